From an optimization exercise on the open Yosys and OpenROAD flow, aimed at small area; shortcuts taken in it are not production practice. Where RTL was checked, it was by simulation tests only, not by an equivalence proof against the original. Order is by start time. A run may have started before the one above it ended, and the first run may already hold edits. The series may have gaps, and a smaller design here may also do less where the tests do not look. The RTL of runs 2 to 4 was laid out without a check of its function. Power figures rest on the tool's default switching activity, not on a simulated workload.

==> flow/design.v <==
module multi_tick_counter #(
    parameter int CLK_FREQ     = 50_000,
    parameter int NUM_CH       = 8,
    parameter int BIT_WIDTH    = 32,
    parameter int DVSR_W       = 16,
    parameter int DEFAULT_DVSR = 50_000,
    parameter int LED_CH       = 0
) (
    input  logic                        clk,
    input  logic                        rst,
    input  logic [NUM_CH-1:0]           ch_en,
    input  logic [NUM_CH-1:0]           ch_up,
    input  logic [NUM_CH-1:0]           ch_oneshot,
    input  logic [NUM_CH-1:0]           clr,
    input  logic                        cfg_wr,
    input  logic [$clog2(NUM_CH):0]     cfg_ch,
    input  logic [DVSR_W-1:0]           cfg_dvsr,
    input  logic [BIT_WIDTH-1:0]        cfg_limit,
    output logic [NUM_CH*BIT_WIDTH-1:0] count_out,
    output logic [NUM_CH-1:0]           tc_pulse,
    output logic [NUM_CH-1:0]           done,
    output logic                        heartbeat,
    output logic [3:0]                  led
);
    localparam int CH_W = $clog2(NUM_CH) + 1;
    localparam int HB_W = (CLK_FREQ > 1) ? $clog2(CLK_FREQ) : 1;
    localparam logic [DVSR_W-1:0]    DVSR_RST = DVSR_W'(DEFAULT_DVSR);
    localparam logic [DVSR_W-1:0]    Q_ONE    = DVSR_W'(1);
    localparam logic [BIT_WIDTH-1:0] CNT_ONE  = BIT_WIDTH'(1);
    localparam logic [HB_W-1:0]      HB_LAST  = HB_W'(CLK_FREQ - 1);
    localparam logic [HB_W-1:0]      HB_ONE   = HB_W'(1);
    logic [NUM_CH-1:0][DVSR_W-1:0]    q_q, q_d;
    logic [NUM_CH-1:0][DVSR_W-1:0]    dvsr_q, dvsr_d;
    logic [NUM_CH-1:0][BIT_WIDTH-1:0] count_q, count_d;
    logic [NUM_CH-1:0][BIT_WIDTH-1:0] limit_q, limit_d;
    logic [NUM_CH-1:0]                done_q, done_d;
    logic [NUM_CH-1:0]                tc_q, tc_d;
    logic [NUM_CH-1:0]                tick;
    logic [NUM_CH-1:0]                cfg_hit;
    logic [HB_W-1:0] hb_cnt_q, hb_cnt_d;
    logic            heartbeat_q, heartbeat_d;
    logic            hb_wrap;
    logic [3:0]      led_q, led_d;
    always_comb begin
        tick    = '0;
        cfg_hit = '0;
        for (int i = 0; i < NUM_CH; i++) begin
            tick[i]    = ch_en[i] && (q_q[i] == dvsr_q[i]);
            cfg_hit[i] = cfg_wr && (cfg_ch == CH_W'(i));
        end
    end
    always_comb begin
        q_d     = q_q;
        count_d = count_q;
        dvsr_d  = dvsr_q;
        limit_d = limit_q;
        done_d  = done_q;
        tc_d    = '0;
        for (int i = 0; i < NUM_CH; i++) begin
            if (ch_en[i]) begin
                q_d[i] = tick[i] ? '0 : q_q[i] + Q_ONE;
            end
            if (tick[i] && !(ch_oneshot[i] && done_q[i])) begin
                if (ch_up[i]) begin
                    if (count_q[i] < limit_q[i]) begin
                        count_d[i] = count_q[i] + CNT_ONE;
                    end else begin
                        tc_d[i] = 1'b1;
                        if (ch_oneshot[i]) begin
                            done_d[i] = 1'b1;
                        end else begin
                            count_d[i] = '0;
                        end
                    end
                end else begin
                    if (count_q[i] != '0) begin
                        count_d[i] = count_q[i] - CNT_ONE;
                    end else begin
                        tc_d[i] = 1'b1;
                        if (ch_oneshot[i]) begin
                            done_d[i] = 1'b1;
                        end else begin
                            count_d[i] = limit_q[i];
                        end
                    end
                end
            end
            if (cfg_hit[i]) begin
                dvsr_d[i]  = cfg_dvsr;
                limit_d[i] = cfg_limit;
                q_d[i]     = '0;
                done_d[i]  = 1'b0;
            end
            if (clr[i]) begin
                q_d[i]     = '0;
                done_d[i]  = 1'b0;
                tc_d[i]    = 1'b0;
                count_d[i] = ch_up[i] ? '0 : limit_d[i];
            end
        end
    end
    always_comb begin
        hb_wrap     = (hb_cnt_q == HB_LAST);
        hb_cnt_d    = hb_wrap ? '0 : hb_cnt_q + HB_ONE;
        heartbeat_d = heartbeat_q ^ hb_wrap;
        led_d       = count_q[LED_CH][BIT_WIDTH-1 -: 4];
    end
    always_ff @(posedge clk or posedge rst) begin
        if (rst) begin
            q_q         <= '0;
            count_q     <= '0;
            dvsr_q      <= {NUM_CH{DVSR_RST}};
            limit_q     <= '1;
            done_q      <= '0;
            tc_q        <= '0;
            hb_cnt_q    <= '0;
            heartbeat_q <= 1'b0;
            led_q       <= '0;
        end else begin
            q_q         <= q_d;
            count_q     <= count_d;
            dvsr_q      <= dvsr_d;
            limit_q     <= limit_d;
            done_q      <= done_d;
            tc_q        <= tc_d;
            hb_cnt_q    <= hb_cnt_d;
            heartbeat_q <= heartbeat_d;
            led_q       <= led_d;
        end
    end
    assign count_out = count_q;
    assign tc_pulse  = tc_q;
    assign done      = done_q;
    assign heartbeat = heartbeat_q;
    assign led       = led_q;
endmodule
==> flow/run.sh <==
#!/bin/bash
# synth_recipe.tcl (not shown) runs the flow's synth.tcl, then flattens the netlist and writes it again
# the make line also repeats each setting of config.mk as NAME=value (left out here)
make -C /OpenROAD-flow-scripts/flow DESIGN_CONFIG=/design/flow/config.mk WORK_HOME=/design/flow/orfs CLKGATE_MAP_FILE= SYNTH_SCRIPT=/design/flow/synth_recipe.tcl finish
==> flow/config.mk <==
export PLATFORM = sky130hd
export DESIGN_NAME = multi_tick_counter
export DESIGN_NICKNAME = multi_tick_counter
export VERILOG_FILES = /design/flow/design.v
export SDC_FILE = /design/flow/constraint.sdc
export NUM_CORES = 4
export LEC_CHECK = 0
export CAP_MARGIN = 20
export CORE_MARGIN = 2
export CORE_UTILIZATION = 40
export SLEW_MARGIN = 20
==> flow/constraint.sdc <==
create_clock -name core_clock -period 5.0 [get_ports {clk}]
set_input_delay 1.0000 -clock core_clock [delete_from_list [all_inputs] [get_ports {clk}]]
set_output_delay 1.0000 -clock core_clock [all_outputs]
set_load 0.01 [all_outputs]
==> results.py, run 1 <==
metrics = {
    "clock_network": {
        "cts_max_path_buffers": 3,
        "h-tree-depth": 3,
        "cts_buffers": 98,
        "hold_buffers": 0,
        "post-cts-setup-buffers": 0,
        "cts_tree": "done",
        "path_clk_slew_ns": 0.06,
        "cts_sinks": 805,
        "ctsResizeCount": 0,
        "insertion_delay_ns": 0.74,
        "clock-root-buffer": "clkbuf_16",
    },
    "yosys": {
        "synth_cells": 6975,
        "ys_types": 100,
        "synth_top_area_cell": "dfrtp_1",
        "yosysTopAreaCellShare_pct": 22.0,
        "synthArstFlopShare_pct": 100,
        "yosys_warnings": 1,
        "avgSynthCellArea_sq_um": 8.17,
        "syn_area_sq_um": 57000,
        "yosysSeqAreaShare_pct": 36.0,
        "synth_top_cells_by_area": "dfrtp_1 22%, dfstp_2 14%, ha_1 6.2%, nand2_1 5.8%, o21ai_0 5.0%",
        "synthFlopType": "dfrtp_1",
        "synth_edf_count": 0,
        "ys_seq_elements": 805,
    },
    "timing": {
        "slew_headroom_pct": 17.1,
        "rsz0062_at_grt": "false",
        "fin_ws_ns": 1.03,
        "whs_ns": 0.466,
        "hold_violations": 0,
        "clock_skew_ns": 0.0446,
        "finalSetupViolCount": 0,
        "worstMarginPinSlew_ns": 1.24,
        "slew_viol_final": 0,
        "setup_tns_ns": 0,
        "layout_min_cycle_time_ns": 3.97,
        "fmaxAchievable_ghz": 0.252,
        "post-route-period-util_pct": 79.5,
    },
    "finish": {
        "area_delta_synth_final_pct": 15.7,
        "drive_gt1_share_pct": 11.8,
        "final_core_util_pct": 46.6,
        "n_fill_cell": 13800,
        "layout.nets": 7479,
    },
    "worst_setup_path": {
        "cp_max_fo": 24,
        "start_kind": "flip-flop",
        "crit_arrival_ns": 4.57,
        "required_ns": 5.59,
        "path_class": "flip-flop to flip-flop",
        "endpoint_kind": "flip-flop",
        "rrSetupSlack_ns": 1.03,
    },
    "placement": {
        "pre_cts_slack_ns": 0.804,
        "gp_congestion": 0.937,
        "port-buffer-count": 363,
        "dpl.hpwl_microns": 153000,
    },
    "floorplan": {
        "io_pins": 364,
        "die_w_microns": 382,
        "fp.dieArea_sq_um": 146000,
        "initial_core_util_pct": 40.3,
        "core-area_sq_um": 142000,
        "die_h_microns": 382,
        "row_count": 138,
    },
    "drt": {
        "vias": 54900,
        "vias_per_cell": 6.03,
        "drtIter0Drc": 6101,
        "wire_per_inst_microns": 24.0,
        "dr.pass1.iters": 6,
        "antenna_left": 0,
        "routed_wl_microns": 219000,
        "drc_errors": 0,
    },
    "grt": {
        "grt_overflow": 0,
        "grt_max_degree": 134,
        "antenna_found_initial": 37,
        "gr-usage-all-layers_pct": 29.2,
        "grt_pass1_vias": 52000,
        "grt_pass1_wl_microns": 330000,
    },
    "power": {
        "power.total_mw": 26.5,
        "p_leak_nw": 26.4,
        "powerDensity_nw_per_um2": 402,
        "ir_drop_mv": 0.259,
    },
    "worst_hold_path": {
        "hp-class": "flip-flop to flip-flop",
    },
    "run_status": {
        "outcome": "timing/DRC/antenna clean",
    },
    "job": {
        "cap_violations": 0,
    },
}
[state kept, by name, indices dropped and copies added (netlist names)]
name         flops
limit_q        256
dvsr_q         128
led_q            4
q_q            128
tc_q             8
count_q        256
hb_cnt_q        16
done_q           8
heartbeat_q      1
[cells by family (layout without fill, tap and decap cells)]
group | count (synthesis) | after routing | synth area share, %
AND/OR/NAND/NOR | 2559 | 2559 | 21.8
adder cells (fa/ha/maj) | 281 | 281 | 6.17
multiplexers | 130 | 130 | 2.52
buffers and inverters | 941 | 1163 | 6.58
other | 0 | 19 | 0
AO/OA/AOI/OAI | 1812 | 1812 | 20.0
XOR/XNOR | 447 | 447 | 6.87
flip-flops | 805 | 805 | 36.0
[critical path, cell delays in order (launching register included)]
cell and delay [ns]:
dfrtp_1 0.51, nor4_1 0.54, nand2_1 0.52, or4_1 1.08, buf_4 0.41, nor2_1 0.13, a211oi_1 0.06, a21oi_1 0.21
o22ai_1 0.11, a22o_1 0.26
[cells in the final DEF, fill, tap and decap left out, types with 27 or more instances in the layout]
| master | count |
|---|---|
| or4_1 | 39 |
| nor4_1 | 123 |
| a22o_1 | 50 |
| ha_1 | 281 |
| o22ai_1 | 78 |
| nor3b_1 | 28 |
| dfstp_2 | 304 |
| nand3_1 | 214 |
| a211oi_1 | 123 |
| nor2_1 | 535 |
| clkdlybuf4s50_1 | 354 |
| xor2_1 | 192 |
| a21oi_1 | 398 |
| xnor2_1 | 255 |
| and3_1 | 73 |
| nand4_1 | 143 |
| o21ai_1 | 38 |
| nor3_1 | 224 |
| a31oi_1 | 62 |
| nand2_1 | 874 |
| a21o_1 | 29 |
| inv_1 | 432 |
| o21ai_0 | 573 |
| and2_1 | 30 |
| buf_4 | 165 |
| o211ai_1 | 53 |
| and4_1 | 35 |
| o32a_1 | 27 |
| mux2_2 | 107 |
| or3_1 | 85 |
| clkbuf_16 | 98 |
| o31ai_1 | 49 |
| dfrtp_1 | 501 |
| a22oi_1 | 27 |
[Yosys cell counts, types with 123 or more instances]
cell / instances
nand3_1: 214
xnor2_1: 255
nor3_1: 228
ha_1: 281
a211oi_1: 123
clkbuf_1: 367
inv_1: 433
nor2_1: 542
dfrtp_1: 501
a21oi_1: 400
xor2_1: 192
dfstp_2: 304
nand4_1: 143
o21ai_0: 573
nor4_1: 124
nand2_1: 874
[area by class of cell]
cell class,count,area (sq um),area share [%]
Tap cell,1890,2360,3.58
Timing Repair Buffer,540,5070,7.68
Antenna cell,19,47.5,0.0721
Multi-Input combinational cell,5229,32900,49.9
Clock buffer,141,2840,4.31
Inverter,437,1640,2.49
Sequential cell,805,20500,31.1
Clock inverter,45,593,0.899
[power by group]
group	total, mW	internal, mW	switching, mW
Clock	7.71	4.54	3.17
Sequential	10.1	8.12	2.01
Combinational	8.68	3.78	4.89
[per-stage QoR]
step	cells	instance area, sq um
global route	9095	65900
CTS	9087	65900
finish	9106	66000
floorplan	6975	57000
global placement	8901	62500
detailed placement	8901	62500
[layer usage]
| layer | part of all wire [%] | global-route usage [%] | wire, microns | vias to the layer above |
|---|---|---|---|---|
| li1 | - | - | - | 25200 |
| met1 | 42 | 40.1 | 92800 | 26500 |
| met2 | 43 | 44.1 | 95100 | 2656 |
| met3 | 9.2 | 5.62 | 20100 | 513 |
| met4 | 4.9 | 13.9 | 10700 | 22 |
| met5 | 0.068 | 0 | 149 | - |
[final timing paths]
kind,from,end,cells past startpoint
min in group asynchronous,rst,count_q[201],2
worst min register to register,dvsr_q[70],dvsr_q[70],2
worst max-delay path,count_q[172],count_q[169],9
worst min-delay path,dvsr_q[70],dvsr_q[70],2
max in group asynchronous,rst,hb_cnt_q[14],4
worst max register to register,count_q[172],count_q[169],9
==> run 2, diff against run 1 <==
==> flow/design.v (replaced) <==
module multi_tick_counter #(
    parameter int CLK_FREQ     = 50_000,
    parameter int NUM_CH       = 8,
    parameter int BIT_WIDTH    = 32,
    parameter int DVSR_W       = 16,
    parameter int DEFAULT_DVSR = 50_000,
    parameter int LED_CH       = 0
) (
    input  logic                        clk,
    input  logic                        rst,
    input  logic [NUM_CH-1:0]           ch_en,
    input  logic [NUM_CH-1:0]           ch_up,
    input  logic [NUM_CH-1:0]           ch_oneshot,
    input  logic [NUM_CH-1:0]           clr,
    input  logic                        cfg_wr,
    input  logic [$clog2(NUM_CH):0]     cfg_ch,
    input  logic [DVSR_W-1:0]           cfg_dvsr,
    input  logic [BIT_WIDTH-1:0]        cfg_limit,
    output logic [NUM_CH*BIT_WIDTH-1:0] count_out,
    output logic [NUM_CH-1:0]           tc_pulse,
    output logic [NUM_CH-1:0]           done,
    output logic                        heartbeat,
    output logic [3:0]                  led
);
    localparam int CH_W = $clog2(NUM_CH) + 1;
    localparam int HB_W = (CLK_FREQ > 1) ? $clog2(CLK_FREQ) : 1;
    localparam logic [DVSR_W-1:0] DVSR_RST = DVSR_W'(DEFAULT_DVSR);
    logic [NUM_CH-1:0][DVSR_W-1:0]    q_q;
    logic [NUM_CH-1:0][DVSR_W-1:0]    dvsr_q;
    logic [NUM_CH-1:0][BIT_WIDTH-1:0] count_q;
    logic [NUM_CH-1:0][BIT_WIDTH-1:0] limit_q;
    logic [NUM_CH-1:0]                done_q;
    logic [NUM_CH-1:0]                tc_q;
    logic [3:0]                       led_q;
    logic                             heartbeat_q;
    for (genvar i = 0; i < NUM_CH; i++) begin : g_ch
        logic                 cfg_hit;
        logic [DVSR_W-1:0]    dvsr_d, q_d, q_t;
        logic [BIT_WIDTH-1:0] limit_d, count_d, c_t, ld_val;
        logic                 q_eq, tick, active, lt, nz, term, step, load, tc_d, done_d;
        assign cfg_hit = cfg_wr && (cfg_ch == CH_W'(i));
        assign dvsr_d  = cfg_hit ? cfg_dvsr  : dvsr_q[i];
        assign limit_d = cfg_hit ? cfg_limit : limit_q[i];
        always_comb begin
            q_eq   = 1'b1;
            q_t[0] = 1'b1;
            for (int b = 0; b < DVSR_W; b++) begin
                q_eq = q_eq & ~(q_q[i][b] ^ dvsr_q[i][b]);
                if (b > 0) q_t[b] = q_t[b-1] & q_q[i][b-1];
            end
        end
        assign tick = ch_en[i] & q_eq;
        assign q_d = (tick | cfg_hit | clr[i]) ? '0 : (q_q[i] ^ (q_t & {DVSR_W{ch_en[i]}}));
        always_comb begin
            lt     = 1'b0;
            nz     = 1'b0;
            c_t[0] = 1'b1;
            for (int b = 0; b < BIT_WIDTH; b++) begin
                lt = (~count_q[i][b] & limit_q[i][b]) | (~(count_q[i][b] ^ limit_q[i][b]) & lt);
                nz = nz | count_q[i][b];
                if (b > 0) c_t[b] = c_t[b-1] & ~(count_q[i][b-1] ^ ch_up[i]);
            end
        end
        assign active = tick & ~(ch_oneshot[i] & done_q[i]);
        assign term   = ch_up[i] ? ~lt : ~nz;
        assign step   = active & ~term & ~clr[i];
        assign load   = clr[i] | (active & term & ~ch_oneshot[i]);
        assign ld_val = ch_up[i] ? '0 : (clr[i] ? limit_d : limit_q[i]);
        assign count_d = load ? ld_val : (count_q[i] ^ (c_t & {BIT_WIDTH{step}}));
        assign tc_d   = active & term & ~clr[i];
        assign done_d = (clr[i] | cfg_hit) ? 1'b0 : (done_q[i] | (active & term & ch_oneshot[i]));
        always_ff @(posedge clk or posedge rst) begin
            if (rst) begin
                q_q[i]     <= '0;
                count_q[i] <= '0;
                dvsr_q[i]  <= DVSR_RST;
                limit_q[i] <= '1;
                done_q[i]  <= 1'b0;
                tc_q[i]    <= 1'b0;
            end else begin
                q_q[i]     <= q_d;
                count_q[i] <= count_d;
                dvsr_q[i]  <= dvsr_d;
                limit_q[i] <= limit_d;
                done_q[i]  <= done_d;
                tc_q[i]    <= tc_d;
            end
        end
    end
    logic hb_wrap;
    if (CLK_FREQ == 50_000) begin : g_hb_lfsr
        localparam logic [15:0] HB_R = 16'h2004;
        localparam logic [15:0] HB_E = 16'hb002;
        logic [15:0] hb_q, hb_d;
        assign hb_wrap = (hb_q == HB_E);
        always_comb begin
            hb_d     = {hb_q[14:0], ~(hb_q[15] ^ hb_q[11] ^ hb_q[6] ^ hb_q[0])};
            hb_d[14] = hb_q[13] ^ hb_wrap;
        end
        always_ff @(posedge clk or posedge rst) begin
            if (rst) hb_q <= HB_R;
            else     hb_q <= hb_d;
        end
    end else begin : g_hb_bin
        localparam logic [HB_W-1:0] HB_LAST = HB_W'(CLK_FREQ - 1);
        logic [HB_W-1:0] hb_q;
        assign hb_wrap = (hb_q == HB_LAST);
        always_ff @(posedge clk or posedge rst) begin
            if (rst)          hb_q <= '0;
            else if (hb_wrap) hb_q <= '0;
            else              hb_q <= hb_q + HB_W'(1);
        end
    end
    always_ff @(posedge clk or posedge rst) begin
        if (rst) begin
            heartbeat_q <= 1'b0;
            led_q       <= '0;
        end else begin
            heartbeat_q <= heartbeat_q ^ hb_wrap;
            led_q       <= count_q[LED_CH][BIT_WIDTH-1 -: 4];
        end
    end
    assign count_out = count_q;
    assign tc_pulse  = tc_q;
    assign done      = done_q;
    assign heartbeat = heartbeat_q;
    assign led       = led_q;
endmodule
==> flow/flow/run.sh (new file) <==
#!/bin/bash
# Standard ORFS layout (standard.sh, unchanged synthesis), with two placement/CTS
# options changed: ports are buffered with the smallest buffer, and CTS adds no dummy loads.
set -euo pipefail
bash standard.sh \
  "BUFFER_PORTS_ARGS=-buffer_cell sky130_fd_sc_hd__buf_1" \
  "CTS_ARGS=-sink_clustering_enable -repair_clock_nets -dont_use_dummy_load -buf_list sky130_fd_sc_hd__clkbuf_4" \
  finish > standard_make.log 2>&1
==> flow/standard.sh (new file) <==
#!/bin/bash
# synth_recipe.tcl (not shown) runs the flow's synth.tcl, then flattens the netlist and writes it again
# the make line also repeats each setting of config.mk as NAME=value (left out here)
make -C /OpenROAD-flow-scripts/flow DESIGN_CONFIG=/design/flow/config.mk WORK_HOME=/design/flow/orfs CLKGATE_MAP_FILE= SYNTH_SCRIPT=/design/flow/synth_recipe.tcl "${@:-finish}"
removed: flow/run.sh
==> run 2 against run 1 <==
  * Wire length is 23% lower
  * Setup slack worse by 0.27 ns
  * Hold slack worse by 0.24 ns
  * Sequential share of layout area is 6.6 points higher
  * Power is 27% lower
  * Synthesized cell count is 24% lower
  * Sequential cell count stayed put
  * Cell count is 19% lower
  * Combinational power is 36% lower
  * Non-clock buffer count is 47 lower
  * Core utilization is 1.8 points lower
  * Critical endpoint is now count_q[204]
  * Largest power group unchanged
==> results.py, run 2 <==
metrics = {
    "run_status": {
        "outcome": "timing/DRC/antenna clean",
    },
    "yosys": {
        "synthTopCellsByCount": "765 x nand2_1, 499 x dfrtp_1, 436 x nor2_1",
        "yosys_warnings": 1,
        "yosysSeqAreaShare_pct": 41.8,
        "synth_top_area_cell": "dfrtp_1",
        "yosysTopAreaCellShare_pct": 25.4,
        "synth_edf_count": 0,
        "avgSynthCellArea_sq_um": 9.22,
        "yosys.cell_count.top_type": "nand2_1",
        "synth_cells": 5322,
        "synth_top_cells_by_area": "dfrtp_1 25%, dfstp_2 16%, xnor2_1 7.1%, ha_1 6.5%, nand2_1 5.9%",
        "ys_seq_elements": 805,
        "synthArstFlopShare_pct": 100,
        "syn_area_sq_um": 49100,
        "ys_types": 79,
        "synthFlopType": "dfrtp_1",
    },
    "floorplan": {
        "fp.dieArea_sq_um": 126000,
        "io_pins": 364,
        "row_count": 128,
        "die_h_microns": 354,
        "die_w_microns": 354,
        "initial_core_util_pct": 40.3,
        "core-area_sq_um": 122000,
    },
    "placement": {
        "placed_area_sq_um": 52700,
        "pre_cts_slack_ns": 0.760,
        "gp_congestion": 0.916,
        "dpl.cell_count": 7185,
        "port-buffer-count": 363,
        "dpl.hpwl_microns": 117000,
    },
    "worst_setup_path": {
        "rr_startpoint": "count_q[211]",
        "cp_max_fo": 17,
        "endpoint_kind": "flip-flop",
        "required_ns": 6.03,
        "path_class": "flip-flop to flip-flop",
        "start_kind": "flip-flop",
        "startpoint": "count_q[211]",
        "crit_arrival_ns": 5.27,
    },
    "finish": {
        "drive_gt1_share_pct": 16.0,
        "final_core_util_pct": 44.7,
        "layout.nets": 6131,
        "final_common_cell": "nand2_1",
        "finalInstanceArea_sq_um": 54500,
        "stdcell_count": 7418,
        "reg_top3": "count_q x256, limit_q x256",
        "layout_common_cells": "765 x nand2_1, 499 x dfrtp_1, 430 x nor2_1",
        "area_delta_synth_final_pct": 11.0,
        "n_fill_cell": 12000,
    },
    "clock_network": {
        "clock-root-buffer": "clkbuf_4",
        "cts_max_path_buffers": 3,
        "cts_tree": "done",
        "cts_sinks": 805,
        "cts_buffers": 223,
        "insertion_delay_ns": 1.16,
        "h-tree-depth": 4,
        "ctsResizeCount": 0,
        "path_clk_slew_ns": 0.06,
    },
    "timing": {
        "rsz0062_at_grt": "false",
        "post-route-period-util_pct": 84.9,
        "fmaxAchievable_ghz": 0.236,
        "clock_skew_ns": 0.0743,
        "slew_viol_final": 0,
        "hold_violations": 0,
        "worstMarginPinSlew_ns": 1.22,
        "setup_tns_ns": 0,
        "finalSetupViolCount": 0,
        "layout_min_cycle_time_ns": 4.24,
        "fin_ws_ns": 0.756,
        "slew_headroom_pct": 18.5,
    },
    "power": {
        "ir_drop_mv": 0.251,
        "powerDensity_nw_per_um2": 354,
        "p_leak_nw": 23.0,
    },
    "drt": {
        "vias_per_cell": 5.68,
        "dr.pass1.iters": 5,
        "antenna_left": 0,
        "drtIter0Drc": 3339,
        "routed_wl_microns": 169000,
        "wire_per_inst_microns": 22.8,
        "drc_errors": 0,
        "vias": 42100,
    },
    "grt": {
        "gr-usage-all-layers_pct": 26.5,
        "grt_overflow": 0,
        "grt_pass1_vias": 41000,
        "antenna_found_initial": 23,
        "grt_max_degree": 125,
        "grt_pass1_wl_microns": 256000,
    },
    "job": {
        "cap_violations": 0,
    },
    "worst_hold_path": {
        "holdCritStartpoint": "ch_up[3]",
        "hp-class": "primary input to flip-flop",
    },
}
run 2: kinds of logic after synthesis:
| kind of cell | share of synthesized area [%] |
|---|---|
| AND/OR/NAND/NOR | 20.2 |
| flip-flops | 41.8 |
| buffers and inverters | 4.30 |
| adder cells (fa/ha/maj) | 6.53 |
| XOR/XNOR | 9.98 |
| multiplexers | 7.19 |
| AO/OA/AOI/OAI | 9.99 |
run 2: path summary, 6_finish.rpt:
check / to / slack [ns] / depth (start not counted)
worst min register to register: g_hb_lfsr.hb_q[9] / 0.37 / 0
max in group asynchronous: q_q[80] / 3.18 / 4
worst min-delay path: count_q[96] / 0.23 / 2
worst max register to register: count_q[204] / 0.76 / 11
min in group asynchronous: count_q[250] / 0.54 / 3
worst max-delay path: count_q[204] / 0.76 / 11
run 2: metal layers:
layer,vias to the layer above,GRT usage (%),share of wire (%)
li1,19600,-,-
met1,20700,35.8,43
met2,1496,40.2,44
met3,352,6.03,8.0
met4,8,12.6,4.5
met5,-,0,0.031
run 2: repair_timing:
| action | in CTS | in global routing |
|---|---|---|
| endpoints found under the hold margin | 4 | 0 |
| endpoints found under the setup margin | 0 | 0 |
| hold buffers | 2 | 0 |
| setup buffers | 0 | 0 |
run 2: critical path, cell delays in order, from the launching register on:
cell and delay [ns]:
dfrtp_1 0.38, inv_1 0.11, ha_1 0.32, a21o_1 0.18, a2111oi_0 0.80, o211ai_1 0.23, a211oi_1 0.45, nor2_2 0.15
nor4_4 0.61, a21oi_2 0.38, or3_1 0.43, o21ai_0 0.09
run 2: power by group:
| part | switching, mW | internal [mW] | total (mW) |
|---|---|---|---|
| registers | 1.18 | 7.91 | 9.09 |
| clock network | 2.63 | 2.00 | 4.62 |
| logic | 3.23 | 2.33 | 5.56 |
run 2: per-stage QoR:
step,hold slack [ns],power [mW]
6_report,0.225,19.3
5_1_grt,0.138,20.5
4_1_cts,0.0523,19.4
3_5_place_dp,0.361,14.7
3_3_place_gp,0.353,14.5
2_1_floorplan,0.347,12.7
run 2: cell type report:
class / instances / area [sq um] / area share [%]
timing repair buffer: 493 / 2500 / 4.60
clock buffer: 223 / 1670 / 3.07
antenna: 7 / 17.5 / 0.0322
tap: 1625 / 2030 / 3.73
multi-input combinational: 3959 / 26600 / 48.8
inverter: 306 / 1150 / 2.12
sequential: 805 / 20500 / 37.7
==> run 3, diff against run 2 <==
--- a/flow/design.v
+++ b/flow/design.v
@@ -45,12 +45,12 @@
             q_eq   = 1'b1;
             q_t[0] = 1'b1;
             for (int b = 0; b < DVSR_W; b++) begin
-                q_eq = q_eq & ~(q_q[i][b] ^ dvsr_q[i][b]);
-                if (b > 0) q_t[b] = q_t[b-1] & q_q[i][b-1];
+                q_eq = q_eq & ~q_q[i][b];
+                if (b > 0) q_t[b] = q_t[b-1] & ~q_q[i][b-1];
             end
         end
         assign tick = ch_en[i] & q_eq;
-        assign q_d = (tick | cfg_hit | clr[i]) ? '0 : (q_q[i] ^ (q_t & {DVSR_W{ch_en[i]}}));
+        assign q_d = (tick | cfg_hit | clr[i]) ? dvsr_d : (q_q[i] ^ (q_t & {DVSR_W{ch_en[i]}}));
         always_comb begin
             lt     = 1'b0;
             nz     = 1'b0;
@@ -71,7 +71,7 @@
         assign done_d = (clr[i] | cfg_hit) ? 1'b0 : (done_q[i] | (active & term & ch_oneshot[i]));
         always_ff @(posedge clk or posedge rst) begin
             if (rst) begin
-                q_q[i]     <= '0;
+                q_q[i]     <= DVSR_RST;
                 count_q[i] <= '0;
                 dvsr_q[i]  <= DVSR_RST;
                 limit_q[i] <= '1;
==> flow/flow/run.sh (replaced) <==
#!/bin/bash
# Standard ORFS layout (standard.sh, unchanged synthesis), with placement/CTS options
# changed: ports are buffered with the smallest buffer, and CTS uses small clock buffers in
# clusters of at most 8 sinks and adds no dummy loads.
set -euo pipefail
bash standard.sh \
  "BUFFER_PORTS_ARGS=-buffer_cell sky130_fd_sc_hd__buf_1" \
  "CTS_ARGS=-sink_clustering_enable -repair_clock_nets -dont_use_dummy_load -buf_list sky130_fd_sc_hd__clkbuf_4 -sink_clustering_size 8 -sink_clustering_max_diameter 50" \
  finish > standard_make.log 2>&1
==> run 3 against run 2 <==
  * Cell count decreased by 4.5%
  * Still clean
  * Largest cell class unchanged
  * Hold slack improved by 0.00067 ns
  * First-iteration DRC count increased by 19%
==> results.py, run 3 <==
metrics = {
    "run_status": {
        "outcome": "timing/DRC/antenna clean",
    },
    "clock_network": {
        "cts_buffers": 137,
        "ctsResizeCount": 0,
        "h-tree-depth": 4,
        "path_clk_slew_ns": 0.10,
        "cts_sinks": 805,
        "insertion_delay_ns": 1.12,
        "clock-root-buffer": "clkbuf_4",
        "cts_max_path_buffers": 3,
        "cts_tree": "done",
    },
    "finish": {
        "final_common_cell": "dfrtp_1",
        "reg_top3": "count_q x256, limit_q x256",
        "drive_gt1_share_pct": 21.4,
        "final_core_util_pct": 44.3,
        "layout.nets": 5773,
        "finalInstanceArea_sq_um": 53900,
        "layout_common_cells": "451 x dfrtp_1, 442 x nor2_1, 417 x mux2_2",
        "area_delta_synth_final_pct": 10.1,
    },
    "yosys": {
        "ys_types": 89,
        "synth_cells": 5028,
        "yosys_warnings": 1,
        "synthFlopType": "dfrtp_1",
        "yosysTopAreaCellShare_pct": 23.1,
        "synth_top_area_cell": "dfrtp_1",
        "yosys.cell_count.top_type": "dfrtp_1",
        "synth_edf_count": 0,
        "synthTopCellsByCount": "451 x dfrtp_1, 446 x nor2_1, 417 x mux2_2",
        "synth_top_cells_by_area": "dfrtp_1 23%, dfstp_2 19%, mux2_2 9.6%, ha_1 6.5%, xnor2_1 5.0%",
        "yosysSeqAreaShare_pct": 42.1,
        "ys_seq_elements": 805,
        "syn_area_sq_um": 48900,
        "synthArstFlopShare_pct": 100,
        "avgSynthCellArea_sq_um": 9.74,
    },
    "placement": {
        "dpl.hpwl_microns": 117000,
        "gp_congestion": 0.925,
        "placed_area_sq_um": 52800,
        "port-buffer-count": 363,
    },
    "floorplan": {
        "die_h_microns": 354,
        "row_count": 128,
        "initial_core_util_pct": 40.3,
        "io_pins": 364,
        "core-area_sq_um": 122000,
        "die_w_microns": 354,
        "fp.dieArea_sq_um": 125000,
    },
    "power": {
        "swShare_pct": 37.8,
        "power_frac_comb_pct": 33.2,
        "p_clk_share_pct": 18.2,
        "p_leak_nw": 22.2,
        "intPower_mw": 12.6,
        "ir_drop_mv": 0.239,
        "p_seq_share_pct": 48.6,
        "powerDensity_nw_per_um2": 376,
        "p_sw_mw": 7.64,
        "power.total_mw": 20.2,
    },
    "timing": {
        "whs_ns": 0.226,
        "worstMarginPinSlew_ns": 1.09,
        "slew_headroom_pct": 27.4,
        "hold_violations": 0,
        "slew_viol_final": 0,
        "rsz0062_at_grt": "false",
        "fmaxAchievable_ghz": 0.237,
        "post-route-period-util_pct": 84.5,
        "finalSetupViolCount": 0,
        "setup_tns_ns": 0,
        "clock_skew_ns": 0.0947,
        "layout_min_cycle_time_ns": 4.23,
    },
    "worst_setup_path": {
        "cp_max_fo": 18,
        "start_kind": "flip-flop",
        "rrSetupSlack_ns": 0.77,
        "required_ns": 5.99,
        "rr_startpoint": "count_q[116]",
        "crit_arrival_ns": 5.22,
        "endpoint_kind": "flip-flop",
        "path_class": "flip-flop to flip-flop",
        "startpoint": "count_q[116]",
        "reg2reg_to": "count_q[99]",
        "rr_worst_depth": 11,
    },
    "grt": {
        "grt_overflow": 0,
        "grt_max_degree": 151,
        "antenna_found_initial": 50,
        "gr-usage-all-layers_pct": 26.6,
        "grt_pass1_vias": 39600,
        "grt_pass1_wl_microns": 255000,
    },
    "worst_hold_path": {
        "holdPathStages": 3,
        "hp-class": "primary input to flip-flop",
        "holdCritStartpoint": "ch_oneshot[2]",
        "holdPathEnd": "done_q[2]",
    },
    "drt": {
        "wire_per_inst_microns": 23.9,
        "routed_wl_microns": 169000,
        "vias_per_cell": 5.80,
        "vias": 41000,
        "drc_errors": 0,
        "dr.pass1.iters": 6,
        "drtIter0Drc": 3969,
        "antenna_left": 0,
    },
    "job": {
        "cap_violations": 0,
    },
}
[run 3: changes by cell type after synthesis, moves of 36 or more]
cell,before,now
a31oi_1,7,55
nor3_1,144,180
mux2_2,197,417
nand4_1,96,49
o21ai_0,104,147
dfrtp_1,499,451
nand2_1,765,362
nand3_1,196,156
a22oi_1,69,32
xnor2_1,397,277
dfstp_2,306,354
xor2_1,162,75
[run 3: through the flow]
stage          std cells  worst slack, ns
2_1_floorplan       5028            -6.76
3_3_place_gp        6914            0.444
3_5_place_dp        6914            0.423
4_1_cts             7052            0.794
5_1_grt             7062            0.510
6_report            7081            0.773
[run 3: worst max-delay path: stages, from the launching register on]
cell and delay, ns:
dfrtp_1 0.43, inv_1 0.08, ha_1 0.31, a21o_1 0.20, a2111oi_0 0.75, nand2_1 0.08
or4_1 0.44, o21ai_1 0.48, a211o_1 0.22, nand2_1 0.47, or3_1 0.54, o311ai_0 0.11
[run 3: power groups by stage]
stage / clock network [mW] / logic [mW] / registers, mW
4_1_cts: 3.86 / 6.71 / 9.80
5_1_grt: 4.09 / 7.52 / 10.0
3_5_place_dp: 0 / 6.67 / 9.91
6_report: 3.69 / 6.72 / 9.83
2_1_floorplan: 0 / 4.71 / 9.55
3_3_place_gp: 0 / 6.54 / 9.86
[run 3: cell families after synthesis]
kind of cell / count (synthesis) / synth area share, %
simple gates: 1663 / 16.8
compound gates: 853 / 11.9
flops: 805 / 42.1
buf+inv: 561 / 4.32
mux: 538 / 12.1
xor+xnor: 352 / 6.30
fa+ha+maj: 256 / 6.54
[run 3: per-layer routing]
metal	vias to the layer above	global-route usage [%]	share of wire [%]
met3	306	4.98	8.3
met4	14	10.6	3.6
li1	18900	-	-
met1	20300	38.4	45
met5	-	0	0.056
met2	1577	39.2	43
[run 3: how the worst max path moves through the flow]
stage | to | cells past startpoint
6_report | count_q[99] | 11
4_1_cts | count_q[99] | 11
2_1_floorplan | count_q[0] | 1
3_5_place_dp | count_q[99] | 10
3_3_place_gp | count_q[99] | 10
5_1_grt | count_q[98] | 11
[run 3: area by class of cell]
class	count	area (sq um)
Multi-Input combinational cell	3662	26300
Antenna cell	28	70.1
Timing Repair Buffer	523	2700
Fill cell	11900	67700
Sequential cell	805	20600
Clock buffer	137	1030
Tap cell	1625	2030
Inverter	301	1130
[run 3: what timing repair did]
action                    CTS  global route
hold endpoints to repair    9             0
setup buffers               0             0
hold buffers                1             0
==> run 4, diff against run 3 <==
--- a/flow/config.mk
+++ b/flow/config.mk
@@ -7,5 +7,6 @@
 export LEC_CHECK = 0
 export CAP_MARGIN = 20
 export CORE_MARGIN = 2
-export CORE_UTILIZATION = 40
+export CORE_UTILIZATION = 65
+export PLACE_DENSITY = 0.75
 export SLEW_MARGIN = 20
==> run 4 against run 3 <==
  * Largest cell class unchanged
  * First-iteration DRC count grew 9.6%
  * Register-to-register slack gained 0.04 ns
  * Still clean
  * Setup slack gained 0.041 ns
  * Highest routed layer unchanged
==> results.py, run 4 <==
metrics = {
    "run_status": {
        "outcome": "timing/DRC/antenna clean",
    },
    "yosys": {
        "synth_edf_count": 0,
        "synthArstFlopShare_pct": 100,
        "synth_top_cells_by_area": "dfrtp_1 23%, dfstp_2 19%, mux2_2 9.6%, ha_1 6.5%, xnor2_1 5.0%",
        "syn_area_sq_um": 48900,
        "ys_seq_elements": 805,
        "synthTopCellsByCount": "451 x dfrtp_1, 446 x nor2_1, 417 x mux2_2",
        "ys_types": 89,
        "yosysSeqAreaShare_pct": 42.1,
        "synth_cells": 5028,
        "yosys_warnings": 1,
        "synth_top_area_cell": "dfrtp_1",
        "synthFlopType": "dfrtp_1",
        "avgSynthCellArea_sq_um": 9.74,
        "yosysTopAreaCellShare_pct": 23.1,
        "yosys.cell_count.top_type": "dfrtp_1",
    },
    "finish": {
        "n_fill_cell": 5814,
        "stdcell_count": 6391,
        "layout_common_cells": "451 x dfrtp_1, 442 x nor2_1, 417 x mux2_2",
        "finalInstanceArea_sq_um": 52800,
        "drive_gt1_share_pct": 20.8,
        "area_delta_synth_final_pct": 7.87,
        "final_common_cell": "dfrtp_1",
        "layout.nets": 5740,
        "reg_top3": "count_q x256, limit_q x256",
    },
    "clock_network": {
        "h-tree-depth": 3,
        "hold_buffers": 0,
        "clock-root-buffer": "clkbuf_4",
        "cts_buffers": 118,
        "cts_tree": "done",
        "post-cts-setup-buffers": 0,
        "cts_sinks": 805,
        "insertion_delay_ns": 0.97,
        "cts_max_path_buffers": 3,
        "ctsResizeCount": 0,
        "path_clk_slew_ns": 0.10,
    },
    "worst_setup_path": {
        "cp.depth": 11,
        "slowest_stage": "a2111oi_0",
        "endpoint_kind": "flip-flop",
        "cpPeakStageDelay_ns": 0.90,
        "critPathTopFamily": "compound AO/OA/AOI/OAI gates",
        "crit_chain": "inv_1 -> ha_1 -> a21o_1 -> a2111oi_0 -> o311a_1 -> a211oi_1 -> nor2_1 -> nor4b_2 -> buf_4 -> nor2_1 -> o41ai_1",
        "rr_worst_depth": 11,
        "crit_top_cell": "nor2_1",
        "start_kind": "flip-flop",
        "cp_max_fo": 24,
        "cp_num_buf_inv": 2,
        "path_class": "flip-flop to flip-flop",
        "required_ns": 5.78,
        "crit_arrival_ns": 4.96,
        "rrSetupSlack_ns": 0.81,
    },
    "grt": {
        "grt_pass1_wl_microns": 232000,
        "grt_max_degree": 121,
        "grt_pass1_vias": 39600,
        "grt_overflow": 0,
        "gr-usage-all-layers_pct": 38.5,
        "antenna_found_initial": 20,
    },
    "floorplan": {
        "die_w_microns": 278,
        "fp.dieArea_sq_um": 77500,
        "core-area_sq_um": 74400,
        "initial_core_util_pct": 65.7,
        "io_pins": 364,
        "die_h_microns": 278,
        "row_count": 100,
    },
    "timing": {
        "layout_min_cycle_time_ns": 4.19,
        "fmaxAchievable_ghz": 0.239,
        "slew_viol_final": 0,
        "worstMarginPinSlew_ns": 1.26,
        "fin_ws_ns": 0.814,
        "clock_skew_ns": 0.0934,
        "rsz0062_at_grt": "false",
        "whs_ns": 0.277,
        "finalSetupViolCount": 0,
        "post-route-period-util_pct": 83.7,
        "slew_headroom_pct": 16.2,
        "hold_violations": 0,
    },
    "power": {
        "power.total_mw": 19.8,
        "ir_drop_mv": 0.231,
        "powerDensity_nw_per_um2": 376,
        "p_leak_nw": 22.0,
    },
    "drt": {
        "drtIter0Drc": 4351,
        "wire_per_inst_microns": 23.6,
        "routed_wl_microns": 151000,
        "vias": 41600,
        "drc_errors": 0,
        "dr.pass1.iters": 6,
        "vias_per_cell": 6.51,
        "antenna_left": 0,
    },
    "placement": {
        "dpl.cell_count": 6246,
        "dpl.hpwl_microns": 104000,
        "pre_cts_slack_ns": 0.392,
        "gp_congestion": 0.969,
        "placed_area_sq_um": 51800,
        "port-buffer-count": 363,
    },
    "job": {
        "cap_violations": 0,
    },
    "worst_hold_path": {
        "hp-class": "primary input to async pin",
    },
}
## run 4: worst paths after layout
kind                                    from                 to
max reg2reg                     count_q[179]       count_q[183]
min                                      rst            tc_q[0]
max                             count_q[179]       count_q[183]
min reg2reg                g_hb_lfsr.hb_q[1]  g_hb_lfsr.hb_q[2]
min in group core_clock    g_hb_lfsr.hb_q[1]  g_hb_lfsr.hb_q[2]
max in group asynchronous                rst       limit_q[241]
## run 4: layout make-up
type                            instances  area, sq um  share of cell area, %
Multi-Input combinational cell       3662        26300                   49.9
Sequential cell                       805        20600                   39.0
Timing Repair Buffer                  509         2580                   4.88
Tap cell                              969         1210                   2.30
Inverter                              301         1130                   2.15
Clock buffer                          118          886                   1.68
Antenna cell                           27         67.6                  0.128
## run 4: cell families after synthesis
kind of cell | after synthesis | synth area share, %
muxes | 538 | 12.1
AOI/OAI and AO/OA | 853 | 11.9
and+or+nand+nor | 1663 | 16.8
DFF | 805 | 42.1
xor gates and xnor gates | 352 | 6.30
buffers and inverters | 561 | 4.32
adders and majority gates | 256 | 6.54
## run 4: per-stage QoR
stage	util, %	TNS, ns
finish	70.9	0
global route	70.9	0
CTS	70.8	0
detailed placement	69.6	0
global placement	69.6	0
floorplan	-	-4358.73
## run 4: power by group
part	total [mW]	switching [mW]	leakage, nW	internal (mW)
registers	9.83	1.48	9.49	8.35
clock network	3.36	2.29	0.543	1.07
logic	6.64	3.65	12.0	2.98
## run 4: layer usage
metal	wire [microns]	up-vias	GRT usage [%]
li1	-	18800	-
met1	61500	20300	52.8
met2	65200	2047	56.1
met3	15800	431	10.0
met4	8420	8	20.7
met5	52	-	0
## run 4: worst reg2reg max path, stage by stage, from the launching register on
cell	delay, ns
dfrtp_1	0.56
inv_1	0.14
ha_1	0.22
a21o_1	0.16
a2111oi_0	0.90
o311a_1	0.35
a211oi_1	0.13
nor2_1	0.19
nor4b_2	0.26
buf_4	0.39
nor2_1	0.30
o41ai_1	0.41
==> run 5, diff against run 4 <==
--- a/flow/design.v
+++ b/flow/design.v
@@ -25,10 +25,10 @@
     localparam int CH_W = $clog2(NUM_CH) + 1;
     localparam int HB_W = (CLK_FREQ > 1) ? $clog2(CLK_FREQ) : 1;
     localparam logic [DVSR_W-1:0] DVSR_RST = DVSR_W'(DEFAULT_DVSR);
-    logic [NUM_CH-1:0][DVSR_W-1:0]    q_q;
-    logic [NUM_CH-1:0][DVSR_W-1:0]    dvsr_q;
+    logic [NUM_CH-1:0][DVSR_W-1:0]    q_x, q_q;
+    logic [NUM_CH-1:0][DVSR_W-1:0]    dvsr_x, dvsr_q;
     logic [NUM_CH-1:0][BIT_WIDTH-1:0] count_q;
-    logic [NUM_CH-1:0][BIT_WIDTH-1:0] limit_q;
+    logic [NUM_CH-1:0][BIT_WIDTH-1:0] limit_x, limit_q;
     logic [NUM_CH-1:0]                done_q;
     logic [NUM_CH-1:0]                tc_q;
     logic [3:0]                       led_q;
@@ -38,6 +38,9 @@
         logic [DVSR_W-1:0]    dvsr_d, q_d, q_t;
         logic [BIT_WIDTH-1:0] limit_d, count_d, c_t, ld_val;
         logic                 q_eq, tick, active, lt, nz, term, step, load, tc_d, done_d;
+        assign q_q[i]     = q_x[i] ^ DVSR_RST;
+        assign dvsr_q[i]  = dvsr_x[i] ^ DVSR_RST;
+        assign limit_q[i] = ~limit_x[i];
         assign cfg_hit = cfg_wr && (cfg_ch == CH_W'(i));
         assign dvsr_d  = cfg_hit ? cfg_dvsr  : dvsr_q[i];
         assign limit_d = cfg_hit ? cfg_limit : limit_q[i];
@@ -56,7 +59,7 @@
             nz     = 1'b0;
             c_t[0] = 1'b1;
             for (int b = 0; b < BIT_WIDTH; b++) begin
-                lt = (~count_q[i][b] & limit_q[i][b]) | (~(count_q[i][b] ^ limit_q[i][b]) & lt);
+                lt = (~count_q[i][b] & limit_q[i][b]) | (~count_q[i][b] & lt) | (limit_q[i][b] & lt);
                 nz = nz | count_q[i][b];
                 if (b > 0) c_t[b] = c_t[b-1] & ~(count_q[i][b-1] ^ ch_up[i]);
             end
@@ -71,17 +74,17 @@
         assign done_d = (clr[i] | cfg_hit) ? 1'b0 : (done_q[i] | (active & term & ch_oneshot[i]));
         always_ff @(posedge clk or posedge rst) begin
             if (rst) begin
-                q_q[i]     <= DVSR_RST;
+                q_x[i]     <= '0;
                 count_q[i] <= '0;
-                dvsr_q[i]  <= DVSR_RST;
-                limit_q[i] <= '1;
+                dvsr_x[i]  <= '0;
+                limit_x[i] <= '0;
                 done_q[i]  <= 1'b0;
                 tc_q[i]    <= 1'b0;
             end else begin
-                q_q[i]     <= q_d;
+                q_x[i]     <= q_d ^ DVSR_RST;
                 count_q[i] <= count_d;
-                dvsr_q[i]  <= dvsr_d;
-                limit_q[i] <= limit_d;
+                dvsr_x[i]  <= dvsr_d ^ DVSR_RST;
+                limit_x[i] <= ~limit_d;
                 done_q[i]  <= done_d;
                 tc_q[i]    <= tc_d;
             end
@@ -91,15 +94,16 @@
     if (CLK_FREQ == 50_000) begin : g_hb_lfsr
         localparam logic [15:0] HB_R = 16'h2004;
         localparam logic [15:0] HB_E = 16'hb002;
-        logic [15:0] hb_q, hb_d;
+        logic [15:0] hb_x, hb_q, hb_d;
+        assign hb_q = hb_x ^ HB_R;    
         assign hb_wrap = (hb_q == HB_E);
         always_comb begin
             hb_d     = {hb_q[14:0], ~(hb_q[15] ^ hb_q[11] ^ hb_q[6] ^ hb_q[0])};
             hb_d[14] = hb_q[13] ^ hb_wrap;
         end
         always_ff @(posedge clk or posedge rst) begin
-            if (rst) hb_q <= HB_R;
-            else     hb_q <= hb_d;
+            if (rst) hb_x <= '0;
+            else     hb_x <= hb_d ^ HB_R;
         end
     end else begin : g_hb_bin
         localparam logic [HB_W-1:0] HB_LAST = HB_W'(CLK_FREQ - 1);
==> flow/flow/run.sh (replaced) <==
#!/bin/bash
# Standard ORFS layout (standard.sh, unchanged synthesis) with these changes:
# Yosys/ABC buffers are removed at floorplan, ports are buffered with the smallest buffer,
# and CTS uses small clock buffers in clusters of at most 8 sinks, with no dummy loads.
set -euo pipefail
bash standard.sh \
  "REMOVE_ABC_BUFFERS=1" \
  "BUFFER_PORTS_ARGS=-buffer_cell sky130_fd_sc_hd__buf_1" \
  "CTS_ARGS=-sink_clustering_enable -repair_clock_nets -dont_use_dummy_load -buf_list sky130_fd_sc_hd__clkbuf_4 -sink_clustering_size 8 -sink_clustering_max_diameter 40" \
  finish > standard_make.log 2>&1
--- a/flow/config.mk
+++ b/flow/config.mk
@@ -5,8 +5,9 @@
 export SDC_FILE = /design/flow/constraint.sdc
 export NUM_CORES = 4
 export LEC_CHECK = 0
-export CAP_MARGIN = 20
+export CAP_MARGIN = 10
 export CORE_MARGIN = 2
 export CORE_UTILIZATION = 65
+export GPL_TIMING_DRIVEN = 0
 export PLACE_DENSITY = 0.75
-export SLEW_MARGIN = 20
+export SLEW_MARGIN = 10
==> run 5 against run 4 <==
  * Critical path depth decreased by 3
  * Combinational power decreased by 33%
  * Area after synthesis decreased by 5.6%
  * Setup slack got worse by 0.53 ns
  * Critical endpoint is now count_q[93]
  * Highest routed layer unchanged
==> results.py, run 5 <==
metrics = {
    "run_status": {
        "outcome": "timing/DRC/antenna clean",
    },
    "placement": {
        "port-buffer-count": 363,
        "gp_congestion": 0.959,
        "dpl.cell_count": 6184,
        "placed_area_sq_um": 48400,
        "dpl.hpwl_microns": 95600,
    },
    "worst_setup_path": {
        "endpoint_kind": "flip-flop",
        "path_class": "flip-flop to flip-flop",
        "crit_arrival_ns": 5.52,
        "start_kind": "flip-flop",
        "cp_max_fo": 25,
        "required_ns": 5.81,
    },
    "yosys": {
        "ys_seq_elements": 805,
        "syn_area_sq_um": 46200,
        "synth_top_cells_by_area": "dfrtp_1 44%, o21ai_0 5.3%, nand2_1 5.0%, xnor2_1 4.4%, nor2_1 3.7%",
        "synthTopCellsByCount": "805 x dfrtp_1, 612 x nand2_1, 487 x o21ai_0",
        "synthArstFlopShare_pct": 100,
        "synth_top_area_cell": "dfrtp_1",
        "yosys_warnings": 1,
        "synth_cells": 5228,
        "yosysTopAreaCellShare_pct": 43.6,
        "ys_types": 94,
        "avgSynthCellArea_sq_um": 8.83,
        "synth_edf_count": 0,
        "yosysSeqAreaShare_pct": 43.6,
        "synthFlopType": "dfrtp_1",
        "yosys.cell_count.top_type": "dfrtp_1",
    },
    "job": {
        "cap_violations": 0,
    },
    "finish": {
        "stdcell_count": 6353,
        "reg_top3": "count_q x256, limit_x x256",
        "layout_common_cells": "805 x dfrtp_1, 611 x nand2_1, 486 x o21ai_0",
        "final_common_cell": "dfrtp_1",
        "drive_gt1_share_pct": 8.44,
        "finalInstanceArea_sq_um": 49600,
        "area_delta_synth_final_pct": 7.47,
        "layout.nets": 5488,
    },
    "timing": {
        "finalSetupViolCount": 0,
        "whs_ns": 0.309,
        "slew_viol_final": 0,
        "clock_skew_ns": 0.107,
        "fmaxAchievable_ghz": 0.212,
        "hold_violations": 0,
        "worstMarginPinSlew_ns": 1.37,
        "layout_min_cycle_time_ns": 4.72,
        "post-route-period-util_pct": 94.3,
        "setup_tns_ns": 0,
        "slew_headroom_pct": 8.95,
        "rsz0062_at_grt": "true",
    },
    "drt": {
        "wire_per_inst_microns": 22.5,
        "drc_errors": 0,
        "antenna_left": 0,
        "dr.pass1.iters": 7,
        "vias_per_cell": 6.58,
        "vias": 41800,
        "routed_wl_microns": 143000,
        "drtIter0Drc": 4935,
    },
    "clock_network": {
        "insertion_delay_ns": 1.02,
        "cts_sinks": 805,
        "path_clk_slew_ns": 0.07,
        "clock-root-buffer": "clkbuf_4",
        "cts_max_path_buffers": 3,
        "cts_buffers": 144,
        "h-tree-depth": 4,
        "cts_tree": "done",
    },
    "power": {
        "p_sw_mw": 6.32,
        "p_leak_nw": 19.9,
        "power_frac_comb_pct": 25.7,
        "p_clk_share_pct": 21.0,
        "swShare_pct": 36.8,
        "powerDensity_nw_per_um2": 346,
        "ir_drop_mv": 0.258,
        "power.total_mw": 17.2,
        "p_seq_share_pct": 53.3,
        "intPower_mw": 10.9,
    },
    "grt": {
        "gr-usage-all-layers_pct": 38.7,
        "grt_pass1_wl_microns": 223000,
        "grt_max_degree": 110,
        "antenna_found_initial": 23,
        "grt_pass1_vias": 38700,
        "grt_overflow": 0,
    },
    "floorplan": {
        "die_w_microns": 271,
        "io_pins": 364,
        "core-area_sq_um": 70100,
        "fp.dieArea_sq_um": 73200,
        "die_h_microns": 271,
        "initial_core_util_pct": 65.8,
        "row_count": 97,
    },
    "worst_hold_path": {
        "hp-class": "primary input to flip-flop",
    },
}
-- run 5: repair_timing --
item                                    4_1_cts  5_1_grt
endpoints found under the hold margin        22        0
resized for setup                             2        5
endpoints found under the setup margin       18       51
cloned                                        0        1
pin swaps                                     0        1
setup buffers                                 0        0
hold buffers                                  1        0
-- run 5: power groups by stage --
stage                     Sequential, mW  Combinational [mW]  Clock (mW)
after detailed placement            9.21                4.35           0
after global routing                9.33                4.93        3.96
after global placement              9.19                4.15           0
after CTS                           9.09                4.38        3.68
after floorplan                     8.96                2.95           0
final                               9.15                4.42        3.62
-- run 5: cells by family after synthesis --
family | count (synthesis) | synth area share [%]
flip-flops | 805 | 43.6
XOR/XNOR | 383 | 7.26
buffers and inverters | 492 | 4.05
adder cells (fa/ha/maj) | 23 | 0.542
multiplexers | 190 | 4.46
AND/OR/NAND/NOR | 1886 | 20.0
AO/OA/AOI/OAI | 1449 | 20.1
-- run 5: worst paths after layout --
| kind | start | to | slack (ns) | cells past startpoint |
|---|---|---|---|---|
| setup / recovery | count_q[73] | count_q[93] | 0.28 | 8 |
| hold / removal | ch_oneshot[6] | done_q[6] | 0.31 | 3 |
| setup reg to reg | count_q[73] | count_q[93] | 0.28 | 8 |
| hold reg to reg | g_hb_lfsr.hb_x[8] | g_hb_lfsr.hb_x[9] | 0.36 | 0 |
| max in group asynchronous | rst | limit_x[8] | 2.63 | 6 |
| min in group asynchronous | rst | count_q[219] | 0.59 | 3 |
-- run 5: cell type report --
class | count | area, sq um
multi-input combinational | 3932 | 24400
timing repair buffer | 422 | 2450
tap | 940 | 1180
antenna | 22 | 55.1
sequential | 805 | 20100
inverter | 88 | 338
clock buffer | 144 | 1080
fill | 5774 | 20500
-- run 5: routing by layer --
layer	wire length (microns)	GRT usage [%]	vias to the layer above	share of wire, %
li1	-	-	19300	-
met3	15300	10.5	376	11
met5	55	0	-	0.038
met1	57200	52.7	20100	40
met4	6910	21.0	8	4.8
met2	63700	56.4	2089	44
-- run 5: worst max-delay path, stage by stage (launching register included) --
cell	delay [ns]
dfrtp_1	0.52
or4_1	0.65
or3_1	0.33
o31ai_1	0.55
o21ai_0	0.26
or4_1	0.68
nor3_4	0.74
or2_2	0.63
o21ai_0	0.18
-- run 5: per-stage QoR --
step	util (%)	setup slack (ns)
after floorplan	-	-18.61
after global placement	67.3	-27.61
after detailed placement	69.0	-0.769
after CTS	70.6	0.0275
after global routing	70.7	-0.0586
final	70.8	0.284
==> run 6, diff against run 5 <==
--- a/flow/config.mk
+++ b/flow/config.mk
@@ -5,9 +5,9 @@
 export SDC_FILE = /design/flow/constraint.sdc
 export NUM_CORES = 4
 export LEC_CHECK = 0
-export CAP_MARGIN = 10
+export CAP_MARGIN = 20
 export CORE_MARGIN = 2
 export CORE_UTILIZATION = 65
 export GPL_TIMING_DRIVEN = 0
 export PLACE_DENSITY = 0.75
-export SLEW_MARGIN = 10
+export SLEW_MARGIN = 20
==> run 6 against run 5 <==
  * Setup slack improved by 0.010 ns
  * Maximum frequency increased by 0.22%
  * Via count grew 0.16%
  * Largest power group unchanged
  * Sequential share of layout area decreased by 0.063 points
  * Sequential power about the same
  * Sequential cell count is the same
  * Non-clock buffer count grew 4
  * Global-route usage grew 0.092 points
  * Still clean on timing, DRC and antenna
  * Highest routed layer unchanged
  * First-iteration DRC count decreased by 0.69%
  * Register-to-register slack barely moved
  * Area after synthesis stayed put
  * Clock power about the same
==> results.py, run 6 <==
metrics = {
    "yosys": {
        "synth_edf_count": 0,
        "yosysSeqAreaShare_pct": 43.6,
        "synthArstFlopShare_pct": 100,
        "synthFlopType": "dfrtp_1",
        "avgSynthCellArea_sq_um": 8.83,
        "synthTopCellsByCount": "805 x dfrtp_1, 612 x nand2_1, 487 x o21ai_0",
        "syn_area_sq_um": 46200,
        "yosys.cell_count.top_type": "dfrtp_1",
        "synth_top_area_cell": "dfrtp_1",
        "synth_top_cells_by_area": "dfrtp_1 44%, o21ai_0 5.3%, nand2_1 5.0%, xnor2_1 4.4%, nor2_1 3.7%",
        "ys_seq_elements": 805,
        "yosys_warnings": 1,
        "yosysTopAreaCellShare_pct": 43.6,
        "ys_types": 94,
        "synth_cells": 5228,
    },
    "clock_network": {
        "path_clk_slew_ns": 0.08,
        "cts_tree": "done",
        "cts_buffers": 142,
        "h-tree-depth": 4,
        "cts_sinks": 805,
        "insertion_delay_ns": 1.04,
        "cts_max_path_buffers": 3,
        "clock-root-buffer": "clkbuf_4",
    },
    "finish": {
        "final_common_cell": "dfrtp_1",
        "stdcell_count": 6355,
        "layout.nets": 5490,
        "reg_top3": "count_q x256, limit_x x256",
        "area_delta_synth_final_pct": 7.64,
        "final_core_util_pct": 70.9,
        "finalInstanceArea_sq_um": 49700,
        "drive_gt1_share_pct": 8.75,
        "layout_common_cells": "805 x dfrtp_1, 611 x nand2_1, 486 x o21ai_0",
    },
    "worst_hold_path": {
        "hp-class": "primary input to flip-flop",
    },
    "drt": {
        "vias": 41900,
        "drc_errors": 0,
        "drtIter0Drc": 4901,
        "wire_per_inst_microns": 22.6,
        "routed_wl_microns": 143000,
        "vias_per_cell": 6.59,
        "antenna_left": 0,
        "dr.pass1.iters": 6,
    },
    "power": {
        "p_seq_share_pct": 53.2,
        "powerDensity_nw_per_um2": 346,
        "p_sw_mw": 6.33,
        "intPower_mw": 10.9,
        "p_leak_nw": 20.0,
        "power.total_mw": 17.2,
        "ir_drop_mv": 0.235,
        "power_frac_comb_pct": 25.8,
        "p_clk_share_pct": 21.0,
        "swShare_pct": 36.8,
    },
    "placement": {
        "dpl.hpwl_microns": 95900,
        "placed_area_sq_um": 48500,
        "gp_congestion": 0.959,
        "port-buffer-count": 363,
        "dpl.cell_count": 6188,
        "pre_cts_slack_ns": -0.617,
    },
    "worst_setup_path": {
        "crit_top_cell": "or4_1",
        "start_kind": "flip-flop",
        "endpoint_kind": "flip-flop",
        "path_class": "flip-flop to flip-flop",
        "slowest_stage": "nor3_4",
        "required_ns": 5.83,
        "cp_max_fo": 25,
        "cpPeakStageDelay_ns": 0.73,
        "crit_chain": "or4_1 -> or3_1 -> o31ai_1 -> o21ai_0 -> or4_1 -> nor3_4 -> or2_2 -> o22ai_1",
        "crit_arrival_ns": 5.53,
    },
    "floorplan": {
        "die_h_microns": 271,
        "io_pins": 364,
        "row_count": 97,
        "fp.dieArea_sq_um": 73200,
        "core-area_sq_um": 70100,
        "initial_core_util_pct": 65.8,
        "die_w_microns": 271,
    },
    "timing": {
        "worstMarginPinSlew_ns": 1.33,
        "hold_violations": 0,
        "finalSetupViolCount": 0,
        "clock_skew_ns": 0.0984,
        "fmaxAchievable_ghz": 0.213,
        "slew_viol_final": 0,
        "post-route-period-util_pct": 94.1,
        "layout_min_cycle_time_ns": 4.71,
        "rsz0062_at_grt": "false",
        "fin_ws_ns": 0.294,
        "slew_headroom_pct": 11.2,
        "whs_ns": 0.315,
        "setup_tns_ns": 0,
    },
    "grt": {
        "grt_max_degree": 100,
        "grt_pass1_vias": 38800,
        "grt_pass1_wl_microns": 223000,
        "gr-usage-all-layers_pct": 38.8,
        "antenna_found_initial": 20,
        "grt_overflow": 0,
    },
    "run_status": {
        "outcome": "timing/DRC/antenna clean",
    },
    "job": {
        "cap_violations": 0,
    },
}
-- run 6: cell counts after synthesis --
Identical to the previous run, type by type.
-- run 6: worst max-delay path: cells and delay by family (launching register included) --
kind,cells,cell delay (ns)
AND/OR/NAND/NOR,5,3.01
AO/OA/AOI/OAI,3,1.01
flip-flops,1,0.52
-- run 6: cells by family after synthesis --
logic type,share of synthesized area [%]
multiplexers,4.46
buffers and inverters,4.05
adder cells (fa/ha/maj),0.542
AND/OR/NAND/NOR,20.0
AO/OA/AOI/OAI,20.1
flip-flops,43.6
XOR/XNOR,7.26
-- run 6: power groups by stage --
| stage | combinational [mW] | sequential, mW | clock, mW |
|---|---|---|---|
| final | 4.43 | 9.15 | 3.61 |
| after global routing | 4.93 | 9.33 | 3.94 |
| after floorplan | 2.95 | 8.96 | 0 |
| after detailed placement | 4.36 | 9.21 | 0 |
| after global placement | 4.15 | 9.19 | 0 |
| after CTS | 4.39 | 9.09 | 3.66 |
-- run 6: final timing paths --
kind / slack, ns / cells after the start / start / end
min reg2reg: 0.36 / 0 / g_hb_lfsr.hb_x[8] / g_hb_lfsr.hb_x[9]
min in group asynchronous: 0.62 / 3 / rst / dvsr_x[52]
max: 0.29 / 8 / count_q[73] / count_q[88]
max in group asynchronous: 1.89 / 8 / rst / count_q[72]
min: 0.31 / 3 / ch_oneshot[6] / done_q[6]
max reg2reg: 0.29 / 8 / count_q[73] / count_q[88]
-- run 6: per-layer routing --
metal	up-vias	part of all wire, %	global-route usage [%]	wire, microns
met5	-	0.0091	0	13
met2	2067	44	57.2	63400
met4	2	4.6	19.3	6590
li1	19200	-	-	-
met3	365	11	10.0	15500
met1	20200	40	53.2	58000
-- run 6: area by class of cell --
type,count,area [sq um]
antenna,22,55.1
clock buffer,142,1070
fill,5789,20400
inverter,88,338
multi-input combinational,3932,24400
sequential,805,20100
tap,940,1180
timing repair buffer,426,2510
-- run 6: repair_timing --
action                     4_1_cts  5_1_grt
setup buffers                    0        0
hold endpoints to repair         1        0
resized for setup                0        5
hold buffers                     1        0
setup endpoints to repair        0       53
==> run 7, diff against run 6 <==
==> flow/flow/run.sh (replaced) <==
#!/bin/bash
# Standard ORFS layout (standard.sh, unchanged synthesis) with these changes:
# Yosys/ABC buffers are removed at floorplan, input ports are buffered with buf_2 and output
# ports with buf_1 (flow/buffer_ports.tcl), and CTS uses small clock buffers in clusters of
# at most 8 sinks, with no dummy loads.
set -euo pipefail
HERE=$(pwd)
bash standard.sh \
  "REMOVE_ABC_BUFFERS=1" \
  "DONT_BUFFER_PORTS=1" \
  "PRE_GLOBAL_PLACE_TCL=$HERE/flow/buffer_ports.tcl" \
  "CTS_ARGS=-sink_clustering_enable -repair_clock_nets -dont_use_dummy_load -buf_list sky130_fd_sc_hd__clkbuf_4 -sink_clustering_size 8 -sink_clustering_max_diameter 40" \
  finish > standard_make.log 2>&1
==> flow/flow/buffer_ports.tcl (new file) <==
# Sourced by ORFS before global placement (PRE_GLOBAL_PLACE_TCL): buffer every input port
# with buf_2 (they fan out to all eight channels) and every output port with buf_1;
# DONT_BUFFER_PORTS=1 then skips ORFS's own buffer_ports call.
buffer_ports -inputs -buffer_cell sky130_fd_sc_hd__buf_2
buffer_ports -outputs -buffer_cell sky130_fd_sc_hd__buf_1
==> run 7 against run 6 <==
  * Setup slack lost 0.076 ns
  * Wire length is essentially flat
  * Die area is the same
  * Cell area shrank 0.46%
  * Sequential share of layout area grew 0.19 points
==> results.py, run 7 <==
metrics = {
    "run_status": {
        "outcome": "timing/DRC/antenna clean",
    },
    "clock_network": {
        "cts_buffers": 142,
        "insertion_delay_ns": 1.02,
        "post-cts-setup-buffers": 0,
        "cts_max_path_buffers": 3,
        "clock-root-buffer": "clkbuf_4",
        "h-tree-depth": 4,
        "path_clk_slew_ns": 0.09,
        "cts_tree": "done",
        "cts_sinks": 805,
    },
    "finish": {
        "layout_common_cells": "805 x dfrtp_1, 611 x nand2_1, 486 x o21ai_0",
        "reg_top3": "count_q x256, limit_x x256",
        "layout.nets": 5476,
        "final_core_util_pct": 70.5,
        "drive_gt1_share_pct": 9.35,
        "multi_input_area_sq_um": 24400,
        "n_fill_cell": 5781,
        "seq_area_sq_um": 20100,
        "area_delta_synth_final_pct": 7.14,
        "final_common_cell": "dfrtp_1",
    },
    "timing": {
        "worstMarginPinSlew_ns": 1.06,
        "fmaxAchievable_ghz": 0.209,
        "post-route-period-util_pct": 95.6,
        "slew_headroom_pct": 28.1,
        "whs_ns": 0.296,
        "clock_skew_ns": 0.0712,
        "slew_viol_final": 0,
        "rsz0062_at_grt": "true",
        "finalSetupViolCount": 0,
        "hold_violations": 0,
        "setup_tns_ns": 0,
        "layout_min_cycle_time_ns": 4.78,
    },
    "job": {
        "cap_violations": 0,
    },
    "yosys": {
        "synthFlopType": "dfrtp_1",
        "synth_edf_count": 0,
        "yosysSeqAreaShare_pct": 43.6,
        "yosys.cell_count.top_type": "dfrtp_1",
        "ys_seq_elements": 805,
        "synthArstFlopShare_pct": 100,
        "synth_top_area_cell": "dfrtp_1",
        "synth_top_cells_by_area": "dfrtp_1 44%, o21ai_0 5.3%, nand2_1 5.0%, xnor2_1 4.4%, nor2_1 3.7%",
        "yosys_warnings": 1,
        "synth_cells": 5228,
        "syn_area_sq_um": 46200,
        "yosysTopAreaCellShare_pct": 43.6,
        "synthTopCellsByCount": "805 x dfrtp_1, 612 x nand2_1, 487 x o21ai_0",
        "avgSynthCellArea_sq_um": 8.83,
        "ys_types": 94,
    },
    "floorplan": {
        "fp.dieArea_sq_um": 73200,
        "die_w_microns": 271,
        "initial_core_util_pct": 65.8,
        "die_h_microns": 271,
        "io_pins": 364,
        "row_count": 97,
        "core-area_sq_um": 70100,
    },
    "power": {
        "power.total_mw": 17.2,
        "p_leak_nw": 19.9,
        "ir_drop_mv": 0.254,
        "powerDensity_nw_per_um2": 347,
    },
    "worst_setup_path": {
        "crit_top_cell": "or4_1",
        "crit_arrival_ns": 5.56,
        "cp.depth": 8,
        "critPathTopFamily": "simple AND/OR/NAND/NOR gates",
        "rrSetupSlack_ns": 0.22,
        "path_class": "flip-flop to flip-flop",
        "cp_max_fo": 25,
        "cp_num_buf_inv": 0,
        "cpPeakStageDelay_ns": 0.73,
        "rr_worst_depth": 8,
        "reg2reg_to": "count_q[84]",
        "crit_chain": "or4_1 -> or3_1 -> o31ai_1 -> o21ai_0 -> or4_1 -> nor3_4 -> or2_2 -> o22ai_1",
        "startpoint": "count_q[73]",
        "crit_end": "count_q[84]",
        "required_ns": 5.78,
        "rr_startpoint": "count_q[73]",
        "endpoint_kind": "flip-flop",
        "start_kind": "flip-flop",
        "slowest_stage": "nor3_4",
    },
    "grt": {
        "grt_max_degree": 102,
        "grt_pass1_vias": 38800,
        "gr-usage-all-layers_pct": 38.8,
        "grt_pass1_wl_microns": 224000,
        "grt_overflow": 0,
        "antenna_found_initial": 18,
    },
    "drt": {
        "routed_wl_microns": 144000,
        "drc_errors": 0,
        "dr.pass1.iters": 6,
        "drtIter0Drc": 4779,
        "wire_per_inst_microns": 22.6,
        "vias_per_cell": 6.60,
        "antenna_left": 0,
        "vias": 41900,
    },
    "placement": {
        "gp_congestion": 0.953,
        "port-buffer-count": 363,
        "dpl.hpwl_microns": 95000,
    },
    "worst_hold_path": {
        "hp-class": "primary input to flip-flop",
    },
}
-- run 7: cell counts after synthesis --
No cell type changed its count.
-- run 7: what timing repair did --
action | CTS | global route
resized for setup | 0 | 3
endpoints found under the setup margin | 0 | 43
hold endpoints to repair | 40 | 0
hold buffers | 1 | 0
-- run 7: cells by family (layout without fill, tap and decap cells) --
group / Yosys count / after routing / share of synthesized area, %
AND/OR/NAND/NOR: 1886 / 1886 / 20.0
flip-flops: 805 / 805 / 43.6
AO/OA/AOI/OAI: 1449 / 1449 / 20.1
multiplexers: 190 / 190 / 4.46
XOR/XNOR: 383 / 383 / 7.26
buffers and inverters: 492 / 643 / 4.05
adder cells (fa/ha/maj): 23 / 23 / 0.542
other: 0 / 27 / 0
-- run 7: power breakdown --
group	total (mW)	internal, mW	leakage, nW	switching, mW
sequential	9.16	7.64	10.0	1.51
clock	3.60	1.30	0.653	2.30
combinational	4.41	1.90	9.25	2.52
total	17.2	10.8	19.9	6.33
-- run 7: worst min-delay path by stage --
stage,from,to,slack [ns],cells past startpoint
after CTS,ch_en[3],q_x[48],0.19,3
after global placement,g_hb_lfsr.hb_x[5],g_hb_lfsr.hb_x[6],0.36,0
after floorplan,g_hb_lfsr.hb_x[9],g_hb_lfsr.hb_x[10],0.35,0
after detailed placement,g_hb_lfsr.hb_x[5],g_hb_lfsr.hb_x[6],0.36,0
final,ch_en[3],q_x[48],0.30,3
after global routing,ch_en[3],q_x[48],0.25,3
-- run 7: worst register-to-register path, stage by stage (launching register included) --
cell and delay [ns]:
dfrtp_1 0.53, or4_1 0.65, or3_1 0.34, o31ai_1 0.56, o21ai_0 0.27, or4_1 0.68
nor3_4 0.73, or2_2 0.62, o22ai_1 0.20
-- run 7: area by class of cell --
cell class / instances / share of cell area (%)
Tap cell: 940 / 2.38
Multi-Input combinational cell: 3931 / 49.3
Sequential cell: 805 / 40.7
Clock buffer: 142 / 2.15
Inverter: 88 / 0.683
Timing Repair Buffer: 413 / 4.62
Antenna cell: 27 / 0.137
-- run 7: per-layer routing --
layer	global-route usage (%)	wire length [microns]
met5	0	23
met4	20.5	6890
met3	9.50	14600
met2	57.6	63900
met1	52.9	58200
-- run 7: through the flow --
stage	cell area, sq um	setup WS, ns	std cells
after floorplan	44600	-18.61	4824
after global placement	47300	-27.58	6127
after detailed placement	48300	-0.557	6176
after CTS	49400	0.0472	6319
after global routing	49400	-0.0721	6322
final	49500	0.219	6346
==> run 8, diff against run 7 <==
==> flow/flow/run.sh (replaced) <==
#!/bin/bash
# Standard ORFS layout (standard.sh, unchanged synthesis) with these changes:
# Yosys/ABC buffers are removed at floorplan; input ports are buffered with buf_2 and output
# ports with buf_1 (flow/buffer_ports.tcl); post-placement repair uses only small buffers
# (flow/pre_resize.tcl); CTS uses small clock buffers in clusters of at most 8 sinks, with
# no dummy loads.
set -euo pipefail
HERE=$(pwd)
bash standard.sh \
  "REMOVE_ABC_BUFFERS=1" \
  "DONT_BUFFER_PORTS=1" \
  "PRE_GLOBAL_PLACE_TCL=$HERE/flow/buffer_ports.tcl" \
  "PRE_RESIZE_TCL=$HERE/flow/pre_resize.tcl" \
  "CTS_ARGS=-sink_clustering_enable -repair_clock_nets -dont_use_dummy_load -buf_list sky130_fd_sc_hd__clkbuf_4 -sink_clustering_size 8 -sink_clustering_max_diameter 40" \
  finish > standard_make.log 2>&1
==> flow/flow/pre_resize.tcl (new file) <==
# Sourced by ORFS before the post-placement repair_design (PRE_RESIZE_TCL): keep the large
# buffers out of slew/capacitance repair, so high-fanout nets get trees of small buffers.
set_dont_use {
  sky130_fd_sc_hd__buf_6 sky130_fd_sc_hd__buf_8 sky130_fd_sc_hd__buf_12 sky130_fd_sc_hd__buf_16
  sky130_fd_sc_hd__bufbuf_8 sky130_fd_sc_hd__bufbuf_16 sky130_fd_sc_hd__bufinv_8
  sky130_fd_sc_hd__bufinv_16 sky130_fd_sc_hd__clkbuf_8 sky130_fd_sc_hd__clkbuf_16
  sky130_fd_sc_hd__clkdlybuf4s15_2 sky130_fd_sc_hd__clkdlybuf4s18_2
  sky130_fd_sc_hd__clkdlybuf4s25_2 sky130_fd_sc_hd__clkdlybuf4s50_2
}
==> run 8 against run 7 <==
  * Synthesized cell count is the same
  * Hold slack lost 0.027 ns
  * Via count shrank 0.63%
  * Clock skew grew 0.019 ns
  * First-iteration DRC count shrank 4.5%
  * Combinational power shrank 0.9%
  * Critical endpoint is now count_q[127]
==> results.py, run 8 <==
metrics = {
    "floorplan": {
        "core-area_sq_um": 70100,
        "initial_core_util_pct": 65.8,
        "die_h_microns": 271,
        "io_pins": 364,
        "fp.dieArea_sq_um": 73200,
        "row_count": 97,
        "die_w_microns": 271,
    },
    "clock_network": {
        "h-tree-depth": 4,
        "cts_tree": "done",
        "cts_buffers": 141,
        "cts_max_path_buffers": 3,
        "insertion_delay_ns": 1.06,
        "clock-root-buffer": "clkbuf_4",
        "path_clk_slew_ns": 0.08,
        "cts_sinks": 805,
    },
    "run_status": {
        "outcome": "timing/DRC/antenna clean",
    },
    "worst_setup_path": {
        "crit_arrival_ns": 5.51,
        "endpoint_kind": "flip-flop",
        "path_class": "flip-flop to flip-flop",
        "required_ns": 5.93,
        "start_kind": "flip-flop",
        "cp_max_fo": 11,
    },
    "finish": {
        "drive_gt1_share_pct": 9.43,
        "final_core_util_pct": 70.0,
        "stdcell_count": 6350,
        "layout.nets": 5483,
        "area_delta_synth_final_pct": 6.30,
        "reg_top3": "count_q x256, limit_x x256",
        "final_common_cell": "dfrtp_1",
        "layout_common_cells": "805 x dfrtp_1, 611 x nand2_1, 486 x o21ai_0",
    },
    "drt": {
        "vias_per_cell": 6.56,
        "routed_wl_microns": 143000,
        "wl_met1_microns": 57600,
        "dr.pass1.iters": 6,
        "wire_per_inst_microns": 22.6,
        "wl_met2_microns": 63100,
        "drc_errors": 0,
        "drtIter0Drc": 4562,
        "top_layer": "met5",
        "routed-wl-met3_microns": 15000,
        "vias": 41600,
        "antenna_left": 0,
    },
    "power": {
        "powerDensity_nw_per_um2": 349,
        "p_leak_nw": 19.8,
        "power.total_mw": 17.1,
        "ir_drop_mv": 0.264,
    },
    "yosys": {
        "yosysSeqAreaShare_pct": 43.6,
        "avgSynthCellArea_sq_um": 8.83,
        "synthAdderAreaFrac_pct": 0.542,
        "ys_types": 94,
        "synth_top_cells_by_area": "dfrtp_1 44%, o21ai_0 5.3%, nand2_1 5.0%, xnor2_1 4.4%, nor2_1 3.7%",
        "synth.area.mux_share_pct": 4.46,
        "yosysTopAreaCellShare_pct": 43.6,
        "synth-simple-area-share_pct": 20.0,
        "synthTopCellsByCount": "805 x dfrtp_1, 612 x nand2_1, 487 x o21ai_0",
        "synth_top_area_cell": "dfrtp_1",
        "yosys_warnings": 1,
        "yosys.cell_count.top_type": "dfrtp_1",
        "synth_comb_area_leader": "compound AO/OA/AOI/OAI gates",
        "synthFlopType": "dfrtp_1",
        "synth_edf_count": 0,
        "synthArstFlopShare_pct": 100,
        "synth_xor_area_share_pct": 7.26,
        "ys_seq_elements": 805,
        "syn_area_sq_um": 46200,
        "synth_compound_area_share_pct": 20.1,
        "synth_cells": 5228,
    },
    "timing": {
        "slew_headroom_pct": 28.9,
        "finalSetupViolCount": 0,
        "hold_violations": 0,
        "worstMarginPinSlew_ns": 1.05,
        "post-route-period-util_pct": 91.5,
        "fmaxAchievable_ghz": 0.219,
        "clock_skew_ns": 0.0904,
        "slew_viol_final": 0,
        "rsz0062_at_grt": "false",
        "whs_ns": 0.268,
        "layout_min_cycle_time_ns": 4.57,
    },
    "placement": {
        "gp_congestion": 0.953,
        "dpl.cell_count": 6178,
        "port-buffer-count": 363,
        "dpl.hpwl_microns": 94500,
    },
    "worst_hold_path": {
        "hp-class": "primary input to flip-flop",
    },
    "grt": {
        "grt_max_degree": 102,
        "grt_overflow": 0,
        "grt_pass1_vias": 38700,
        "grt_pass1_wl_microns": 223000,
        "antenna_found_initial": 21,
        "gr-usage-all-layers_pct": 38.7,
    },
    "job": {
        "cap_violations": 0,
    },
}
-- run 8: metrics by stage --
| stage | TNS (ns) | instance area (sq um) | setup WS, ns |
|---|---|---|---|
| after floorplan | - | 44600 | -18.61 |
| after global placement | - | 47300 | -27.58 |
| after detailed placement | -22.26 | 47900 | -0.614 |
| after CTS | 0 | 48900 | 0.202 |
| after global routing | 0 | 49100 | 0.00780 |
| final | 0 | 49100 | 0.426 |
-- run 8: worst paths after layout --
check,start,endpoint,slack (ns),depth (start not counted)
max,q_x[49],count_q[127],0.43,9
min,ch_en[0],q_x[0],0.27,3
max reg2reg,q_x[49],count_q[127],0.43,9
min reg2reg,g_hb_lfsr.hb_x[5],g_hb_lfsr.hb_x[6],0.38,0
max in group asynchronous,rst,count_q[84],1.54,6
min in group asynchronous,rst,g_hb_lfsr.hb_x[7],0.58,3
-- run 8: logic make-up (layout without fill, tap and decap cells) --
group                    Yosys count  after routing
adder cells (fa/ha/maj)           23             23
multiplexers                     190            190
other                              0             24
buffers and inverters            492            649
AO/OA/AOI/OAI                   1449           1449
XOR/XNOR                         383            383
AND/OR/NAND/NOR                 1886           1887
flip-flops                       805            805
-- run 8: routing by layer --
metal | global-route usage [%] | up-vias
met5 | 0 | -
met3 | 10.3 | 381
met1 | 52.6 | 20100
li1 | - | 19200
met2 | 56.9 | 1921
met4 | 20.6 | 10
-- run 8: where the power goes --
group          switching (mW)  internal, mW  total (mW)
registers                1.51          7.64        9.16
logic                    2.50          1.87        4.37
clock network            2.31          1.29        3.60
-- run 8: repair_timing --
action | in CTS | in global routing
setup endpoints to repair | 12 | 35
pin swaps | 0 | 2
hold endpoints to repair | 50 | 0
cloned | 0 | 1
hold buffers | 1 | 0
setup buffers | 0 | 4
gates resized for setup | 1 | 2
-- run 8: area by class of cell --
cell class / instances / area, sq um
tap: 940 / 1180
timing repair buffer: 420 / 1910
inverter: 88 / 338
antenna: 24 / 60.1
fill: 5814 / 21100
multi-input combinational: 3932 / 24400
sequential: 805 / 20100
clock buffer: 141 / 1060
-- run 8: worst max-delay path: stages, from the launching register on --
cell,delay (ns)
dfrtp_1,0.42
nor4b_1,0.82
nand4b_1,0.44
nor4_1,0.79
nand4bb_1,0.35
inv_1,0.12
a31oi_1,0.35
or3_1,0.58
or4_1,0.51
o211ai_1,0.10
==> run 9, diff against run 8 <==
--- a/flow/flow/run.sh
+++ b/flow/flow/run.sh
@@ -11,5 +11,5 @@
   "DONT_BUFFER_PORTS=1" \
   "PRE_GLOBAL_PLACE_TCL=$HERE/flow/buffer_ports.tcl" \
   "PRE_RESIZE_TCL=$HERE/flow/pre_resize.tcl" \
-  "CTS_ARGS=-sink_clustering_enable -repair_clock_nets -dont_use_dummy_load -buf_list sky130_fd_sc_hd__clkbuf_4 -sink_clustering_size 8 -sink_clustering_max_diameter 40" \
+  "CTS_ARGS=-sink_clustering_enable -repair_clock_nets -dont_use_dummy_load -buf_list sky130_fd_sc_hd__clkbuf_4 -sink_clustering_size 8 -sink_clustering_max_diameter 50" \
   finish > standard_make.log 2>&1
--- a/flow/config.mk
+++ b/flow/config.mk
@@ -7,7 +7,7 @@
 export LEC_CHECK = 0
 export CAP_MARGIN = 20
 export CORE_MARGIN = 2
-export CORE_UTILIZATION = 65
+export CORE_UTILIZATION = 72
 export GPL_TIMING_DRIVEN = 0
-export PLACE_DENSITY = 0.75
+export PLACE_DENSITY = 0.8
 export SLEW_MARGIN = 20
==> run 9 against run 8 <==
  * Die area decreased by 9.6%
  * Hold slack gained 0.013 ns
  * Sequential share of layout area grew 0.25 points
  * Sequential cell count stayed put
  * Maximum frequency is 4.8% lower
  * Global-route usage increased by 3.2 points
  * Power is 1.8% lower
  * Sequential power is essentially flat
  * Clock power decreased by 9.2%
  * Clock skew is 0.0085 ns lower
  * Setup slack lost 0.23 ns
==> results.py, run 9 <==
metrics = {
    "run_status": {
        "outcome": "timing/DRC/antenna clean",
    },
    "yosys": {
        "synthArstFlopShare_pct": 100,
        "syn_area_sq_um": 46200,
        "synth_top_area_cell": "dfrtp_1",
        "avgSynthCellArea_sq_um": 8.83,
        "synthFlopType": "dfrtp_1",
        "synthTopCellsByCount": "805 x dfrtp_1, 612 x nand2_1, 487 x o21ai_0",
        "ys_seq_elements": 805,
        "yosysSeqAreaShare_pct": 43.6,
        "yosysTopAreaCellShare_pct": 43.6,
        "yosys_warnings": 1,
        "synth_cells": 5228,
        "synth_edf_count": 0,
        "ys_types": 94,
        "synth_top_cells_by_area": "dfrtp_1 44%, o21ai_0 5.3%, nand2_1 5.0%, xnor2_1 4.4%, nor2_1 3.7%",
        "yosys.cell_count.top_type": "dfrtp_1",
    },
    "worst_setup_path": {
        "cp_max_fo": 29,
        "startpoint": "q_x[112]",
        "critPathTopFamily": "simple AND/OR/NAND/NOR gates",
        "cp_num_buf_inv": 0,
        "endpoint_kind": "flip-flop",
        "crit_arrival_ns": 5.60,
        "rrSetupSlack_ns": 0.19,
        "rr_worst_depth": 9,
        "crit_chain": "nor4b_2 -> nand4b_1 -> nor3b_1 -> nand2_1 -> a2111oi_0 -> nand3_2 -> nor4_1 -> xnor2_1 -> mux2i_1",
        "slowest_stage": "a2111oi_0",
        "start_kind": "flip-flop",
        "rr_startpoint": "q_x[112]",
        "required_ns": 5.79,
        "path_class": "flip-flop to flip-flop",
        "reg2reg_to": "count_q[246]",
        "cpPeakStageDelay_ns": 0.78,
    },
    "drt": {
        "routed_wl_microns": 141000,
        "drtIter0Drc": 5911,
        "vias_per_cell": 6.77,
        "dr.pass1.iters": 9,
        "drc_errors": 0,
        "antenna_left": 0,
        "wire_per_inst_microns": 22.6,
        "vias": 42300,
    },
    "timing": {
        "clock_skew_ns": 0.0819,
        "hold_violations": 0,
        "layout_min_cycle_time_ns": 4.81,
        "rsz0062_at_grt": "true",
        "post-route-period-util_pct": 96.1,
        "fmaxAchievable_ghz": 0.208,
        "worstMarginPinSlew_ns": 1.07,
        "whs_ns": 0.281,
        "slew_viol_final": 0,
        "finalSetupViolCount": 0,
        "slew_headroom_pct": 28.1,
    },
    "placement": {
        "gp_congestion": 0.949,
        "port-buffer-count": 363,
        "dpl.hpwl_microns": 93300,
    },
    "power": {
        "intPower_mw": 10.6,
        "p_leak_nw": 19.7,
        "p_clk_share_pct": 19.5,
        "power_frac_comb_pct": 26.1,
        "powerDensity_nw_per_um2": 345,
        "p_sw_mw": 6.27,
        "swShare_pct": 37.3,
        "ir_drop_mv": 0.287,
        "p_seq_share_pct": 54.5,
    },
    "clock_network": {
        "hold_buffers": 0,
        "cts_max_path_buffers": 3,
        "cts_tree": "done",
        "h-tree-depth": 3,
        "clock-root-buffer": "clkbuf_4",
        "cts_buffers": 115,
        "insertion_delay_ns": 0.99,
        "cts_sinks": 805,
        "path_clk_slew_ns": 0.09,
    },
    "finish": {
        "layout_common_cells": "805 x dfrtp_1, 611 x nand2_1, 486 x o21ai_0",
        "final_common_cell": "dfrtp_1",
        "layout.nets": 5457,
        "seq_area_sq_um": 20100,
        "multi_input_area_sq_um": 24400,
        "final_core_util_pct": 77.2,
        "drive_gt1_share_pct": 9.03,
        "n_fill_cell": 4685,
        "area_delta_synth_final_pct": 5.66,
        "reg_top3": "count_q x256, limit_x x256",
    },
    "grt": {
        "grt_max_degree": 87,
        "grt_pass1_wl_microns": 219000,
        "gr-usage-all-layers_pct": 41.9,
        "grt_overflow": 0,
        "grt_pass1_vias": 38600,
        "antenna_found_initial": 20,
    },
    "floorplan": {
        "io_pins": 364,
        "core-area_sq_um": 63200,
        "row_count": 92,
        "die_h_microns": 257,
        "fp.dieArea_sq_um": 66200,
        "die_w_microns": 257,
        "initial_core_util_pct": 73.1,
    },
    "job": {
        "cap_violations": 0,
    },
    "worst_hold_path": {
        "hp-class": "primary input to async pin",
    },
}
==> run 9: through the flow <==
stage	worst slack [ns]	std cells	area, sq um	total power [mW]	TNS, ns
after floorplan	-18.61	4824	44600	11.9	-
after global placement	-27.17	6033	47200	13.3	-
after detailed placement	-0.542	6085	47800	13.5	-20.72
after CTS	0.0166	6200	48600	16.7	0
after global routing	-0.0871	6218	48700	17.7	-0.0871
final	0.195	6249	48800	16.8	0
==> run 9: cell families after synthesis <==
kind of cell               synth area share, %
buffers and inverters                     4.05
muxes                                     4.46
DFF                                       43.6
and+or+nand+nor                           20.0
adders and majority gates                0.542
AOI/OAI and AO/OA                         20.1
xor gates and xnor gates                  7.26
==> run 9: metal layers <==
metal / share of wire, % / global-route usage, %
met2: 44 / 61.9
met3: 11 / 10.3
met5: 0.019 / 0
met4: 5.6 / 23.2
met1: 39 / 57.2
==> run 9: what timing repair did <==
item	CTS	global route
endpoints found under the setup margin	0	53
setup buffers	0	6
resized for setup	0	1
==> run 9: cell type report <==
type,count,share of cell area [%]
Clock buffer,115,1.77
Inverter,88,0.692
Antenna cell,43,0.221
Sequential cell,805,41.3
Multi-Input combinational cell,3931,50.0
Tap cell,846,2.17
Timing Repair Buffer,421,3.85
==> run 9: how the worst max path moves through the flow <==
stage / cells past startpoint / to / slack, ns
6_report: 9 / count_q[246] / 0.19
5_1_grt: 9 / count_q[246] / -0.09
4_1_cts: 9 / count_q[89] / 0.02
3_5_place_dp: 10 / count_q[89] / -0.54
3_3_place_gp: 2 / count_q[77] / -27.17
2_1_floorplan: 1 / count_q[0] / -18.61
==> run 9: worst reg2reg max path: cells and delay by family, from the launching register on <==
family	cells	cell delay (ns)
AOI/OAI and AO/OA	1	0.78
xor gates and xnor gates	1	0.20
DFF	1	0.41
muxes	1	0.09
and+or+nand+nor	6	3.12
==> run 9: power groups by stage <==
stage / clock, mW / sequential [mW] / combinational [mW]
floorplan: 0 / 8.96 / 2.95
global placement: 0 / 9.18 / 4.10
detailed placement: 0 / 9.21 / 4.30
CTS: 3.29 / 9.09 / 4.32
global route: 3.55 / 9.32 / 4.86
finish: 3.27 / 9.16 / 4.38
==> run 10, diff against run 9 <==
--- a/flow/config.mk
+++ b/flow/config.mk
@@ -7,7 +7,7 @@
 export LEC_CHECK = 0
 export CAP_MARGIN = 20
 export CORE_MARGIN = 2
-export CORE_UTILIZATION = 72
+export CORE_UTILIZATION = 65
 export GPL_TIMING_DRIVEN = 0
-export PLACE_DENSITY = 0.8
+export PLACE_DENSITY = 0.75
 export SLEW_MARGIN = 20
==> run 10 against run 9 <==
  * Setup slack better by 0.22 ns
  * Sequential power about the same
  * Register-to-register slack better by 0.22 ns
  * Via count down 2.1%
  * Count of clock-buffer cells in the layout up 2
  * Clock skew up 0.0023 ns
  * Critical path type unchanged
  * Largest cell class unchanged
  * Largest power group unchanged
==> results.py, run 10 <==
metrics = {
    "finish": {
        "drive_gt1_share_pct": 9.07,
        "layout.nets": 5458,
        "area_delta_synth_final_pct": 5.91,
        "stdcell_count": 6324,
        "reg_top3": "count_q x256, limit_x x256",
        "finalInstanceArea_sq_um": 48900,
        "layout_common_cells": "805 x dfrtp_1, 611 x nand2_1, 486 x o21ai_0",
        "final_core_util_pct": 69.7,
        "final_common_cell": "dfrtp_1",
    },
    "worst_setup_path": {
        "rrSetupSlack_ns": 0.42,
        "endpoint_kind": "flip-flop",
        "crit_arrival_ns": 5.34,
        "cp_max_fo": 9,
        "rr_worst_depth": 10,
        "path_class": "flip-flop to flip-flop",
        "start_kind": "flip-flop",
        "reg2reg_to": "count_q[144]",
        "required_ns": 5.76,
        "rr_startpoint": "q_x[64]",
    },
    "clock_network": {
        "cts_buffers": 117,
        "hold_buffers": 0,
        "cts_max_path_buffers": 3,
        "insertion_delay_ns": 0.95,
        "cts_sinks": 805,
        "h-tree-depth": 3,
        "clock-root-buffer": "clkbuf_4",
        "cts_tree": "done",
        "path_clk_slew_ns": 0.09,
    },
    "timing": {
        "fin_ws_ns": 0.418,
        "slew_headroom_pct": 27.2,
        "rsz0062_at_grt": "false",
        "worstMarginPinSlew_ns": 1.09,
        "whs_ns": 0.0955,
        "post-route-period-util_pct": 91.6,
        "finalSetupViolCount": 0,
        "setup_tns_ns": 0,
        "fmaxAchievable_ghz": 0.218,
        "layout_min_cycle_time_ns": 4.58,
        "slew_viol_final": 0,
        "hold_violations": 0,
        "clock_skew_ns": 0.0842,
    },
    "power": {
        "power.total_mw": 16.8,
        "p_leak_nw": 19.7,
        "swShare_pct": 37.2,
        "ir_drop_mv": 0.264,
        "p_seq_share_pct": 54.4,
        "intPower_mw": 10.6,
        "power_frac_comb_pct": 25.9,
        "powerDensity_nw_per_um2": 344,
        "p_clk_share_pct": 19.7,
        "p_sw_mw": 6.26,
    },
    "grt": {
        "grt_overflow": 0,
        "antenna_found_initial": 21,
        "grt_pass1_vias": 38400,
        "grt_max_degree": 102,
        "gr-usage-all-layers_pct": 38.4,
        "grt_pass1_wl_microns": 222000,
    },
    "drt": {
        "routed_wl_microns": 143000,
        "dr.pass1.iters": 6,
        "vias": 41400,
        "vias_per_cell": 6.55,
        "drc_errors": 0,
        "antenna_left": 0,
        "wire_per_inst_microns": 22.6,
        "drtIter0Drc": 4913,
    },
    "yosys": {
        "yosys.cell_count.top_type": "dfrtp_1",
        "syn_area_sq_um": 46200,
        "synth_cells": 5228,
        "synthFlopType": "dfrtp_1",
        "yosysSeqAreaShare_pct": 43.6,
        "ys_types": 94,
        "synth_top_cells_by_area": "dfrtp_1 44%, o21ai_0 5.3%, nand2_1 5.0%, xnor2_1 4.4%, nor2_1 3.7%",
        "avgSynthCellArea_sq_um": 8.83,
        "synth_edf_count": 0,
        "synthTopCellsByCount": "805 x dfrtp_1, 612 x nand2_1, 487 x o21ai_0",
        "synth_top_area_cell": "dfrtp_1",
        "ys_seq_elements": 805,
        "yosys_warnings": 1,
        "synthArstFlopShare_pct": 100,
        "yosysTopAreaCellShare_pct": 43.6,
    },
    "floorplan": {
        "row_count": 97,
        "core-area_sq_um": 70100,
        "initial_core_util_pct": 65.8,
        "io_pins": 364,
        "die_h_microns": 271,
        "die_w_microns": 271,
        "fp.dieArea_sq_um": 73200,
    },
    "worst_hold_path": {
        "hp-class": "primary input to async pin",
    },
    "placement": {
        "placed_area_sq_um": 47900,
        "dpl.hpwl_microns": 94500,
        "gp_congestion": 0.953,
        "dpl.cell_count": 6178,
        "pre_cts_slack_ns": -0.614,
        "port-buffer-count": 363,
    },
    "job": {
        "cap_violations": 0,
    },
    "run_status": {
        "outcome": "timing/DRC/antenna clean",
    },
}
[run 10: logic make-up (layout without fill, tap and decap cells)]
logic type / after synthesis / after routing / share of synthesized area [%]
and+or+nand+nor: 1886 / 1887 / 20.0
AOI/OAI and AO/OA: 1449 / 1449 / 20.1
DFF: 805 / 805 / 43.6
buffers and inverters: 492 / 624 / 4.05
xor gates and xnor gates: 383 / 383 / 7.26
muxes: 190 / 190 / 4.46
adders and majority gates: 23 / 23 / 0.542
other: 0 / 23 / 0
[run 10: worst max-delay path: stages (launching register included)]
cell and delay (ns):
dfrtp_1 0.40, or4b_1 0.69, nor3_4 0.27, or4b_4 0.52, or4_1 0.77, o41ai_2 0.68, buf_2 0.31, buf_2 0.22
buf_2 0.20, buf_2 0.21, o22ai_1 0.11
[run 10: cell type report]
class	count	area (sq um)
antenna	23	57.6
inverter	88	338
multi-input combinational	3932	24400
timing repair buffer	419	1900
fill	5818	21200
sequential	805	20100
tap	940	1180
clock buffer	117	878
[run 10: power by group through the flow]
stage | sequential (mW) | clock [mW] | combinational (mW)
2_1_floorplan | 8.96 | 0 | 2.95
3_3_place_gp | 9.19 | 0 | 4.14
3_5_place_dp | 9.22 | 0 | 4.30
4_1_cts | 9.10 | 3.35 | 4.32
5_1_grt | 9.33 | 3.60 | 4.86
6_report | 9.15 | 3.32 | 4.36
[run 10: per-layer routing]
layer / share of wire [%] / global-route usage, %
met5: 0.062 / 0
met4: 5.0 / 18.5
met3: 10 / 9.29
met2: 44 / 57.1
met1: 41 / 53.0
[run 10: how the worst max path moves through the flow]
| stage | endpoint | start | cells after the start | slack [ns] |
|---|---|---|---|---|
| detailed placement | count_q[76] | ch_en[2] | 10 | -0.61 |
| global route | count_q[144] | q_x[64] | 10 | 0.19 |
| CTS | count_q[237] | q_x[113] | 9 | 0.22 |
| global placement | limit_x[78] | rst | 2 | -27.58 |
| finish | count_q[144] | q_x[64] | 10 | 0.42 |
| floorplan | count_q[0] | rst | 1 | -18.61 |
[run 10: repair_timing]
action,4_1_cts,5_1_grt
gates cloned,0,1
endpoints found under the setup margin,17,35
setup buffers,0,4
pin swaps,0,2
resized for setup,1,4
==> run 11, diff against run 10 <==
--- a/flow/design.v
+++ b/flow/design.v
@@ -36,7 +36,7 @@
     for (genvar i = 0; i < NUM_CH; i++) begin : g_ch
         logic                 cfg_hit;
         logic [DVSR_W-1:0]    dvsr_d, q_d, q_t;
-        logic [BIT_WIDTH-1:0] limit_d, count_d, c_t, ld_val;
+        logic [BIT_WIDTH-1:0] limit_d, count_d, c_t;
         logic                 q_eq, tick, active, lt, nz, term, step, load, tc_d, done_d;
         assign q_q[i]     = q_x[i] ^ DVSR_RST;
         assign dvsr_q[i]  = dvsr_x[i] ^ DVSR_RST;
@@ -68,8 +68,9 @@
         assign term   = ch_up[i] ? ~lt : ~nz;
         assign step   = active & ~term & ~clr[i];
         assign load   = clr[i] | (active & term & ~ch_oneshot[i]);
-        assign ld_val = ch_up[i] ? '0 : (clr[i] ? limit_d : limit_q[i]);
-        assign count_d = load ? ld_val : (count_q[i] ^ (c_t & {BIT_WIDTH{step}}));
+        assign count_d = clr[i] ? (ch_up[i] ? '0 : limit_d) :
+                         load   ? (ch_up[i] ? '0 : limit_q[i]) :
+                                  (count_q[i] ^ (c_t & {BIT_WIDTH{step}}));
         assign tc_d   = active & term & ~clr[i];
         assign done_d = (clr[i] | cfg_hit) ? 1'b0 : (done_q[i] | (active & term & ch_oneshot[i]));
         always_ff @(posedge clk or posedge rst) begin
==> run 11 against run 10 <==
  * Die area decreased by 3.9%
  * Register-to-register slack improved by 0.05 ns
  * Area after synthesis decreased by 4.0%
  * Clock skew increased by 0.046 ns
  * Critical endpoint is now count_q[95]
  * Largest power group unchanged
==> results.py, run 11 <==
metrics = {
    "yosys": {
        "yosysTopAreaCellShare_pct": 45.4,
        "yosysSeqAreaShare_pct": 45.4,
        "yosys_warnings": 1,
        "ys_seq_elements": 805,
        "synthArstFlopShare_pct": 100,
        "synthTopCellsByCount": "805 x dfrtp_1, 662 x nand2_1, 474 x o21ai_0",
        "synth_edf_count": 0,
        "synth_top_area_cell": "dfrtp_1",
        "synth_top_cells_by_area": "dfrtp_1 45%, nand2_1 5.6%, o21ai_0 5.3%, xnor2_1 4.6%, xor2_1 3.3%",
        "syn_area_sq_um": 44400,
        "synth-simple-area-share_pct": 20.0,
        "synth.area.mux_share_pct": 2.41,
        "yosys.cell_count.top_type": "dfrtp_1",
        "synthFlopType": "dfrtp_1",
        "synth_comb_area_leader": "simple AND/OR/NAND/NOR gates",
        "ys_types": 88,
        "synth_compound_area_share_pct": 20.0,
        "avgSynthCellArea_sq_um": 9.02,
        "synth_xor_area_share_pct": 7.96,
        "synthAdderAreaFrac_pct": 0.632,
        "synth_cells": 4915,
    },
    "timing": {
        "worstMarginPinSlew_ns": 1.14,
        "post-route-period-util_pct": 90.6,
        "finalSetupViolCount": 0,
        "slew_viol_final": 0,
        "setup_tns_ns": 0,
        "rsz0062_at_grt": "false",
        "layout_min_cycle_time_ns": 4.53,
        "hold_violations": 0,
        "clock_skew_ns": 0.131,
        "slew_headroom_pct": 22.9,
        "fmaxAchievable_ghz": 0.221,
    },
    "finish": {
        "reg_top3": "count_q x256, limit_x x256",
        "n_fill_cell": 5551,
        "layout_common_cells": "805 x dfrtp_1, 661 x nand2_1, 474 x o21ai_0",
        "multi_input_area_sq_um": 22800,
        "area_delta_synth_final_pct": 6.05,
        "layout.nets": 5176,
        "seq_area_sq_um": 20100,
        "stdcell_count": 5979,
        "drive_gt1_share_pct": 8.54,
        "final_common_cell": "dfrtp_1",
    },
    "worst_setup_path": {
        "rr_startpoint": "q_x[33]",
        "rr_worst_depth": 8,
        "crit_top_cell": "nand2_1",
        "slowest_stage": "nor4_1",
        "crit_chain": "nor4b_1 -> nand2_1 -> nor2_1 -> nand2_1 -> nor4_1 -> a21o_1 -> buf_16 -> o221ai_1",
        "rrSetupSlack_ns": 0.47,
        "startpoint": "q_x[33]",
        "required_ns": 5.71,
        "endpoint_kind": "flip-flop",
        "reg2reg_to": "count_q[95]",
        "crit_end": "count_q[95]",
        "start_kind": "flip-flop",
        "path_class": "flip-flop to flip-flop",
        "cp_max_fo": 18,
        "cpPeakStageDelay_ns": 0.95,
        "crit_arrival_ns": 5.24,
    },
    "floorplan": {
        "fp.dieArea_sq_um": 70300,
        "io_pins": 364,
        "core-area_sq_um": 67400,
        "die_h_microns": 265,
        "die_w_microns": 265,
        "row_count": 95,
        "initial_core_util_pct": 65.8,
    },
    "placement": {
        "dpl.cell_count": 5831,
        "port-buffer-count": 363,
        "dpl.hpwl_microns": 90500,
        "gp_congestion": 0.915,
    },
    "worst_hold_path": {
        "hp-class": "primary input to flip-flop",
    },
    "grt": {
        "grt_max_degree": 88,
        "antenna_found_initial": 22,
        "grt_overflow": 0,
        "gr-usage-all-layers_pct": 38.5,
        "grt_pass1_wl_microns": 212000,
        "grt_pass1_vias": 36600,
    },
    "drt": {
        "dr.pass1.iters": 7,
        "antenna_left": 0,
        "drc_errors": 0,
        "wire_per_inst_microns": 22.8,
        "drtIter0Drc": 4128,
        "routed_wl_microns": 136000,
        "vias_per_cell": 6.60,
        "vias": 39500,
    },
    "power": {
        "p_leak_nw": 18.8,
        "powerDensity_nw_per_um2": 347,
        "ir_drop_mv": 0.264,
    },
    "clock_network": {
        "insertion_delay_ns": 1.00,
        "cts_max_path_buffers": 3,
        "path_clk_slew_ns": 0.09,
        "cts_sinks": 805,
        "h-tree-depth": 3,
        "cts_buffers": 117,
        "cts_tree": "done",
        "clock-root-buffer": "clkbuf_4",
    },
    "run_status": {
        "outcome": "timing/DRC/antenna clean",
    },
    "job": {
        "cap_violations": 0,
    },
}
==> run 11: changes by cell type after synthesis, moves of 48 or more <==
cell,previous run,this run
o22ai_1,198,117
nand2b_1,23,118
nor2_1,450,298
o221ai_1,6,135
nand2_1,612,662
a2bb2oi_1,76,11
o22a_1,46,97
mux2_2,128,80
==> run 11: worst min path at each step <==
stage                      start            endpoint  slack [ns]  cells after the start
3_5_place_dp   g_hb_lfsr.hb_x[5]   g_hb_lfsr.hb_x[6]        0.36                      0
2_1_floorplan  g_hb_lfsr.hb_x[9]  g_hb_lfsr.hb_x[10]        0.35                      0
4_1_cts            ch_oneshot[2]           done_q[2]        0.30                      3
6_report           ch_oneshot[2]           done_q[2]        0.36                      3
5_1_grt                 ch_en[1]             q_x[16]        0.30                      3
3_3_place_gp   g_hb_lfsr.hb_x[9]  g_hb_lfsr.hb_x[10]        0.36                      0
==> run 11: kinds of logic (layout without fill, tap and decap cells) <==
kind of cell / count (synthesis) / count (layout)
XOR/XNOR: 403 / 403
AND/OR/NAND/NOR: 1812 / 1812
adder cells (fa/ha/maj): 26 / 26
AO/OA/AOI/OAI: 1359 / 1359
flip-flops: 805 / 805
buffers and inverters: 413 / 577
other: 0 / 27
multiplexers: 97 / 97
==> run 11: per-layer routing <==
layer  vias up  global-route usage, %  routed length [microns]
li1      18200                      -                        -
met1     19200                   54.5                    56900
met2      1780                   57.4                    59900
met3       353                   8.72                    13400
met4         6                   16.3                     6160
met5         -                      0                       48
==> run 11: where the power goes <==
part | internal (mW) | total (mW) | switching (mW)
clock network | 1.06 | 3.30 | 2.24
registers | 7.63 | 9.14 | 1.51
logic | 1.68 | 3.87 | 2.18
total | 10.4 | 16.3 | 5.92
==> run 11: timing repair <==
| action | in CTS | in global routing |
|---|---|---|
| hold buffers | 1 | 0 |
| hold endpoints to repair | 46 | 0 |
| gates resized for setup | 0 | 1 |
| setup endpoints to repair | 0 | 11 |
| setup buffers | 0 | 0 |
==> run 11: cell type report <==
| type | instances | share of cell area, % |
|---|---|---|
| diodes | 27 | 0.144 |
| repair buffers | 408 | 3.84 |
| clock buffers | 117 | 1.87 |
| multi-input cells | 3697 | 48.6 |
| inverters | 52 | 0.431 |
| well taps | 873 | 2.32 |
| flip-flops and latches | 805 | 42.8 |
==> run 11: through the flow <==
stage	total power [mW]	hold slack [ns]	utilization, %	setup WS, ns	area [sq um]
2_1_floorplan	11.6	0.354	-	-18.61	43000
3_3_place_gp	12.9	0.362	67.5	-27.50	45500
3_5_place_dp	13.0	0.361	68.3	-0.321	46000
4_1_cts	16.3	0.296	69.6	0.245	46900
5_1_grt	17.2	0.303	69.7	0.128	47000
6_report	16.3	0.361	69.8	0.470	47000
==> run 11: worst max-delay path: cells and delay by family, from the launching register on <==
kind | cells | cell delay, ns
AOI/OAI and AO/OA | 2 | 0.73
buffers and inverters | 1 | 0.23
DFF | 1 | 0.42
and+or+nand+nor | 5 | 2.85

re-timing with driven ports:
No port has a modelled driver above. Below, the same layouts with a new extraction and two added sets of constraints.
Step 1 assumes that a clkbuf_16 drives the clock port and a buf_2 every other input.
Step 2 times the ports against the registers' clock, not the clock port: input delays grow and output delays shrink by t, the midpoint of the rising clock arrivals with the driver on.
Slacks: ideal ports / drivers / drivers and shift; pairs: ideal ports / drivers.
run | shift t [ns] | slack for setup (ns) | latest minus earliest clock arrival (ns) | pins driven straight from the clock port
run 1 | 0.790 | 1.026 / 1.026 / 0.621 | 0.046 / 0.046 | 1
run 2 | 1.191 | 0.756 / 0.756 / 0.618 | 0.075 / 0.076 | 1
run 3 | 1.151 | 0.773 / 0.773 / 0.368 | 0.099 / 0.100 | 1
run 4 | 0.992 | 0.814 / 0.814 / 0.424 | 0.103 / 0.103 | 1
run 5 | 1.034 | 0.284 / 0.284 / -0.423 | 0.111 / 0.111 | 1
run 6 | 1.056 | 0.294 / 0.294 / -0.439 | 0.100 / 0.101 | 1
run 7 | 1.050 | 0.219 / 0.218 / -0.398 | 0.093 / 0.093 | 1
run 8 | 1.078 | 0.426 / 0.426 / -0.215 | 0.110 / 0.110 | 1
run 9 | 1.015 | 0.195 / 0.195 / -0.401 | 0.086 / 0.086 | 1
run 10 | 0.988 | 0.418 / 0.418 / -0.194 | 0.105 / 0.105 | 1
run 11 | 0.995 | 0.470 / 0.470 / -0.242 | 0.138 / 0.138 | 1
Met with ideal ports but missed after step 2: setup timing in 7 of these runs. For run 6, which loses most, drivers alone change the setup slack by 0.000 ns; drivers and shift together by -0.733 ns.
